Context: an optimization exercise on an open-source flow, tuned for small area, a short achievable clock period and few clock cycles. The choices shown serve that exercise and are no tape-out recipe.
Where RTL was checked, it was by simulation tests only, not by an equivalence proof against the original.
The runs stand in the order in which they began. Some may have run side by side, so a run need not build on the results above it, and the first need not be the original design.
Not every run is shown, and edits may drop behaviour that the tests do not exercise.
Only the layout flow was run in runs 2, 4 and 5; the RTL was not checked for function there.
No activity file was given, so power comes from the tool's default toggle rates.

$ cat flow/config.mk
export PLATFORM = sky130hd
export DESIGN_NAME = interval_room_partition_unit
export DESIGN_NICKNAME = interval_room_partition_unit
export VERILOG_FILES = /design/flow/design.v
export SDC_FILE = /design/flow/constraint.sdc
export NUM_CORES = 4
export LEC_CHECK = 0
export CAP_MARGIN = 20
export CORE_MARGIN = 2
export CORE_UTILIZATION = 40
export SLEW_MARGIN = 20
$ cat flow/constraint.sdc
create_clock -name core_clock -period 9.0 [get_ports {clk_i}]
set_input_delay 1.8000 -clock core_clock [delete_from_list [all_inputs] [get_ports {clk_i}]]
set_output_delay 1.8000 -clock core_clock [all_outputs]
set_load 0.01 [all_outputs]
$ cat flow/design.v
`timescale 1ns / 1ps
package irp_pkg;
  localparam int unsigned MaxActivitiesDefault = 16;
  localparam int unsigned IdW   = 8;
  localparam int unsigned TimeW = 16;
  localparam int unsigned RoomW = 5;
  typedef struct packed {
    logic [IdW-1:0]   act_id;
    logic [TimeW-1:0] start_time;
    logic [TimeW-1:0] end_time;
    logic             last;
  } in_beat_t;
  typedef struct packed {
    logic [IdW-1:0]   act_id_res;
    logic [RoomW-1:0] room;
    logic [RoomW-1:0] room_count;
    logic             last_result;
  } out_beat_t;
  typedef enum logic [2:0] {
    ST_LOAD,
    ST_SORT,
    ST_OPEN,
    ST_SCAN,
    ST_EMIT
  } state_e;
  typedef struct packed {
    logic load;        
    logic sort_init;   
    logic sort_step;   
    logic open_init;   
    logic open_step;   
    logic scan_step;   
    logic emit_init;   
    logic emit_step;   
  } cmd_t;
  typedef struct packed {
    logic sort_done;
    logic open_done;
    logic scan_done;
    logic emit_last;
  } status_t;
endpackage
`timescale 1ns / 1ps
import irp_pkg::*;
module irp_dpath #(
  parameter int unsigned MaxActivities = irp_pkg::MaxActivitiesDefault
) (
  input  logic               clk_i,
  input  logic               rst_ni,
  input  irp_pkg::in_beat_t  in_beat_i,
  input  irp_pkg::cmd_t      cmd_i,
  output irp_pkg::status_t   status_o,
  output irp_pkg::out_beat_t out_beat_o
);
  localparam int unsigned IdxW = (MaxActivities > 1) ? $clog2(MaxActivities) : 1;
  localparam int unsigned CntW = $clog2(MaxActivities + 1);
  logic [TimeW-1:0] st_start_q [MaxActivities];
  logic [TimeW-1:0] st_end_q   [MaxActivities];
  logic [IdW-1:0]   st_id_q    [MaxActivities];
  logic [RoomW-1:0] room_q     [MaxActivities];
  logic [CntW-1:0]  count_q;
  logic [CntW-1:0]  i_q;       
  logic [CntW-1:0]  k_q;       
  logic [RoomW-1:0] rooms_q;
  logic [TimeW-1:0] latest_q;
  logic [IdxW-1:0] ia, ka, km1;
  logic            k_pos, swap;
  assign ia    = i_q[IdxW-1:0];
  assign ka    = k_q[IdxW-1:0];
  assign km1   = ka - IdxW'(1);
  assign k_pos = (k_q != '0);
  always_comb begin
    if (st_end_q[km1] != st_end_q[ka]) begin
      swap = st_end_q[km1] > st_end_q[ka];
    end else begin
      swap = st_start_q[km1] > st_start_q[ka];
    end
  end
  assign status_o.sort_done = (i_q >= count_q);
  assign status_o.open_done = (i_q >= count_q);
  assign status_o.scan_done = (k_q >= count_q);
  assign status_o.emit_last = (i_q + CntW'(1) == count_q);
  always_ff @(posedge clk_i) begin
    if (cmd_i.load && (count_q < CntW'(MaxActivities))) begin
      st_start_q[count_q[IdxW-1:0]] <= in_beat_i.start_time;
      st_end_q[count_q[IdxW-1:0]]   <= in_beat_i.end_time;
      st_id_q[count_q[IdxW-1:0]]    <= in_beat_i.act_id;
    end else if (cmd_i.sort_step && k_pos && swap) begin
      st_start_q[km1] <= st_start_q[ka];
      st_start_q[ka]  <= st_start_q[km1];
      st_end_q[km1]   <= st_end_q[ka];
      st_end_q[ka]    <= st_end_q[km1];
      st_id_q[km1]    <= st_id_q[ka];
      st_id_q[ka]     <= st_id_q[km1];
    end
  end
  always_ff @(posedge clk_i or negedge rst_ni) begin
    if (!rst_ni) begin
      for (int n = 0; n < MaxActivities; n++) room_q[n] <= '0;
    end else if (cmd_i.open_init) begin
      for (int n = 0; n < MaxActivities; n++) room_q[n] <= '0;
    end else if (cmd_i.open_step && room_q[ia] == '0) begin
      room_q[ia] <= rooms_q + RoomW'(1);
    end else if (cmd_i.scan_step && room_q[ka] == '0 && st_start_q[ka] > latest_q) begin
      room_q[ka] <= rooms_q;
    end
  end
  always_ff @(posedge clk_i or negedge rst_ni) begin
    if (!rst_ni) begin
      count_q  <= '0;
      i_q      <= '0;
      k_q      <= '0;
      rooms_q  <= '0;
      latest_q <= '0;
    end else begin
      if (cmd_i.load && (count_q < CntW'(MaxActivities))) begin
        count_q <= count_q + CntW'(1);
      end
      if (cmd_i.sort_init) begin
        i_q <= CntW'(1);
        k_q <= CntW'(1);
      end else if (cmd_i.sort_step) begin
        if (k_pos && swap) begin
          k_q <= k_q - CntW'(1);
        end else begin
          i_q <= i_q + CntW'(1);
          k_q <= i_q + CntW'(1);
        end
      end else if (cmd_i.open_init) begin
        i_q     <= '0;
        rooms_q <= '0;
      end else if (cmd_i.open_step) begin
        if (room_q[ia] == '0) begin
          rooms_q  <= rooms_q + RoomW'(1);
          latest_q <= st_end_q[ia];
          k_q      <= i_q + CntW'(1);
        end else begin
          k_q <= count_q;
        end
        i_q <= i_q + CntW'(1);
      end else if (cmd_i.scan_step) begin
        if (room_q[ka] == '0 && st_start_q[ka] > latest_q) begin
          latest_q <= st_end_q[ka];
        end
        k_q <= k_q + CntW'(1);
      end else if (cmd_i.emit_init) begin
        i_q <= '0;
      end else if (cmd_i.emit_step) begin
        i_q <= i_q + CntW'(1);
        if (status_o.emit_last) begin
          count_q <= '0;
        end
      end
    end
  end
  assign out_beat_o.act_id_res  = st_id_q[ia];
  assign out_beat_o.room        = room_q[ia];
  assign out_beat_o.room_count  = rooms_q;
  assign out_beat_o.last_result = status_o.emit_last;
endmodule
`timescale 1ns / 1ps
import irp_pkg::*;
module irp_ctrl (
  input  logic              clk_i,
  input  logic              rst_ni,
  input  logic              in_valid_i,
  input  logic              in_last_i,
  output logic              in_stall_o,
  output logic              out_valid_o,
  input  logic              out_stall_i,
  input  irp_pkg::status_t  status_i,
  output irp_pkg::cmd_t     cmd_o
);
  irp_pkg::state_e state_q;
  irp_pkg::state_e state_d;
  always_ff @(posedge clk_i or negedge rst_ni) begin
    if (!rst_ni) begin
      state_q <= ST_LOAD;
    end else begin
      state_q <= state_d;
    end
  end
  always_comb begin
    state_d     = state_q;
    cmd_o       = '0;
    in_stall_o  = 1'b1;
    out_valid_o = 1'b0;
    case (state_q)
      ST_LOAD: begin
        in_stall_o = 1'b0;
        if (in_valid_i) begin
          cmd_o.load = 1'b1;
          if (in_last_i) begin
            cmd_o.sort_init = 1'b1;
            state_d = ST_SORT;
          end
        end
      end
      ST_SORT: begin
        if (status_i.sort_done) begin
          cmd_o.open_init = 1'b1;
          state_d = ST_OPEN;
        end else begin
          cmd_o.sort_step = 1'b1;
        end
      end
      ST_OPEN: begin
        if (status_i.open_done) begin
          cmd_o.emit_init = 1'b1;
          state_d = ST_EMIT;
        end else begin
          cmd_o.open_step = 1'b1;
          state_d = ST_SCAN;
        end
      end
      ST_SCAN: begin
        if (status_i.scan_done) begin
          state_d = ST_OPEN;
        end else begin
          cmd_o.scan_step = 1'b1;
        end
      end
      ST_EMIT: begin
        out_valid_o = 1'b1;
        if (!out_stall_i) begin
          cmd_o.emit_step = 1'b1;
          if (status_i.emit_last) begin
            state_d = ST_LOAD;
          end
        end
      end
      default: begin
        state_d = ST_LOAD;
      end
    endcase
  end
endmodule
`timescale 1ns / 1ps
import irp_pkg::*;
module interval_room_partition_unit #(
  parameter int unsigned MaxActivities = irp_pkg::MaxActivitiesDefault
) (
  input  logic        clk_i,
  input  logic        rst_ni,
  input  logic        in_valid_i,
  output logic        in_stall_o,
  input  logic [40:0] in_data_i,
  output logic        out_valid_o,
  input  logic        out_stall_i,
  output logic [18:0] out_data_o
);
  irp_pkg::cmd_t      cmd;
  irp_pkg::status_t   status;
  irp_pkg::in_beat_t  in_beat;
  irp_pkg::out_beat_t out_beat;
  assign in_beat    = in_data_i;
  assign out_data_o = out_beat;
  irp_ctrl u_ctrl (
    .clk_i       (clk_i),
    .rst_ni      (rst_ni),
    .in_valid_i  (in_valid_i),
    .in_last_i   (in_beat.last),
    .in_stall_o  (in_stall_o),
    .out_valid_o (out_valid_o),
    .out_stall_i (out_stall_i),
    .status_i    (status),
    .cmd_o       (cmd)
  );
  irp_dpath #(.MaxActivities(MaxActivities)) u_dpath (
    .clk_i      (clk_i),
    .rst_ni     (rst_ni),
    .in_beat_i  (in_beat),
    .cmd_i      (cmd),
    .status_o   (status),
    .out_beat_o (out_beat)
  );
endmodule
$ cat flow/run.sh
#!/bin/bash
# synth_recipe.tcl (not shown) runs the flow's synth.tcl, then flattens the netlist and writes it again
# the make line also repeats each setting of config.mk as NAME=value (left out here)
make -C /OpenROAD-flow-scripts/flow DESIGN_CONFIG=/design/flow/config.mk WORK_HOME=/design/flow/orfs CLKGATE_MAP_FILE= SYNTH_SCRIPT=/design/flow/synth_recipe.tcl finish
==> flow_summary.yaml, run 1 <==
run_status:
  run_status: "complete, no violations"
worst_setup_path:
  setup.worst_path.start_class: "register"
  r2r_worst_path_depth: 18
  critical_path_depth: 18
  crit_chain: "inv_1 > ha_4 > buf_4 > mux4_2 > nand2_1 > nand3_1 > o21ai_2 > inv_1 > ha_1 > and4_1 > nand2_1 > a2111oi_0 > o31ai_1 > buf_4 > nor3_4 > a21oi_1 > o22ai_4 > buf_12"
  cp.required_ns: 9.34
  setup.worst_path.end_class: "register"
  crit_path_end: "u_dpath.st_id_q[10][1]"
  crit_slowest_cell: "a2111oi_0"
  launching_point_of_the_worst_reg2reg_path: "u_dpath.k_q[0]"
  crit_path_max_incr_delay_ns: 1.07
  startpoint: "u_dpath.k_q[0]"
  cp_num_buf_inv: 5
  worstSetupPathType: "register to register"
  regToRegEndpoint: "u_dpath.st_id_q[10][1]"
  critical-path-top-delay-family: "compound AO/OA/AOI/OAI gates"
  critical_path.max_fanout: 32
  worst_ep_arrival_time_ns: 8.57
  worst-r2r-setup-slack_ns: 0.77
synthesis:
  ys_types: 84
  yosys_most_used_dff: "edfxtp_1"
  async_set_or_reset_register_ratio_after_synthesis_pct: 15.68
  syn_inst: 3384
  syn_avg_cell_area_um2: 14.54
  number_of_register_bits_inferred_by_synthesis: 759
  yosysSeqAreaShare_pct: 45.10
  synth_fp_nets: 3497
  synth-warning-count: 3
  synth.cell_area_um2: 49220
  synth_enable_flop_cells: 640
route:
  postRouteAntennaNets: 0
  vias_per_cell: 6.568
  drt-pass1-iter-count: 6
  drc: 0
  route.vias.total: 33160
  detail_route.iter0.violations: 4258
  drt_wl_total_um: 163500
  detail_route.wl_per_cell_um: 32.38
floorplanning:
  die-area_um2: 125900
  floorplan.die.width_um: 354.8
  ios: 66
  std_cell_rows: 128
  initial_core_utilization_pct: 40.38
  die_height_um: 354.8
  core_um2: 121900
sta:
  timing_max_transition_violations_final: 0
  slew_headroom_pct: 13.86
  final.min_clock_period_ns: 8.227
  final_period_utilization_pct: 91.41
  rsz0062_at_grt: "no"
  tightest_slew_ns: 1.259
  tns_ns: 0
  max_freq_ghz: 0.1216
  fin_worst_skew_ns: 0.03165
  final-setup-viol-count: 0
  hold_violations: 0
cts:
  clkSinkCount: 759
  tritoncts: "built"
  clk_pin_slew_ns: 0.06
  cts-buffers-inserted: 90
  worst_skew_pair.late_latency_ns: 0.68
  post_cts_resize_count: 0
  post_cts.repair.setup_buffers: 0
  clock_tree.htree_level_count: 3
  max-clock-path-buffers: 3
  cts_hold_buffers: 0
  ctsRootBufferMaster: "clkbuf_16"
global_routing:
  overall_track_demand_over_capacity_in_global_routing_pct: 25.73
  pin_count_of_the_biggest_net_entering_global_routing: 105
  antenna_found_initial: 0
  grt.overflow.total: 0
  grt_pass1_wl_um: 237300
  grt_pass1_vias: 32880
cells_and_area:
  nFillCells: 10780
  seqCellArea_um2: 22230
  antenna_cells_inserted: 0
  area_delta_synth_final_pct: 11.01
  mostFrequentLayoutCells: "687 x mux2i_1, 640 x edfxtp_1, 481 x mux4_2"
  layout-drive-gt1-share_pct: 28.74
  area_used_by_multi_input_combinational_logic_um2: 24850
  num-nets-final: 3464
  layout_commonest_cell: "mux2i_1"
placed_design:
  buffer_ports.inserted: 65
  gpl.final_weighted_congestion: 0.8999
  dp_hpwl_um: 96300
worst_hold_path:
  hold_path.class: "register to register"
job:
  cap_violations: 0
[worst min path at each step]
stage                                    start              endpoint  slack [ns]  depth (start not counted)
after floorplan            u_dpath.latest_q[0]   u_dpath.latest_q[0]        0.46                          1
after global placement     u_dpath.latest_q[0]   u_dpath.latest_q[0]        0.51                          1
after detailed placement  u_dpath.room_q[3][3]  u_dpath.room_q[3][3]        0.52                          1
after CTS                 u_dpath.room_q[3][3]  u_dpath.room_q[3][3]        0.54                          1
after global routing      u_dpath.room_q[3][0]  u_dpath.room_q[3][0]        0.55                          1
final                      u_dpath.latest_q[0]   u_dpath.latest_q[0]        0.53                          1
[synthesized netlist by cell type, types with 18 or more instances]
cell type,number,share of area (%)
mux2i_1,687,14
edfxtp_1,640,39
mux4_2,481,22
nand2_1,271,2.1
buf_2,132,1.3
dfrtp_1,119,6.1
inv_1,101,0.77
mux2_2,81,1.9
clkbuf_1,76,0.58
ha_1,68,1.7
nor2_1,66,0.50
nand3_1,65,0.66
buf_4,60,0.92
buf_6,59,1.3
a21oi_1,56,0.57
o21ai_0,36,0.37
o21ai_1,29,0.29
a21oi_2,26,0.46
nor3_1,26,0.26
a22oi_1,24,0.37
nand4_1,20,0.25
a31oi_1,19,0.24
o22ai_1,18,0.23
[layout make-up]
type	count	area share, %
clock buffer	103	4.250
tap	1625	3.721
inverter	102	0.7008
multi-input combinational	2178	45.48
timing repair buffer	220	3.939
clock inverter	62	1.225
sequential	759	40.68
[cell families after synthesis]
logic type,after synthesis,synth area share (%)
muxes,1259,38.15
AOI/OAI and AO/OA,312,4.594
and+or+nand+nor,522,5.003
xor gates and xnor gates,17,0.3025
DFF,759,45.10
adders and majority gates,68,1.729
buffers and inverters,447,5.128
[per-layer routing]
| metal | share of wire (%) | vias to the layer above | GRT usage (%) |
|---|---|---|---|
| met5 | 0 | - | 0 |
| met4 | 3.5 | 0 | 8.847 |
| met3 | 8.8 | 318 | 4.528 |
| met2 | 46 | 1852 | 40.17 |
| met1 | 41 | 17580 | 36.34 |
| li1 | - | 13410 | - |
[sequential cells by signal (all words and copies together), names as in the netlist]
signal / flops
u_dpath.i_q: 5
u_dpath.room_q: 80
u_ctrl.state_q: 3
u_dpath.st_start_q: 256
u_dpath.rooms_q: 5
u_dpath.count_q: 5
u_dpath.k_q: 5
u_dpath.st_id_q: 128
u_dpath.latest_q: 16
u_dpath.st_end_q: 256
[stage by stage]
stage	hold WS [ns]	util, %	std cells	setup WS (ns)	area [µm²]
2_1_floorplan	0.4649	-	3384	0.07319	49220
3_3_place_gp	0.5111	42.32	4882	1.179	51580
3_5_place_dp	0.5244	42.33	4883	1.132	51600
4_1_cts	0.5377	44.79	5048	1.113	54590
5_1_grt	0.5501	44.83	5049	0.6958	54630
6_report	0.5348	44.83	5049	0.7733	54630
Testbench counts, summed over its fixed seeds: cycles 16,529.
Power of run 1 is not shown: the default activity estimate is doubtful for this run.
==> inputs of run 2 (changes only) <==
==> flow/design.v (replaced) <==
`timescale 1ns / 1ps
package irp_pkg;
  localparam int unsigned MaxActivitiesDefault = 16;
  localparam int unsigned IdW   = 8;
  localparam int unsigned TimeW = 16;
  localparam int unsigned RoomW = 5;
  typedef struct packed {
    logic [IdW-1:0]   act_id;
    logic [TimeW-1:0] start_time;
    logic [TimeW-1:0] end_time;
    logic             last;
  } in_beat_t;
  typedef struct packed {
    logic [IdW-1:0]   act_id_res;
    logic [RoomW-1:0] room;
    logic [RoomW-1:0] room_count;
    logic             last_result;
  } out_beat_t;
  typedef enum logic [2:0] {
    ST_LOAD,
    ST_SORT,
    ST_OPEN,
    ST_SCAN,
    ST_EMIT
  } state_e;
  typedef struct packed {
    logic load;        
    logic sort_init;   
    logic sort_step;   
    logic open_init;   
    logic open_step;   
    logic scan_step;   
    logic emit_init;   
    logic emit_step;   
  } cmd_t;
  typedef struct packed {
    logic sort_done;
    logic open_done;
    logic scan_done;
    logic emit_last;
  } status_t;
endpackage
module irp_cmp16 (
  input  logic [15:0] a_i,
  input  logic [15:0] b_i,
  output logic        gt_o,
  output logic        eq_o
);
  logic [15:0] g0, e0;
  logic [7:0]  g1, e1;
  logic [3:0]  g2, e2;
  logic [1:0]  g3, e3;
  assign g0 = a_i & ~b_i;
  assign e0 = ~(a_i ^ b_i);
  for (genvar i = 0; i < 8; i++) begin : g_l1
    assign g1[i] = g0[2*i+1] | (e0[2*i+1] & g0[2*i]);
    assign e1[i] = e0[2*i+1] & e0[2*i];
  end
  for (genvar i = 0; i < 4; i++) begin : g_l2
    assign g2[i] = g1[2*i+1] | (e1[2*i+1] & g1[2*i]);
    assign e2[i] = e1[2*i+1] & e1[2*i];
  end
  for (genvar i = 0; i < 2; i++) begin : g_l3
    assign g3[i] = g2[2*i+1] | (e2[2*i+1] & g2[2*i]);
    assign e3[i] = e2[2*i+1] & e2[2*i];
  end
  assign gt_o = g3[1] | (e3[1] & g3[0]);
  assign eq_o = e3[1] & e3[0];
endmodule
`timescale 1ns / 1ps
import irp_pkg::*;
module irp_dpath #(
  parameter int unsigned N = 16
) (
  input  logic                  clk_i,
  input  logic                  rst_ni,
  input  logic                  in_valid_i,
  input  logic [40:0]           in_data_i,
  output logic                  in_stall_o,
  input  logic                  xfer_i,      
  output logic                  done_o,      
  output logic [N-1:0]          vld_o,
  output logic [N-1:0][15:0]    start_o,
  output logic [N-1:0][15:0]    end_o,
  output logic [N-1:0][7:0]     id_o
);
  logic [N-1:0]       vld_q;
  logic [N-1:0][15:0] start_q, end_q;
  logic [N-1:0][7:0]  id_q;
  logic               done_q;
  logic [7:0]  new_id;
  logic [15:0] new_start, new_end;
  logic        new_last;
  assign {new_id, new_start, new_end, new_last} = in_data_i;
  logic accept, ins;
  logic [N-1:0] vld_eff, f;
  assign in_stall_o = done_q & ~xfer_i;
  assign accept     = in_valid_i & ~in_stall_o;
  assign vld_eff    = xfer_i ? '0 : vld_q;
  assign ins        = accept & ~vld_eff[N-1];
  for (genvar i = 0; i < N; i++) begin : g_cmp
    logic gt_e, eq_e, gt_s, eq_s;
    irp_cmp16 u_ce (.a_i(end_q[i]), .b_i(new_end), .gt_o(gt_e), .eq_o(eq_e));
    irp_cmp16 u_cs (.a_i(start_q[i]), .b_i(new_start), .gt_o(gt_s), .eq_o(eq_s));
    assign f[i] = ~vld_eff[i] | gt_e | (eq_e & gt_s);
  end
  for (genvar i = 0; i < N; i++) begin : g_ent
    always_ff @(posedge clk_i) begin
      if (ins) begin
        if (i > 0 && f[(i > 0) ? i - 1 : 0]) begin
          start_q[i] <= start_q[(i > 0) ? i - 1 : 0];
          end_q[i]   <= end_q[(i > 0) ? i - 1 : 0];
          id_q[i]    <= id_q[(i > 0) ? i - 1 : 0];
        end else if (f[i]) begin
          start_q[i] <= new_start;
          end_q[i]   <= new_end;
          id_q[i]    <= new_id;
        end
      end
    end
  end
  always_ff @(posedge clk_i or negedge rst_ni) begin
    if (!rst_ni) begin
      vld_q  <= '0;
      done_q <= 1'b0;
    end else begin
      vld_q <= ins ? {vld_eff[N-2:0], 1'b1} : vld_eff;
      if (accept && new_last) begin
        done_q <= 1'b1;
      end else if (xfer_i) begin
        done_q <= 1'b0;
      end
    end
  end
  assign done_o  = done_q;
  assign vld_o   = vld_q;
  assign start_o = start_q;
  assign end_o   = end_q;
  assign id_o    = id_q;
endmodule
`timescale 1ns / 1ps
import irp_pkg::*;
module irp_ctrl #(
  parameter int unsigned N = 16
) (
  input  logic                  clk_i,
  input  logic                  rst_ni,
  input  logic                  l_done_i,
  input  logic [N-1:0]          l_vld_i,
  input  logic [N-1:0][15:0]    l_start_i,
  input  logic [N-1:0][15:0]    l_end_i,
  input  logic [N-1:0][7:0]     l_id_i,
  output logic                  l_xfer_o,    
  input  logic                  e_empty_i,   
  input  logic                  e_xfer_i,    
  output logic                  done_o,      
  output logic [N-1:0]          vld_o,
  output logic [N-1:0][7:0]     id_o,
  output logic [N-1:0][4:0]     room_o,
  output logic [4:0]            rooms_o
);
  logic [N-1:0]       vld_q, asg_q, after_q;
  logic [N-1:0][15:0] start_q, end_q;
  logic [N-1:0][7:0]  id_q;
  logic [N-1:0][4:0]  room_q;
  logic [15:0]        latest_q;
  logic [4:0]         rc_q;
  logic               busy_q, done_q;
  assign l_xfer_o = l_done_i & ~busy_q & (~done_q | e_empty_i);
  logic [N-1:0] unas, cand, pick_a, pick_b, pick, pre_a, pre_b, after_d;
  logic         any_c;
  logic [15:0]  pick_end;
  logic [4:0]   room_new;
  assign unas = vld_q & ~asg_q;
  for (genvar j = 0; j < N; j++) begin : g_cand
    logic gt_s, eq_s;
    irp_cmp16 u_cs (.a_i(start_q[j]), .b_i(latest_q), .gt_o(gt_s), .eq_o(eq_s));
    assign cand[j] = unas[j] & after_q[j] & gt_s;
  end
  assign any_c = |cand;
  always_comb begin
    pre_a[0] = 1'b0;
    pre_b[0] = 1'b0;
    for (int j = 1; j < N; j++) begin
      pre_a[j] = pre_a[j-1] | cand[j-1];
      pre_b[j] = pre_b[j-1] | unas[j-1];
    end
  end
  assign pick_a  = cand & ~pre_a;
  assign pick_b  = unas & ~pre_b;
  assign pick    = any_c ? pick_a : pick_b;
  assign after_d = any_c ? (pre_a | cand) & ~pick_a : (pre_b | unas) & ~pick_b;
  always_comb begin
    pick_end = '0;
    for (int j = 0; j < N; j++) pick_end |= {16{pick[j]}} & end_q[j];
  end
  assign room_new = any_c ? rc_q : rc_q + 5'd1;
  always_ff @(posedge clk_i) begin
    if (l_xfer_o) begin
      start_q  <= l_start_i;
      end_q    <= l_end_i;
      id_q     <= l_id_i;
      latest_q <= l_end_i[0];
      room_q[0] <= 5'd1;
      after_q  <= {{(N-1){1'b1}}, 1'b0};
    end else if (busy_q) begin
      latest_q <= pick_end;
      after_q  <= after_d;
      for (int j = 0; j < N; j++) begin
        if (pick[j]) room_q[j] <= room_new;
      end
    end
  end
  always_ff @(posedge clk_i or negedge rst_ni) begin
    if (!rst_ni) begin
      vld_q  <= '0;
      asg_q  <= '0;
      rc_q   <= '0;
      busy_q <= 1'b0;
      done_q <= 1'b0;
    end else begin
      if (l_xfer_o) begin
        vld_q  <= l_vld_i;
        asg_q  <= {{(N-1){1'b0}}, 1'b1};
        rc_q   <= 5'd1;
        busy_q <= l_vld_i[1];
        done_q <= ~l_vld_i[1];
      end else begin
        if (busy_q) begin
          asg_q <= asg_q | pick;
          rc_q  <= room_new;
          if ((unas & ~pick) == '0) begin
            busy_q <= 1'b0;
            done_q <= 1'b1;
          end
        end
        if (e_xfer_i) done_q <= 1'b0;
      end
    end
  end
  assign done_o  = done_q;
  assign vld_o   = vld_q;
  assign id_o    = id_q;
  assign room_o  = room_q;
  assign rooms_o = rc_q;
endmodule
module irp_emit #(
  parameter int unsigned N = 16
) (
  input  logic                  clk_i,
  input  logic                  rst_ni,
  input  logic                  s_done_i,
  input  logic [N-1:0]          s_vld_i,
  input  logic [N-1:0][7:0]     s_id_i,
  input  logic [N-1:0][4:0]     s_room_i,
  input  logic [4:0]            s_rooms_i,
  output logic                  s_xfer_o,
  output logic                  empty_o,
  output logic                  out_valid_o,
  input  logic                  out_stall_i,
  output logic [18:0]           out_data_o
);
  logic [N-1:0]        vld_q;
  logic [N-1:0][12:0]  res_q;
  logic [4:0]          rc_q;
  logic                take;
  assign take     = vld_q[0] & ~out_stall_i;
  assign s_xfer_o = s_done_i & (~vld_q[0] | (~vld_q[1] & ~out_stall_i));
  always_ff @(posedge clk_i) begin
    if (s_xfer_o) begin
      for (int j = 0; j < N; j++) res_q[j] <= {s_id_i[j], s_room_i[j]};
      rc_q <= s_rooms_i;
    end else if (take) begin
      for (int j = 0; j < N - 1; j++) res_q[j] <= res_q[j+1];
    end
  end
  always_ff @(posedge clk_i or negedge rst_ni) begin
    if (!rst_ni) begin
      vld_q <= '0;
    end else if (s_xfer_o) begin
      vld_q <= s_vld_i;
    end else if (take) begin
      vld_q <= {1'b0, vld_q[N-1:1]};
    end
  end
  assign empty_o     = ~vld_q[0];
  assign out_valid_o = vld_q[0];
  assign out_data_o  = {res_q[0], rc_q, ~vld_q[1]};
endmodule
`timescale 1ns / 1ps
import irp_pkg::*;
module interval_room_partition_unit #(
  parameter int unsigned MaxActivities = irp_pkg::MaxActivitiesDefault
) (
  input  logic        clk_i,
  input  logic        rst_ni,
  input  logic        in_valid_i,
  output logic        in_stall_o,
  input  logic [40:0] in_data_i,
  output logic        out_valid_o,
  input  logic        out_stall_i,
  output logic [18:0] out_data_o
);
  localparam int unsigned N = MaxActivities;
  logic                l_done, l_xfer;
  logic [N-1:0]        l_vld;
  logic [N-1:0][15:0]  l_start, l_end;
  logic [N-1:0][7:0]   l_id;
  logic                s_done, s_xfer;
  logic [N-1:0]        s_vld;
  logic [N-1:0][7:0]   s_id;
  logic [N-1:0][4:0]   s_room;
  logic [4:0]          s_rooms;
  logic                e_empty;
  irp_dpath #(.N(N)) u_load (
    .clk_i      (clk_i),
    .rst_ni     (rst_ni),
    .in_valid_i (in_valid_i),
    .in_data_i  (in_data_i),
    .in_stall_o (in_stall_o),
    .xfer_i     (l_xfer),
    .done_o     (l_done),
    .vld_o      (l_vld),
    .start_o    (l_start),
    .end_o      (l_end),
    .id_o       (l_id)
  );
  irp_ctrl #(.N(N)) u_sweep (
    .clk_i     (clk_i),
    .rst_ni    (rst_ni),
    .l_done_i  (l_done),
    .l_vld_i   (l_vld),
    .l_start_i (l_start),
    .l_end_i   (l_end),
    .l_id_i    (l_id),
    .l_xfer_o  (l_xfer),
    .e_empty_i (e_empty),
    .e_xfer_i  (s_xfer),
    .done_o    (s_done),
    .vld_o     (s_vld),
    .id_o      (s_id),
    .room_o    (s_room),
    .rooms_o   (s_rooms)
  );
  irp_emit #(.N(N)) u_emit (
    .clk_i       (clk_i),
    .rst_ni      (rst_ni),
    .s_done_i    (s_done),
    .s_vld_i     (s_vld),
    .s_id_i      (s_id),
    .s_room_i    (s_room),
    .s_rooms_i   (s_rooms),
    .s_xfer_o    (s_xfer),
    .empty_o     (e_empty),
    .out_valid_o (out_valid_o),
    .out_stall_i (out_stall_i),
    .out_data_o  (out_data_o)
  );
endmodule
==> flow_summary.yaml, run 2 <==
synthesis:
  synthMostInstantiatedCell: "edfxtp_1"
  synth_enable_flop_cells: 1568
  yosysSeqAreaShare_pct: 63.26
  synth_top_cell_area_share_pct: 60.44
  ys_types: 77
  number_of_register_bits_inferred_by_synthesis: 1660
  synth_fp_nets: 6379
  syn_inst: 5643
  yosys_most_used_dff: "edfxtp_1"
  async_set_or_reset_register_ratio_after_synthesis_pct: 4.337
  synth.cell_area_um2: 77910
  synth-warning-count: 3
  library_cell_occupying_the_most_area_in_the_post_synthesis_netlist: "edfxtp_1"
  synth.cells.most_frequent: "1,568 x edfxtp_1, 882 x nand2_1, 691 x ha_1"
  syn_avg_cell_area_um2: 13.81
  synthTopCellsByArea: "edfxtp_1 60%, ha_1 11%, mux2_2 6.9%"
worst_setup_path:
  critical_path_depth: 13
  setup.worst_path.end_class: "register"
  r2r_worst_path_depth: 13
  critical-path-top-delay-family: "compound AO/OA/AOI/OAI gates"
  critical_path.max_fanout: 17
  crit_chain: "inv_1 > ha_1 > nand4_1 > a211oi_1 > o21ai_1 > nand2_1 > or4b_4 > or4_1 > buf_4 > or4_4 > a21oi_4 > a221oi_1 > a31oi_1"
  cp_num_buf_inv: 2
  cp.required_ns: 9.55
  worst_ep_arrival_time_ns: 7.34
  worst-r2r-setup-slack_ns: 2.21
  worstSetupPathType: "register to register"
  crit_path_max_incr_delay_ns: 0.89
  setup.worst_path.start_class: "register"
  crit_slowest_cell: "a21oi_4"
cells_and_area:
  num-nets-final: 6560
  mostFrequentLayoutCells: "1,568 x edfxtp_1, 881 x nand2_1, 691 x ha_1"
  area_delta_synth_final_pct: 13.62
  layout_commonest_cell: "edfxtp_1"
  layout-drive-gt1-share_pct: 16.39
  largestRegisters: "u_load.end_q x256, u_load.start_q x256, u_sweep.end_q x256"
  finalCoreUtilization_pct: 45.87
sta:
  final-setup-viol-count: 0
  tightest_slew_ns: 1.260
  slew_headroom_pct: 16.00
  timing_max_transition_violations_final: 0
  max_freq_ghz: 0.1472
  rsz0062_at_grt: "no"
  final_period_utilization_pct: 75.47
  fin_worst_skew_ns: 0.07216
  final.min_clock_period_ns: 6.793
  tns_ns: 0
  hold_violations: 0
cts:
  clk_pin_slew_ns: 0.07
  worst_skew_pair.late_latency_ns: 0.87
  cts-buffers-inserted: 174
  post_cts_resize_count: 0
  post_cts.repair.setup_buffers: 0
  tritoncts: "built"
  ctsRootBufferMaster: "clkbuf_16"
  max-clock-path-buffers: 3
  clock_tree.htree_level_count: 4
  cts_hold_buffers: 0
  clkSinkCount: 1660
pwr:
  leakage_power_total_nw: 33.70
  pwr-share-clk_pct: 22.7
  combinational_power_share_pct: 31.1
  switching_component_of_the_power_w: 0.01163
  power-per-cell-area_nw_per_um2: 360.8
  intPower_w: 0.02031
  share_seq_of_total_power_pct: 46.2
  switching_share_pct: 36.42
  irDropWorstVdd_uv: 336.3
route:
  vias_per_cell: 5.957
  drc: 0
  detail_route.wl_per_cell_um: 29.55
  route.vias.total: 50580
  postRouteAntennaNets: 0
  detail_route.iter0.violations: 6468
  drt-pass1-iter-count: 8
  drt_wl_total_um: 250900
floorplanning:
  ios: 66
  core_um2: 193000
  die_height_um: 445.3
  die-area_um2: 198300
  initial_core_utilization_pct: 40.37
  std_cell_rows: 161
  floorplan.die.width_um: 445.3
worst_hold_path:
  worstHoldPathCells: 0
  hold_path.class: "register to register"
placed_design:
  gpl.final_weighted_congestion: 0.9930
  dp_hpwl_um: 174900
  buffer_ports.inserted: 65
global_routing:
  grt_pass1_vias: 49270
  overall_track_demand_over_capacity_in_global_routing_pct: 25.02
  grt.overflow.total: 0
  antenna_found_initial: 10
  pin_count_of_the_biggest_net_entering_global_routing: 170
  grt_pass1_wl_um: 358800
job:
  cap_violations: 0
run_status:
  run_status: "complete, no violations"
==> run 2: metal layers <==
metal | track usage [%] | share of wire, % | up-vias
li1 | - | - | 22050
met1 | 34.25 | 42 | 25630
met2 | 38.52 | 45 | 2416
met3 | 5.526 | 9.2 | 476
met4 | 10.29 | 4.3 | 4
met5 | 0 | 0.0096 | -
==> run 2: power groups by stage <==
stage,combinational (W),clock (W),sequential (W)
2_1_floorplan,0.00613,0,0.0143
3_3_place_gp,0.00957,0,0.0148
3_5_place_dp,0.00983,0,0.0148
4_1_cts,0.00991,0.00733,0.0147
5_1_grt,0.0109,0.00762,0.0150
6_report,0.00994,0.00724,0.0148
==> run 2: final cells by class <==
cell class	count	area [µm²]
fill	16860	104500
tap	2526	3161
timing repair buffer	241	2182
sequential	1660	49290
antenna	3	7.507
inverter	67	267.8
clock buffer	208	4482
clock inverter	106	1231
multi-input combinational	3680	27900
==> run 2: cell families (layout without fill, tap and decap cells) <==
family / Yosys count / in the layout / share of synthesized area, %
AND/OR/NAND/NOR: 1414 / 1414 / 8.200
other: 0 / 3 / 0
AO/OA/AOI/OAI: 1091 / 1091 / 8.926
flip-flops: 1660 / 1660 / 63.26
buffers and inverters: 303 / 622 / 1.534
multiplexers: 480 / 480 / 6.933
XOR/XNOR: 4 / 4 / 0.04498
adder cells (fa/ha/maj): 691 / 691 / 11.10
==> run 2: worst paths after layout <==
path,from,endpoint
worst max-delay path,u_sweep.latest_q[6],u_sweep.latest_q[5]
worst min-delay path,u_load.start_q[250],u_sweep.start_q[250]
worst max register to register,u_sweep.latest_q[6],u_sweep.latest_q[5]
worst min register to register,u_load.start_q[250],u_sweep.start_q[250]
max in group asynchronous,rst_ni,u_sweep.busy_q
min in group asynchronous,rst_ni,u_sweep.vld_q[0]
==> run 2: through the flow <==
stage	area, µm²	hold slack (ns)	setup slack (ns)	std cells	power, W
after detailed placement	82780	0.4045	1.861	8174	0.02463
after global placement	82780	0.4003	1.901	8174	0.02435
after CTS	88500	0.4053	2.394	8488	0.03193
final	88520	0.4122	2.207	8491	0.03194
after floorplan	77910	0.4003	0.9099	5643	0.02045
after global routing	88510	0.4183	2.237	8489	0.03352
==> inputs of run 3 (changes only) <==
==> flow/design.v (replaced) <==
`timescale 1ns / 1ps
package irp_pkg;
  localparam int unsigned MaxActivitiesDefault = 16;
  localparam int unsigned IdW   = 8;
  localparam int unsigned TimeW = 16;
  localparam int unsigned RoomW = 5;
  typedef struct packed {
    logic [IdW-1:0]   act_id;
    logic [TimeW-1:0] start_time;
    logic [TimeW-1:0] end_time;
    logic             last;
  } in_beat_t;
  typedef struct packed {
    logic [IdW-1:0]   act_id_res;
    logic [RoomW-1:0] room;
    logic [RoomW-1:0] room_count;
    logic             last_result;
  } out_beat_t;
  typedef enum logic [2:0] {
    ST_LOAD,
    ST_SORT,
    ST_OPEN,
    ST_SCAN,
    ST_EMIT
  } state_e;
  typedef struct packed {
    logic load;        
    logic sort_init;   
    logic sort_step;   
    logic open_init;   
    logic open_step;   
    logic scan_step;   
    logic emit_init;   
    logic emit_step;   
  } cmd_t;
  typedef struct packed {
    logic sort_done;
    logic open_done;
    logic scan_done;
    logic emit_last;
  } status_t;
endpackage
module irp_cmp16 (
  input  logic [15:0] a_i,
  input  logic [15:0] b_i,
  output logic        gt_o,
  output logic        eq_o
);
  logic [15:0] g0, e0;
  logic [7:0]  g1, e1;
  logic [3:0]  g2, e2;
  logic [1:0]  g3, e3;
  assign g0 = a_i & ~b_i;
  assign e0 = ~(a_i ^ b_i);
  for (genvar i = 0; i < 8; i++) begin : g_l1
    assign g1[i] = g0[2*i+1] | (e0[2*i+1] & g0[2*i]);
    assign e1[i] = e0[2*i+1] & e0[2*i];
  end
  for (genvar i = 0; i < 4; i++) begin : g_l2
    assign g2[i] = g1[2*i+1] | (e1[2*i+1] & g1[2*i]);
    assign e2[i] = e1[2*i+1] & e1[2*i];
  end
  for (genvar i = 0; i < 2; i++) begin : g_l3
    assign g3[i] = g2[2*i+1] | (e2[2*i+1] & g2[2*i]);
    assign e3[i] = e2[2*i+1] & e2[2*i];
  end
  assign gt_o = g3[1] | (e3[1] & g3[0]);
  assign eq_o = e3[1] & e3[0];
endmodule
`timescale 1ns / 1ps
import irp_pkg::*;
module irp_dpath #(
  parameter int unsigned N = 16
) (
  input  logic                  clk_i,
  input  logic                  rst_ni,
  input  logic                  in_valid_i,
  input  logic [40:0]           in_data_i,
  output logic                  in_stall_o,
  input  logic                  e_empty_i,   
  input  logic                  e_free_i,    
  output logic                  xfer_o,      
  output logic [N-1:0]          vld_o,
  output logic [N-1:0][7:0]     id_o,
  output logic [N-1:0][4:0]     room_o,
  output logic [4:0]            rooms_o
);
  logic [N-1:0]       vld_q;
  logic [N-1:0][15:0] start_q, end_q;
  logic [N-1:0][7:0]  id_q;
  logic [N-1:0][4:0]  room_q;
  logic [N-1:0]       asg_q, after_q;
  logic [15:0]        latest_q;
  logic [4:0]         rc_q;
  logic [4:0]         rem_q;       
  logic               busy_q;      
  logic               fin_q;       
  logic               swept_q;     
  logic [7:0]  new_id;
  logic [15:0] new_start, new_end;
  logic        new_last;
  assign {new_id, new_start, new_end, new_last} = in_data_i;
  logic ready, accept, ins, clr;
  logic [N-1:0] vld_eff, f, gt_s;
  assign ready      = (busy_q & fin_q) | swept_q;
  assign xfer_o     = ready & e_free_i;
  assign in_stall_o = (busy_q | swept_q) & ~(ready & e_empty_i);
  assign accept     = in_valid_i & ~in_stall_o;
  assign clr        = xfer_o;
  assign vld_eff    = clr ? '0 : vld_q;
  assign ins        = accept & ~vld_eff[N-1];
  logic [15:0] cmp_b;
  assign cmp_b = busy_q ? latest_q : new_start;
  for (genvar i = 0; i < N; i++) begin : g_cmp
    logic gt_e, eq_e, eq_s;
    irp_cmp16 u_ce (.a_i(end_q[i]),   .b_i(new_end), .gt_o(gt_e),    .eq_o(eq_e));
    irp_cmp16 u_cs (.a_i(start_q[i]), .b_i(cmp_b),   .gt_o(gt_s[i]), .eq_o(eq_s));
    assign f[i] = ~vld_eff[i] | gt_e | (eq_e & gt_s[i]);
  end
  for (genvar i = 0; i < N; i++) begin : g_ent
    always_ff @(posedge clk_i) begin
      if (ins) begin
        if (i > 0 && f[(i > 0) ? i - 1 : 0]) begin
          start_q[i] <= start_q[(i > 0) ? i - 1 : 0];
          end_q[i]   <= end_q[(i > 0) ? i - 1 : 0];
          id_q[i]    <= id_q[(i > 0) ? i - 1 : 0];
        end else if (f[i]) begin
          start_q[i] <= new_start;
          end_q[i]   <= new_end;
          id_q[i]    <= new_id;
        end
      end
    end
  end
  logic [N-1:0] unas, cand, pick_a, pick_b, pick, pre_a, pre_b, after_d;
  logic         any_c;
  logic [15:0]  pick_end;
  logic [4:0]   room_new;
  assign unas = vld_q & ~asg_q;
  assign cand = unas & after_q & gt_s;
  assign any_c = |cand;
  always_comb begin
    pre_a[0] = 1'b0;
    pre_b[0] = 1'b0;
    for (int j = 1; j < N; j++) begin
      pre_a[j] = pre_a[j-1] | cand[j-1];
      pre_b[j] = pre_b[j-1] | unas[j-1];
    end
  end
  assign pick_a  = cand & ~pre_a;
  assign pick_b  = unas & ~pre_b;
  assign pick    = any_c ? pick_a : pick_b;
  assign after_d = any_c ? (pre_a | cand) & ~pick_a : (pre_b | unas) & ~pick_b;
  always_comb begin
    pick_end = '0;
    for (int j = 0; j < N; j++) pick_end |= {16{pick[j]}} & end_q[j];
  end
  assign room_new = any_c ? rc_q : rc_q + 5'd1;
  logic first;
  logic [4:0] n_next;
  assign first = accept & new_last;
  always_comb begin
    n_next = '0;
    for (int j = 0; j < N; j++) n_next += {4'd0, vld_o_next(j)};
  end
  function automatic logic vld_o_next(input int j);
    vld_o_next = ins ? ((j == 0) ? 1'b1 : vld_eff[j-1]) : vld_eff[j];
  endfunction
  always_ff @(posedge clk_i) begin
    if (first) begin
      latest_q  <= (ins && f[0]) ? new_end : end_q[0];
      after_q   <= {{(N-1){1'b1}}, 1'b0};
      room_q[0] <= 5'd1;
    end else if (busy_q) begin
      latest_q <= pick_end;
      after_q  <= after_d;
      for (int j = 0; j < N; j++) begin
        if (pick[j]) room_q[j] <= room_new;
      end
    end
  end
  always_ff @(posedge clk_i or negedge rst_ni) begin
    if (!rst_ni) begin
      vld_q   <= '0;
      asg_q   <= '0;
      rc_q    <= '0;
      rem_q   <= '0;
      busy_q  <= 1'b0;
      fin_q   <= 1'b0;
      swept_q <= 1'b0;
    end else begin
      vld_q <= ins ? {vld_eff[N-2:0], 1'b1} : vld_eff;
      if (first) begin
        asg_q   <= {{(N-1){1'b0}}, 1'b1};
        rc_q    <= 5'd1;
        rem_q   <= n_next - 5'd1;
        busy_q  <= (n_next != 5'd1);
        fin_q   <= (n_next == 5'd2);
        swept_q <= (n_next == 5'd1);
      end else if (busy_q) begin
        asg_q <= asg_q | pick;
        rc_q  <= room_new;
        rem_q <= rem_q - 5'd1;
        fin_q <= (rem_q == 5'd2);
        if (fin_q) begin
          busy_q  <= 1'b0;
          swept_q <= ~xfer_o;
        end
      end else if (xfer_o) begin
        swept_q <= 1'b0;
      end
    end
  end
  assign vld_o = vld_q;
  assign id_o  = id_q;
  for (genvar j = 0; j < N; j++) begin : g_res
    assign room_o[j] = pick[j] ? room_new : room_q[j];
  end
  assign rooms_o = busy_q ? room_new : rc_q;
endmodule
`timescale 1ns / 1ps
import irp_pkg::*;
module irp_ctrl #(
  parameter int unsigned N = 16
) (
  input  logic                  clk_i,
  input  logic                  rst_ni,
  input  logic                  xfer_i,
  input  logic [N-1:0]          s_vld_i,
  input  logic [N-1:0][7:0]     s_id_i,
  input  logic [N-1:0][4:0]     s_room_i,
  input  logic [4:0]            s_rooms_i,
  output logic                  empty_o,
  output logic                  free_o,
  output logic                  out_valid_o,
  input  logic                  out_stall_i,
  output logic [18:0]           out_data_o
);
  logic [N-1:0]        vld_q;
  logic [N-1:0][12:0]  res_q;
  logic [4:0]          rc_q;
  logic                take;
  assign take    = vld_q[0] & ~out_stall_i;
  assign empty_o = ~vld_q[0];
  assign free_o  = ~vld_q[0] | (~vld_q[1] & ~out_stall_i);
  always_ff @(posedge clk_i) begin
    if (xfer_i) begin
      for (int j = 0; j < N; j++) res_q[j] <= {s_id_i[j], s_room_i[j]};
      rc_q <= s_rooms_i;
    end else if (take) begin
      for (int j = 0; j < N - 1; j++) res_q[j] <= res_q[j+1];
    end
  end
  always_ff @(posedge clk_i or negedge rst_ni) begin
    if (!rst_ni) begin
      vld_q <= '0;
    end else if (xfer_i) begin
      vld_q <= s_vld_i;
    end else if (take) begin
      vld_q <= {1'b0, vld_q[N-1:1]};
    end
  end
  assign out_valid_o = vld_q[0];
  assign out_data_o  = {res_q[0], rc_q, ~vld_q[1]};
endmodule
`timescale 1ns / 1ps
import irp_pkg::*;
module interval_room_partition_unit #(
  parameter int unsigned MaxActivities = irp_pkg::MaxActivitiesDefault
) (
  input  logic        clk_i,
  input  logic        rst_ni,
  input  logic        in_valid_i,
  output logic        in_stall_o,
  input  logic [40:0] in_data_i,
  output logic        out_valid_o,
  input  logic        out_stall_i,
  output logic [18:0] out_data_o
);
  localparam int unsigned N = MaxActivities;
  logic                xfer, e_empty, e_free;
  logic [N-1:0]        s_vld;
  logic [N-1:0][7:0]   s_id;
  logic [N-1:0][4:0]   s_room;
  logic [4:0]          s_rooms;
  irp_dpath #(.N(N)) u_sort (
    .clk_i      (clk_i),
    .rst_ni     (rst_ni),
    .in_valid_i (in_valid_i),
    .in_data_i  (in_data_i),
    .in_stall_o (in_stall_o),
    .e_empty_i  (e_empty),
    .e_free_i   (e_free),
    .xfer_o     (xfer),
    .vld_o      (s_vld),
    .id_o       (s_id),
    .room_o     (s_room),
    .rooms_o    (s_rooms)
  );
  irp_ctrl #(.N(N)) u_emit (
    .clk_i       (clk_i),
    .rst_ni      (rst_ni),
    .xfer_i      (xfer),
    .s_vld_i     (s_vld),
    .s_id_i      (s_id),
    .s_room_i    (s_room),
    .s_rooms_i   (s_rooms),
    .empty_o     (e_empty),
    .free_o      (e_free),
    .out_valid_o (out_valid_o),
    .out_stall_i (out_stall_i),
    .out_data_o  (out_data_o)
  );
endmodule
==> flow_summary.yaml, run 3 <==
sta:
  rsz0062_at_grt: "no"
  final-setup-viol-count: 0
  hold_violations: 0
  postLayoutSetupSlackWorst_ns: 1.647
  fin_worst_skew_ns: 0.05110
  slew_headroom_pct: 18.50
  max_freq_ghz: 0.1360
  tns_ns: 0
  tightest_slew_ns: 1.210
  final.min_clock_period_ns: 7.353
  final_period_utilization_pct: 81.70
  timing_max_transition_violations_final: 0
route:
  detail_route.wl_per_cell_um: 27.97
  drt-pass1-iter-count: 8
  detail_route.iter0.violations: 4423
  vias_per_cell: 6.006
  route.vias.total: 38990
  drc: 0
  postRouteAntennaNets: 0
  drt_wl_total_um: 181600
synthesis:
  synth.cell_area_um2: 55670
  number_of_register_bits_inferred_by_synthesis: 1025
  synth.cells.most_frequent: "944 x edfxtp_1, 740 x nand2_1, 559 x mux2_2"
  synthTopCellsByArea: "edfxtp_1 51%, mux2_2 11%, ha_1 11%"
  synthMostInstantiatedCell: "edfxtp_1"
  yosys_most_used_dff: "edfxtp_1"
  library_cell_occupying_the_most_area_in_the_post_synthesis_netlist: "edfxtp_1"
  ys_types: 86
  async_set_or_reset_register_ratio_after_synthesis_pct: 5.951
  synth-warning-count: 2
  yosysSeqAreaShare_pct: 54.38
  synth_top_cell_area_share_pct: 50.92
  synth_enable_flop_cells: 944
  syn_inst: 4495
  synth_fp_nets: 5039
  syn_avg_cell_area_um2: 12.39
worst_setup_path:
  cp.required_ns: 9.62
  setup.worst_path.end_class: "register"
  worst_ep_arrival_time_ns: 7.98
  worstSetupPathType: "input pin to register"
  setup.worst_path.start_class: "input pin"
  critical_path.max_fanout: 15
  r2r_worst_path_depth: 20
  launching_point_of_the_worst_reg2reg_path: "u_sort.busy_q"
  regToRegEndpoint: "u_sort.rem_q[4]"
  worst-r2r-setup-slack_ns: 2.00
cts:
  clock_tree.htree_level_count: 3
  clk_pin_slew_ns: 0.06
  cts-buffers-inserted: 115
  worst_skew_pair.late_latency_ns: 0.78
  max-clock-path-buffers: 3
  clkSinkCount: 1025
  ctsRootBufferMaster: "clkbuf_16"
  tritoncts: "built"
  cts_hold_buffers: 0
  post_cts_resize_count: 0
  post_cts.repair.setup_buffers: 0
worst_hold_path:
  hold_path_end: "u_emit.res_q[204]"
  worstHoldPathCells: 0
  hold_path.class: "register to register"
  worst_hold_startpoint: "u_sort.id_q[124]"
cells_and_area:
  area_delta_synth_final_pct: 13.01
  layout_commonest_cell: "edfxtp_1"
  num-nets-final: 5141
  mostFrequentLayoutCells: "944 x edfxtp_1, 738 x nand2_1, 559 x mux2_2"
  layout-drive-gt1-share_pct: 20.78
  largestRegisters: "u_sort.end_q x256, u_sort.start_q x256, u_emit.res_q x208"
floorplanning:
  initial_core_utilization_pct: 40.39
  std_cell_rows: 136
  die-area_um2: 142200
  core_um2: 137800
  ios: 66
  die_height_um: 377.1
  floorplan.die.width_um: 377.1
pwr:
  leakage_power_total_nw: 24.38
  irDropWorstVdd_uv: 214.3
  power-per-cell-area_nw_per_um2: 368.4
global_routing:
  grt.overflow.total: 0
  grt_pass1_vias: 38270
  pin_count_of_the_biggest_net_entering_global_routing: 152
  overall_track_demand_over_capacity_in_global_routing_pct: 25.24
  grt_pass1_wl_um: 265000
  antenna_found_initial: 6
run_status:
  run_status: "complete, no violations"
placed_design:
  gpl.final_weighted_congestion: 0.9264
  buffer_ports.inserted: 65
  pre_cts_ws_ns: 0.9246
  dp_hpwl_um: 122500
job:
  cap_violations: 0
## run 3: changes by cell type after synthesis, moves of 24 or more
cell,delta
a21o_1,-57
a221o_1,-24
buf_2,+32
clkbuf_1,-38
edfxtp_1,-624
ha_1,-202
mux2_2,+82
mux2i_1,+32
nand2_1,-142
nand4_1,-35
nor2_1,+77
nor2b_1,-29
o21ai_0,-210
## run 3: cell type report
| cell class | count | area (µm²) |
|---|---|---|
| diodes | 1 | 2.502 |
| clock buffers | 158 | 3090 |
| clock inverters | 58 | 545.5 |
| fillers | 12480 | 74910 |
| inverters | 67 | 260.3 |
| multi-input cells | 3163 | 24490 |
| flip-flops and latches | 1025 | 30280 |
| well taps | 1794 | 2245 |
| repair buffers | 225 | 2009 |
## run 3: per-layer routing
metal	GRT usage (%)	share of wire, %
met5	0	0.024
met1	34.82	43
met2	39.25	45
met3	4.599	8.2
met4	10.02	3.9
## run 3: where the power goes
part | switching, W | internal [W]
Combinational | 0.00579 | 0.00352
Sequential | 0.00122 | 0.00803
Clock | 0.00204 | 0.00258
## run 3: how the worst max path moves through the flow
stage                      from         endpoint  slack, ns  cells after the start
finish              out_stall_i  u_sort.rem_q[4]       1.65                     22
global route        out_stall_i  u_sort.rem_q[4]       1.31                     22
CTS                 out_stall_i  u_sort.rem_q[4]       1.73                     22
detailed placement  out_stall_i  u_sort.rem_q[4]       0.92                     22
global placement    out_stall_i  u_sort.rem_q[4]       0.92                     22
floorplan           out_stall_i  u_sort.rem_q[4]       0.64                     22
## run 3: critical path: stages
cell and delay [ns]:
clkdlybuf4s50_1 0.48, o21ai_0 0.38, nand2_4 0.23, nand2_1 0.14, nand2_2 0.10, buf_4 0.27, mux2i_1 0.13, or2_2 0.30
fa_1 0.49, inv_1 0.06, fa_1 0.50, fa_1 0.53, fa_1 0.56, inv_1 0.06, fa_1 0.46, fa_1 0.58
ha_1 0.20, nand2_1 0.09, o211ai_1 0.19, nand2_1 0.09, a221oi_1 0.26, a21oi_1 0.06
## run 3: cells by family after synthesis
group,synth area share (%)
AO/OA/AOI/OAI,9.738
XOR/XNOR,0.2764
adder cells (fa/ha/maj),11.35
buffers and inverters,2.360
flip-flops,54.38
multiplexers,11.99
AND/OR/NAND/NOR,9.911
## run 3: metrics by stage
step | util, % | instances | total power, W | hold slack (ns) | cell area (µm²)
after detailed placement | 42.99 | 6273 | 0.01847 | 0.4045 | 59260
after floorplan | - | 4495 | 0.01486 | 0.4003 | 55670
after global placement | 42.99 | 6273 | 0.01823 | 0.4016 | 59250
final | 45.65 | 6491 | 0.02318 | 0.4168 | 62920
after global routing | 45.65 | 6490 | 0.02443 | 0.4318 | 62920
after CTS | 45.63 | 6489 | 0.02313 | 0.4180 | 62900
Testbench counts for the RTL of run 3, summed over its fixed seeds: cycles 3,246.
==> inputs of run 4 (changes only) <==
--- a/flow/design.v
+++ b/flow/design.v
@@ -98,2 +98,4 @@
   logic               swept_q;     
+  logic [40:0] in_q;
+  logic        in_vq, can_take;
   logic [7:0]  new_id;
@@ -101,4 +103,5 @@
   logic        new_last;
-  assign {new_id, new_start, new_end, new_last} = in_data_i;
-  logic ready, accept, ins, clr;
+  assign {new_id, new_start, new_end, new_last} = in_q;
+  logic ready, accept, ins, clr, full;
+  logic [4:0] cnt_q;   
   logic [N-1:0] vld_eff, f, gt_s;
@@ -106,7 +109,21 @@
   assign xfer_o     = ready & e_free_i;
-  assign in_stall_o = (busy_q | swept_q) & ~(ready & e_empty_i);
-  assign accept     = in_valid_i & ~in_stall_o;
-  assign clr        = xfer_o;
+  assign clr        = ready & e_empty_i;
+  assign can_take   = ~(busy_q | swept_q) | clr;
+  assign in_stall_o = in_vq & ~can_take;
+  assign accept     = in_vq & can_take;
+  always_ff @(posedge clk_i) begin
+    if (in_valid_i && !in_stall_o) in_q <= in_data_i;
+  end
+  always_ff @(posedge clk_i or negedge rst_ni) begin
+    if (!rst_ni) begin
+      in_vq <= 1'b0;
+    end else if (in_valid_i && !in_stall_o) begin
+      in_vq <= 1'b1;
+    end else if (accept) begin
+      in_vq <= 1'b0;
+    end
+  end
   assign vld_eff    = clr ? '0 : vld_q;
-  assign ins        = accept & ~vld_eff[N-1];
+  assign full       = clr ? 1'b0 : cnt_q[4];
+  assign ins        = accept & ~full;
   logic [15:0] cmp_b;
@@ -159,11 +176,6 @@
   logic first;
-  logic [4:0] n_next;
-  assign first = accept & new_last;
-  always_comb begin
-    n_next = '0;
-    for (int j = 0; j < N; j++) n_next += {4'd0, vld_o_next(j)};
-  end
-  function automatic logic vld_o_next(input int j);
-    vld_o_next = ins ? ((j == 0) ? 1'b1 : vld_eff[j-1]) : vld_eff[j];
-  endfunction
+  logic [4:0] cnt_eff, n_next;
+  assign first   = accept & new_last;
+  assign cnt_eff = clr ? 5'd0 : cnt_q;
+  assign n_next  = cnt_eff + {4'd0, ins};
   always_ff @(posedge clk_i) begin
@@ -184,2 +196,3 @@
       vld_q   <= '0;
+      cnt_q   <= '0;
       asg_q   <= '0;
@@ -191,3 +204,4 @@
     end else begin
-      vld_q <= ins ? {vld_eff[N-2:0], 1'b1} : vld_eff;
+      vld_q <= ins ? {vld_eff[N-2:0], 1'b1} : (xfer_o ? '0 : vld_q);
+      cnt_q <= xfer_o ? {4'd0, ins} : cnt_q + {4'd0, ins};
       if (first) begin
--- a/flow/config.mk
+++ b/flow/config.mk
@@ -10,2 +10,3 @@
 export CORE_UTILIZATION = 40
+export SETUP_SLACK_MARGIN = 4
 export SLEW_MARGIN = 20
==> flow_summary.yaml, run 4 <==
floorplanning:
  std_cell_rows: 138
  floorplan.die.width_um: 382.3
  initial_core_utilization_pct: 40.38
  ios: 66
  die_height_um: 382.3
  core_um2: 141800
  die-area_um2: 146200
worst_hold_path:
  worst_hold_startpoint: "u_sort.id_q[122]"
  hold_path.class: "register to register"
  hold_path_end: "u_emit.res_q[202]"
  worstHoldPathCells: 0
worst_setup_path:
  critical_path.max_fanout: 10
  r2r_worst_path_depth: 21
  worstSetupPathType: "register to register"
  setup.worst_path.end_class: "register"
  regToRegEndpoint: "u_emit.res_q[39]"
  setup.worst_path.start_class: "register"
  cp_num_buf_inv: 10
  crit_chain: "buf_12 > mux2i_4 > buf_12 > buf_4 > ha_1 > a21o_1 > a221o_2 > a211oi_4 > a21oi_2 > nor4_4 > buf_4 > nand3_2 > buf_12 > buf_2 > buf_4 > o31ai_4 > buf_6 > buf_12 > buf_4 > a21oi_2 > mux2_2"
  cp.required_ns: 9.50
  crit_slowest_cell: "dfrtp_4"
  worst_ep_arrival_time_ns: 5.59
  crit_path_max_incr_delay_ns: 0.50
  launching_point_of_the_worst_reg2reg_path: "u_sort.busy_q"
  critical-path-top-delay-family: "buffers and inverters"
  worst-r2r-setup-slack_ns: 3.91
cts:
  cts-buffers-inserted: 117
  worst_skew_pair.late_latency_ns: 0.79
  tritoncts: "built"
  clock_tree.htree_level_count: 3
  clk_pin_slew_ns: 0.06
  ctsRootBufferMaster: "clkbuf_16"
  clkSinkCount: 1072
  cts_hold_buffers: 0
  max-clock-path-buffers: 3
global_routing:
  overall_track_demand_over_capacity_in_global_routing_pct: 25.96
  grt.overflow.total: 0
  grt_pass1_wl_um: 277800
  antenna_found_initial: 1
  pin_count_of_the_biggest_net_entering_global_routing: 150
  grt_pass1_vias: 38970
synthesis:
  ys_types: 92
  syn_avg_cell_area_um2: 13.01
  synth-warning-count: 2
  synth.cells.most_frequent: "985 x edfxtp_1, 663 x mux2_2, 540 x nand2_1"
  number_of_register_bits_inferred_by_synthesis: 1072
  synth_top_cell_area_share_pct: 51.67
  library_cell_occupying_the_most_area_in_the_post_synthesis_netlist: "edfxtp_1"
  yosys_most_used_dff: "edfxtp_1"
  synth_fp_nets: 4950
  yosysSeqAreaShare_pct: 55.29
  synthMostInstantiatedCell: "edfxtp_1"
  synth_enable_flop_cells: 985
  async_set_or_reset_register_ratio_after_synthesis_pct: 6.250
  synth.cell_area_um2: 57250
  synthTopCellsByArea: "edfxtp_1 52%, mux2_2 13%, ha_1 11%"
  syn_inst: 4401
sta:
  final_period_utilization_pct: 56.59
  hold_violations: 0
  final-setup-viol-count: 0
  timing_max_transition_violations_final: 0
  tightest_slew_ns: 1.156
  final.min_clock_period_ns: 5.093
  rsz0062_at_grt: "yes"
  tns_ns: 0
  max_freq_ghz: 0.1964
  fin_worst_skew_ns: 0.09770
  slew_headroom_pct: 22.68
cells_and_area:
  layout-drive-gt1-share_pct: 27.54
  area_delta_synth_final_pct: 18.29
  largestRegisters: "u_sort.end_q x256, u_sort.start_q x256, u_emit.res_q x208"
  num-nets-final: 5215
  mostFrequentLayoutCells: "985 x edfxtp_1, 663 x mux2_2, 537 x nand2_1"
  layout_commonest_cell: "edfxtp_1"
  final_design_area_no_fill_um2: 67720
route:
  drt_wl_total_um: 196800
  detail_route.wl_per_cell_um: 29.55
  postRouteAntennaNets: 0
  drt-pass1-iter-count: 7
  route.vias.total: 40350
  detail_route.iter0.violations: 4956
  drc: 0
  vias_per_cell: 6.060
placed_design:
  buffer_ports.inserted: 65
  gpl.final_weighted_congestion: 0.9470
  post_placement_cell_area_um2: 60640
  dp_hpwl_um: 123900
run_status:
  run_status: "complete, no violations"
job:
  cap_violations: 0
==> run 4: cell count changes in the layout (fill, tap and decap cells not counted), sizes merged, moves of 17 or more <==
| cell | delta |
|---|---|
| nand2 | -200 |
| buf | +133 |
| mux2 | +109 |
| o21ai | -49 |
| edfxtp | +41 |
| a21oi | +34 |
| nand3 | +26 |
| inv | -21 |
| nor2 | -17 |
==> run 4: repair_timing <==
item	CTS	global route
gates cloned	10	9
gates resized for setup	151	90
endpoints found under the setup margin	1429	717
hold endpoints to repair	0	0
pin swaps	42	33
setup buffers	135	57
==> run 4: cell families (layout without fill, tap and decap cells) <==
family,count (synthesis),in the layout,synth area share [%]
DFF,1072,1072,55.29
buffers and inverters,275,633,1.991
and+or+nand+nor,1025,1028,8.246
muxes,699,699,13.68
other,0,1,0
AOI/OAI and AO/OA,807,812,9.453
xor gates and xnor gates,19,19,0.3169
adders and majority gates,504,504,11.02
==> run 4: stage by stage <==
stage	setup slack, ns	util (%)	hold slack, ns	instances
detailed placement	2.233	42.78	0.4065	6226
CTS	3.940	47.02	0.4072	6591
floorplan	4.051	-	0.4003	4401
global route	3.852	47.77	0.4258	6657
finish	3.907	47.77	0.4077	6658
global placement	1.970	42.77	0.4009	6225
==> run 4: worst max-delay path by stage <==
stage	start	end	slack [ns]	cells past startpoint
floorplan	u_sort.busy_q	u_sort.end_q[176]	4.05	18
global placement	u_sort.busy_q	u_emit.res_q[157]	1.97	12
detailed placement	u_sort.busy_q	u_emit.res_q[79]	2.23	12
CTS	u_sort.busy_q	u_sort.end_q[101]	3.94	21
global route	u_sort.busy_q	u_sort.latest_q[2]	3.85	25
finish	u_sort.busy_q	u_emit.res_q[39]	3.91	21
==> run 4: metal layers <==
layer | part of all wire (%) | up-vias | track usage [%]
met2 | 44 | 2048 | 39.23
li1 | - | 17580 | -
met4 | 5.1 | 0 | 11.53
met1 | 42 | 20250 | 36.18
met3 | 9.3 | 471 | 5.032
met5 | 0 | - | 0
==> run 4: layout make-up <==
type	instances	area, µm²
fillers	12380	74040
flip-flops and latches	1072	31660
multi-input cells	3062	25700
repair buffers	366	3940
clock buffers	150	3154
well taps	1890	2365
clock inverters	70	710.7
inverters	47	190.2
diodes	1	2.502
Power of run 4 is not shown: the default activity estimate is doubtful for this run.
==> inputs of run 5 (changes only) <==
--- a/flow/design.v
+++ b/flow/design.v
@@ -92,3 +92,3 @@
   logic [N-1:0]       asg_q, after_q;
-  logic [15:0]        latest_q;
+  logic [15:0]        b_q;         
   logic [4:0]         rc_q;
@@ -128,4 +128,2 @@
   assign ins        = accept & ~full;
-  logic [15:0] cmp_b;
-  assign cmp_b = busy_q ? latest_q : new_start;
   for (genvar i = 0; i < N; i++) begin : g_cmp
@@ -133,3 +131,3 @@
     irp_cmp16 u_ce (.a_i(end_q[i]),   .b_i(new_end), .gt_o(gt_e),    .eq_o(eq_e));
-    irp_cmp16 u_cs (.a_i(start_q[i]), .b_i(cmp_b),   .gt_o(gt_s[i]), .eq_o(eq_s));
+    irp_cmp16 u_cs (.a_i(start_q[i]), .b_i(b_q),     .gt_o(gt_s[i]), .eq_o(eq_s));
     assign f[i] = ~vld_eff[i] | gt_e | (eq_e & gt_s[i]);
@@ -180,5 +178,12 @@
   assign n_next  = cnt_eff + {4'd0, ins};
+  logic        busy_d;
+  logic [15:0] latest_d, start_d;
+  assign busy_d   = first ? (n_next != 5'd1) : (busy_q & ~fin_q);
+  assign latest_d = first ? ((ins && f[0]) ? new_end : end_q[0]) : pick_end;
+  assign start_d  = (in_valid_i && !in_stall_o) ? in_data_i[32:17] : new_start;
+  always_ff @(posedge clk_i) begin
+    b_q <= busy_d ? latest_d : start_d;
+  end
   always_ff @(posedge clk_i) begin
     if (first) begin
-      latest_q  <= (ins && f[0]) ? new_end : end_q[0];
       after_q   <= {{(N-1){1'b1}}, 1'b0};
@@ -186,3 +191,2 @@
     end else if (busy_q) begin
-      latest_q <= pick_end;
       after_q  <= after_d;
--- a/flow/config.mk
+++ b/flow/config.mk
@@ -10,3 +10,3 @@
 export CORE_UTILIZATION = 40
-export SETUP_SLACK_MARGIN = 4
+export SETUP_SLACK_MARGIN = 5
 export SLEW_MARGIN = 20
==> flow_summary.yaml, run 5 <==
sta:
  tns_ns: 0
  fin_worst_skew_ns: 0.07193
  final.min_clock_period_ns: 4.305
  final_period_utilization_pct: 47.83
  tightest_slew_ns: 1.220
  hold_violations: 0
  max_freq_ghz: 0.2323
  timing_max_transition_violations_final: 0
  final-setup-viol-count: 0
  slew_headroom_pct: 18.69
  rsz0062_at_grt: "yes"
synthesis:
  synth.cells.most_frequent: "969 x edfxtp_1, 619 x mux2_2, 606 x nand2_1"
  ys_types: 90
  number_of_register_bits_inferred_by_synthesis: 1072
  synth.cell_area_um2: 57580
  async_set_or_reset_register_ratio_after_synthesis_pct: 6.250
  syn_avg_cell_area_um2: 12.60
  yosysSeqAreaShare_pct: 54.70
  synth_enable_flop_cells: 969
  synth-warning-count: 2
  synth_top_cell_area_share_pct: 50.54
  synthMostInstantiatedCell: "edfxtp_1"
  yosys_most_used_dff: "edfxtp_1"
  library_cell_occupying_the_most_area_in_the_post_synthesis_netlist: "edfxtp_1"
  synth_fp_nets: 5120
  synthTopCellsByArea: "edfxtp_1 51%, mux2_2 12%, ha_1 11%"
  syn_inst: 4571
route:
  drt_wl_total_um: 240700
  detail_route.wl_per_cell_um: 33.97
  detail_route.iter0.violations: 6637
  drt-pass1-iter-count: 8
  postRouteAntennaNets: 0
  drc: 0
  vias_per_cell: 6.319
  route.vias.total: 44790
cts:
  cts-buffers-inserted: 119
  clk_pin_slew_ns: 0.07
  tritoncts: "built"
  clkSinkCount: 1072
  cts_hold_buffers: 0
  max-clock-path-buffers: 3
  worst_skew_pair.late_latency_ns: 0.81
  ctsRootBufferMaster: "clkbuf_16"
  clock_tree.htree_level_count: 3
worst_setup_path:
  worstSetupPathType: "register to register"
  r2r_worst_path_depth: 17
  worst-r2r-setup-slack_ns: 4.70
  worst_ep_arrival_time_ns: 4.92
  critPathMostFrequentCell: "buf_4"
  startpoint: "u_sort.b_q[1]"
  setup.worst_path.start_class: "register"
  crit_slowest_cell: "a31oi_2"
  critical_path.max_fanout: 5
  regToRegEndpoint: "u_sort.b_q[7]"
  crit_chain: "clkinvlp_4 > buf_4 > ha_1 > nand4b_1 > a211oi_2 > o21ai_2 > o31ai_4 > nor2_4 > buf_4 > a31oi_2 > nor3_4 > buf_4 > buf_12 > a222oi_1 > nand4_1 > nor4_4 > a221oi_1"
  crit_path_max_incr_delay_ns: 0.51
  crit_path_end: "u_sort.b_q[7]"
  launching_point_of_the_worst_reg2reg_path: "u_sort.b_q[1]"
  cp.required_ns: 9.62
  setup.worst_path.end_class: "register"
cells_and_area:
  area_used_by_multi_input_combinational_logic_um2: 27750
  nFillCells: 12130
  area_delta_synth_final_pct: 28.51
  layout_commonest_cell: "edfxtp_1"
  num-nets-final: 5627
  layout-drive-gt1-share_pct: 34.30
  seqCellArea_um2: 31520
  largestRegisters: "u_sort.end_q x256, u_sort.start_q x256, u_emit.res_q x208"
  mostFrequentLayoutCells: "969 x edfxtp_1, 589 x nand2_1, 580 x mux2_2"
placed_design:
  gpl.final_weighted_congestion: 1.027
  dp_hpwl_um: 138000
  buffer_ports.inserted: 65
global_routing:
  antenna_found_initial: 8
  pin_count_of_the_biggest_net_entering_global_routing: 156
  grt_pass1_vias: 41310
  overall_track_demand_over_capacity_in_global_routing_pct: 29.59
  grt_pass1_wl_um: 311100
  grt.overflow.total: 0
floorplanning:
  die_height_um: 383.4
  std_cell_rows: 139
  ios: 66
  initial_core_utilization_pct: 40.18
  floorplan.die.width_um: 383.4
  die-area_um2: 147000
  core_um2: 143300
run_status:
  run_status: "complete, no violations"
worst_hold_path:
  hold_path.class: "register to register"
job:
  cap_violations: 0
==> run 5: changes by cell type in the layout (fill, tap and decap cells not counted), moves of 43 or more <==
cell and change:
buf_4 +46, a21oi_2 +43, buf_6 +70, mux2_2 -83, nand2_1 +52, buf_12 +61, a21oi_1 -108
==> run 5: final cells by class <==
| type | count | area share, % |
|---|---|---|
| clock buffer | 138 | 4.150 |
| clock inverter | 86 | 1.184 |
| multi-input combinational | 3185 | 37.50 |
| timing repair buffer | 607 | 10.67 |
| inverter | 91 | 0.6476 |
| tap | 1903 | 3.218 |
| timing repair inverter | 2 | 0.02029 |
| sequential | 1072 | 42.60 |
| antenna | 4 | 0.01353 |
==> run 5: through the flow <==
stage	setup slack (ns)	utilization [%]	cell area, µm²	cells	hold slack [ns]
final	4.695	51.63	73990	7088	0.4127
after global routing	4.693	51.63	73980	7085	0.4249
after CTS	4.913	48.95	70150	6915	0.4189
after detailed placement	2.218	42.42	60790	6414	0.4063
after global placement	2.323	42.40	60760	6413	0.4048
after floorplan	4.808	-	57660	4571	0.4003
==> run 5: worst min-delay path by stage <==
stage | from | depth (start not counted) | endpoint | slack (ns)
floorplan | u_sort.id_q[120] | 0 | u_emit.res_q[200] | 0.40
global placement | u_sort.id_q[121] | 0 | u_emit.res_q[201] | 0.40
detailed placement | u_sort.id_q[122] | 0 | u_emit.res_q[202] | 0.41
CTS | u_sort.id_q[121] | 0 | u_emit.res_q[201] | 0.42
global route | u_sort.id_q[125] | 0 | u_emit.res_q[205] | 0.42
finish | u_sort.id_q[121] | 0 | u_emit.res_q[201] | 0.41
==> run 5: repair_timing <==
action / CTS / global route
hold endpoints to repair: 0 / 0
setup buffers: 251 / 117
gates resized for setup: 599 / 329
setup endpoints to repair: 1483 / 1135
pin swaps: 144 / 125
gates cloned: 26 / 51
==> run 5: cells by family after synthesis <==
group | Yosys count | share of synthesized area [%]
simple gates | 1185 | 9.468
flops | 1072 | 54.70
compound gates | 806 | 9.340
mux | 664 | 12.89
fa+ha+maj | 504 | 10.95
buf+inv | 321 | 2.319
xor+xnor | 19 | 0.3282
==> run 5: worst max-delay path, delay by kind of cell (launching register included) <==
family | cells | cell delay [ns]
buffers and inverters | 5 | 0.80
adders and majority gates | 1 | 0.27
and+or+nand+nor | 5 | 0.76
DFF | 1 | 0.34
AOI/OAI and AO/OA | 6 | 1.95
==> run 5: layer usage <==
metal | routed length (µm) | vias up | track usage, %
met3 | 30150 | 845 | 6.836
li1 | - | 18570 | -
met2 | 96850 | 3003 | 42.30
met1 | 94270 | 22360 | 41.28
met5 | 185 | - | 0
met4 | 19290 | 12 | 16.54
Power of run 5 is not shown: the default activity estimate is doubtful for this run.
==> inputs of run 6 (changes only) <==
==> flow/design.v (replaced) <==
`timescale 1ns / 1ps
package irp_pkg;
  localparam int unsigned MaxActivitiesDefault = 16;
  localparam int unsigned IdW   = 8;
  localparam int unsigned TimeW = 16;
  localparam int unsigned RoomW = 5;
  typedef struct packed {
    logic [IdW-1:0]   act_id;
    logic [TimeW-1:0] start_time;
    logic [TimeW-1:0] end_time;
    logic             last;
  } in_beat_t;
  typedef struct packed {
    logic [IdW-1:0]   act_id_res;
    logic [RoomW-1:0] room;
    logic [RoomW-1:0] room_count;
    logic             last_result;
  } out_beat_t;
  typedef enum logic [2:0] {
    ST_LOAD,
    ST_SORT,
    ST_OPEN,
    ST_SCAN,
    ST_EMIT
  } state_e;
  typedef struct packed {
    logic load;        
    logic sort_init;   
    logic sort_step;   
    logic open_init;   
    logic open_step;   
    logic scan_step;   
    logic emit_init;   
    logic emit_step;   
  } cmd_t;
  typedef struct packed {
    logic sort_done;
    logic open_done;
    logic scan_done;
    logic emit_last;
  } status_t;
endpackage
module irp_cmp16 (
  input  logic [15:0] a_i,
  input  logic [15:0] b_i,
  output logic        gt_o,
  output logic        eq_o
);
  logic [15:0] g0, e0;
  logic [7:0]  g1, e1;
  logic [3:0]  g2, e2;
  logic [1:0]  g3, e3;
  assign g0 = a_i & ~b_i;
  assign e0 = ~(a_i ^ b_i);
  for (genvar i = 0; i < 8; i++) begin : g_l1
    assign g1[i] = g0[2*i+1] | (e0[2*i+1] & g0[2*i]);
    assign e1[i] = e0[2*i+1] & e0[2*i];
  end
  for (genvar i = 0; i < 4; i++) begin : g_l2
    assign g2[i] = g1[2*i+1] | (e1[2*i+1] & g1[2*i]);
    assign e2[i] = e1[2*i+1] & e1[2*i];
  end
  for (genvar i = 0; i < 2; i++) begin : g_l3
    assign g3[i] = g2[2*i+1] | (e2[2*i+1] & g2[2*i]);
    assign e3[i] = e2[2*i+1] & e2[2*i];
  end
  assign gt_o = g3[1] | (e3[1] & g3[0]);
  assign eq_o = e3[1] & e3[0];
endmodule
`timescale 1ns / 1ps
import irp_pkg::*;
module irp_dpath #(
  parameter int unsigned N = 16
) (
  input  logic        clk_i,
  input  logic        rst_ni,
  input  logic        in_valid_i,
  input  logic [40:0] in_data_i,
  output logic        in_stall_o,
  output logic        out_valid_o,
  input  logic        out_stall_i,
  output logic [18:0] out_data_o
);
  logic [N-1:0][15:0] start_q, end_q;
  logic [N-1:0][7:0]  id_q;
  logic [N-1:0][4:0]  room_q;
  logic [N-1:0]       vld_q;     
  logic [N-1:0]       ld_q;      
  logic [N-1:0]       sw_q;      
  logic [N-1:0]       asg_q;     
  logic [N-1:0]       last_q;    
  logic [N-1:0]       h_q;       
  logic [4:0]         cnt_q;     
  logic [4:0]         ldn_q;     
  logic               ldc_q;     
  logic [40:0]        in_q;      
  logic               in_vq;
  logic               busy_q;    
  logic               fin_q;     
  logic [4:0]         rem_q;     
  logic [4:0]         rc_q;      
  logic [15:0]        latest_q;  
  logic [N-1:0]       after_q;   
  logic [7:0]  new_id;
  logic [15:0] new_start, new_end;
  logic        new_last;
  assign {new_id, new_start, new_end, new_last} = in_q;
  logic drop, can_take, acc, ins, first;
  assign drop       = ldn_q[4];
  assign can_take   = ~ldc_q & (drop | ~cnt_q[4]);
  assign in_stall_o = in_vq & ~can_take;
  assign acc        = in_vq & can_take;
  assign ins        = acc & ~drop;
  assign first      = acc & new_last;
  always_ff @(posedge clk_i) begin
    if (in_valid_i && !in_stall_o) in_q <= in_data_i;
  end
  always_ff @(posedge clk_i or negedge rst_ni) begin
    if (!rst_ni) begin
      in_vq <= 1'b0;
    end else if (in_valid_i && !in_stall_o) begin
      in_vq <= 1'b1;
    end else if (acc) begin
      in_vq <= 1'b0;
    end
  end
  logic [N-1:0] f, f_prev, h_prev, sel_shift, sel_new;
  for (genvar i = 0; i < N; i++) begin : g_cmp
    logic gt_e, eq_e, gt_s, eq_s;
    irp_cmp16 u_ce (.a_i(end_q[i]),   .b_i(new_end),   .gt_o(gt_e), .eq_o(eq_e));
    irp_cmp16 u_cs (.a_i(start_q[i]), .b_i(new_start), .gt_o(gt_s), .eq_o(eq_s));
    assign f[i] = ~vld_q[i] | (ld_q[i] & (gt_e | (eq_e & gt_s)));
  end
  assign f_prev    = {f[N-2:0], f[N-1]};
  assign sel_shift = f_prev & ~h_q;
  assign sel_new   = f & (~f_prev | h_q);
  for (genvar i = 0; i < N; i++) begin : g_ent
    localparam int P = (i + N - 1) % N;
    always_ff @(posedge clk_i) begin
      if (ins) begin
        if (sel_shift[i]) begin
          start_q[i] <= start_q[P];
          end_q[i]   <= end_q[P];
          id_q[i]    <= id_q[P];
        end else if (sel_new[i]) begin
          start_q[i] <= new_start;
          end_q[i]   <= new_end;
          id_q[i]    <= new_id;
        end
      end
    end
  end
  logic [N-1:0] vld_ins, ld_ins;
  always_comb begin
    vld_ins = vld_q;
    ld_ins  = ld_q;
    if (ins) begin
      for (int i = 0; i < N; i++) begin
        if (sel_shift[i]) begin
          vld_ins[i] = vld_q[(i + N - 1) % N];
          ld_ins[i]  = ld_q[(i + N - 1) % N];
        end else if (sel_new[i]) begin
          vld_ins[i] = 1'b1;
          ld_ins[i]  = 1'b1;
        end
      end
    end
  end
  logic [N-1:0] ge_h;    
  always_comb begin
    ge_h[0] = h_q[0];
    for (int i = 1; i < N; i++) ge_h[i] = ge_h[i-1] | h_q[i];
  end
  logic [7:0] o_id;
  logic [4:0] o_room;
  logic       o_last, o_ok;
  always_comb begin
    o_id   = '0;
    o_room = '0;
    o_last = 1'b0;
    o_ok   = 1'b0;
    for (int i = 0; i < N; i++) begin
      o_id   |= {8{h_q[i]}} & id_q[i];
      o_room |= {5{h_q[i]}} & room_q[i];
      o_last |= h_q[i] & last_q[i];
      o_ok   |= h_q[i] & vld_q[i] & ~ld_q[i] & ~sw_q[i];
    end
  end
  logic       take, rcq_full;
  logic [4:0] rcq_head;
  assign out_valid_o = o_ok;
  assign take        = o_ok & ~out_stall_i;
  assign out_data_o  = {o_id, o_room, rcq_head, o_last};
  logic [N-1:0] unas, cand, gts;
  for (genvar i = 0; i < N; i++) begin : g_sw
    logic eq_l;
    irp_cmp16 u_cl (.a_i(start_q[i]), .b_i(latest_q), .gt_o(gts[i]), .eq_o(eq_l));
  end
  assign unas = sw_q & ~asg_q;
  assign cand = unas & after_q & gts;
  logic [N-1:0] ca_h, ub_h, pre_ah, pre_a, pre_bh, pre_b;
  logic [N-1:0] pick_a, pick_b, pick;
  logic         any_c, any_ah, any_bh;
  assign ca_h = cand & ge_h;
  assign ub_h = unas & ge_h;
  always_comb begin
    pre_ah[0] = 1'b0; pre_a[0] = 1'b0; pre_bh[0] = 1'b0; pre_b[0] = 1'b0;
    for (int i = 1; i < N; i++) begin
      pre_ah[i] = pre_ah[i-1] | ca_h[i-1];
      pre_a[i]  = pre_a[i-1]  | cand[i-1];
      pre_bh[i] = pre_bh[i-1] | ub_h[i-1];
      pre_b[i]  = pre_b[i-1]  | unas[i-1];
    end
  end
  assign any_c  = |cand;
  assign any_ah = |ca_h;
  assign any_bh = |ub_h;
  assign pick_a = any_ah ? (ca_h & ~pre_ah) : (cand & ~pre_a);
  assign pick_b = any_bh ? (ub_h & ~pre_bh) : (unas & ~pre_b);
  assign pick   = any_c ? pick_a : pick_b;
  logic [N-1:0] after_d;
  assign after_d = any_c ? (any_ah ? (pre_ah | ~ge_h) : (pre_a & ~ge_h))
                         : (any_bh ? (pre_bh | ~ge_h) : (pre_b & ~ge_h));
  logic [15:0] pick_end;
  always_comb begin
    pick_end = '0;
    for (int i = 0; i < N; i++) pick_end |= {16{pick[i]}} & end_q[i];
  end
  logic [4:0] room_new;
  assign room_new = any_c ? rc_q : rc_q + 5'd1;
  logic step, step_fin, cvt;
  logic [4:0] ldn_ins;
  assign step     = busy_q & ~(fin_q & rcq_full);
  assign step_fin = step & fin_q;
  assign cvt      = (ldc_q | first) & (~busy_q | step_fin);
  assign ldn_ins  = ldn_q + {4'd0, ins};
  always_ff @(posedge clk_i) begin
    if (step) begin
      for (int i = 0; i < N; i++) begin
        if (pick[i]) room_q[i] <= room_new;
      end
    end
    if (cvt) begin
      after_q <= '0;
    end else if (step) begin
      after_q  <= after_d;
    end
    if (step) latest_q <= pick_end;
  end
  logic [N-1:0] h_next, h_up, ld_nx;
  assign h_next = {h_q[N-2:0], h_q[N-1]};
  assign h_up   = {h_q[0], h_q[N-1:1]};      
  assign ld_nx  = {ld_ins[0], ld_ins[N-1:1]};   
  always_ff @(posedge clk_i or negedge rst_ni) begin
    if (!rst_ni) begin
      vld_q  <= '0;
      ld_q   <= '0;
      sw_q   <= '0;
      asg_q  <= '0;
      last_q <= '0;
      h_q    <= {{(N-1){1'b0}}, 1'b1};
      cnt_q  <= '0;
      ldn_q  <= '0;
      ldc_q  <= 1'b0;
      busy_q <= 1'b0;
      fin_q  <= 1'b0;
      rem_q  <= '0;
      rc_q   <= '0;
    end else begin
      vld_q <= vld_ins & ~({N{take}} & h_q);
      if (take) h_q <= h_next;
      cnt_q <= cnt_q + {4'd0, ins} - {4'd0, take};
      if (cvt) begin
        ld_q   <= '0;
        sw_q   <= ld_ins;
        asg_q  <= '0;
        last_q <= (last_q & ~({N{take}} & h_q)) | (ld_ins & (~ld_nx | h_up));
        ldn_q  <= '0;
        ldc_q  <= 1'b0;
        busy_q <= 1'b1;
        rem_q  <= ldn_ins;
        fin_q  <= (ldn_ins == 5'd1);
        rc_q   <= '0;
      end else begin
        ld_q   <= ld_ins;
        last_q <= last_q & ~({N{take}} & h_q);
        ldn_q  <= ldn_ins;
        if (first) ldc_q <= 1'b1;
        if (step) begin
          asg_q <= asg_q | pick;
          rc_q  <= room_new;
          rem_q <= rem_q - 5'd1;
          fin_q <= (rem_q == 5'd2);
          if (fin_q) begin
            busy_q <= 1'b0;
            sw_q   <= '0;
          end
        end
      end
    end
  end
  irp_ctrl u_rcq (
    .clk_i   (clk_i),
    .rst_ni  (rst_ni),
    .push_i  (step_fin),
    .data_i  (room_new),
    .pop_i   (take & o_last),
    .full_o  (rcq_full),
    .head_o  (rcq_head)
  );
endmodule
`timescale 1ns / 1ps
module irp_ctrl (
  input  logic       clk_i,
  input  logic       rst_ni,
  input  logic       push_i,
  input  logic [4:0] data_i,
  input  logic       pop_i,
  output logic       full_o,
  output logic [4:0] head_o
);
  logic [4:0] q0_q, q1_q;
  logic [1:0] n_q;
  always_ff @(posedge clk_i) begin
    if (pop_i) begin
      q0_q <= (push_i && n_q == 2'd1) ? data_i : q1_q;
      if (push_i) q1_q <= data_i;
    end else if (push_i) begin
      if (n_q == 2'd0) q0_q <= data_i;
      else q1_q <= data_i;
    end
  end
  always_ff @(posedge clk_i or negedge rst_ni) begin
    if (!rst_ni) begin
      n_q <= '0;
    end else begin
      n_q <= n_q + {1'b0, push_i} - {1'b0, pop_i};
    end
  end
  assign full_o = n_q[1];
  assign head_o = q0_q;
endmodule
`timescale 1ns / 1ps
import irp_pkg::*;
module interval_room_partition_unit #(
  parameter int unsigned MaxActivities = irp_pkg::MaxActivitiesDefault
) (
  input  logic        clk_i,
  input  logic        rst_ni,
  input  logic        in_valid_i,
  output logic        in_stall_o,
  input  logic [40:0] in_data_i,
  output logic        out_valid_o,
  input  logic        out_stall_i,
  output logic [18:0] out_data_o
);
  irp_dpath #(.N(MaxActivities)) u_core (
    .clk_i       (clk_i),
    .rst_ni      (rst_ni),
    .in_valid_i  (in_valid_i),
    .in_data_i   (in_data_i),
    .in_stall_o  (in_stall_o),
    .out_valid_o (out_valid_o),
    .out_stall_i (out_stall_i),
    .out_data_o  (out_data_o)
  );
endmodule
--- a/flow/config.mk
+++ b/flow/config.mk
@@ -9,3 +9,3 @@
 export CORE_MARGIN = 2
-export CORE_UTILIZATION = 40
+export CORE_UTILIZATION = 55
 export SETUP_SLACK_MARGIN = 5
==> flow_summary.yaml, run 6 <==
cells_and_area:
  layout_commonest_cell: "edfxtp_1"
  mostFrequentLayoutCells: "787 x edfxtp_1, 723 x ha_1, 524 x nand2_1"
  num-nets-final: 6394
  largestRegisters: "u_core.end_q x256, u_core.start_q x256, u_core.id_q x128"
  layout-drive-gt1-share_pct: 26.98
  final_design_area_no_fill_um2: 71810
  area_delta_synth_final_pct: 24.60
  finalCoreUtilization_pct: 69.19
sta:
  final.min_clock_period_ns: 4.943
  tns_ns: 0
  final_period_utilization_pct: 54.93
  fin_worst_skew_ns: 0.05368
  rsz0062_at_grt: "yes"
  final-setup-viol-count: 0
  hold_violations: 0
  tightest_slew_ns: 1.147
  slew_headroom_pct: 22.96
  max_freq_ghz: 0.2023
  timing_max_transition_violations_final: 0
worst_setup_path:
  worst-r2r-setup-slack_ns: 4.06
  critPathMostFrequentCell: "buf_6"
  r2r_worst_path_depth: 18
  worstSetupPathType: "register to register"
  cp.required_ns: 9.40
  regToRegEndpoint: "u_core.latest_q[12]"
  critical_path.max_fanout: 7
  setup.worst_path.end_class: "register"
  setup.worst_path.start_class: "register"
  launching_point_of_the_worst_reg2reg_path: "u_core.latest_q[6]"
  crit_slowest_cell: "edfxtp_1"
  crit_chain: "clkinvlp_4 > buf_6 > buf_6 > ha_4 > nand4_1 > a211oi_2 > o21ai_1 > o211a_1 > nor4b_4 > buf_4 > and2_4 > and3_4 > a22oi_2 > o22ai_4 > buf_6 > a222oi_1 > nand4_1 > a2111o_1"
  worst_ep_arrival_time_ns: 5.35
  crit_path_max_incr_delay_ns: 0.53
global_routing:
  grt_pass1_wl_um: 362500
  overall_track_demand_over_capacity_in_global_routing_pct: 47.98
  grt.overflow.total: 0
  pin_count_of_the_biggest_net_entering_global_routing: 73
  grt_pass1_vias: 48550
  antenna_found_initial: 17
route:
  drt-pass1-iter-count: 9
  route.top_layer_used: "met5"
  postRouteAntennaNets: 0
  detailroute.wirelength.met2_um: 111700
  detail_route.iter0.violations: 8055
  detailroute.wirelength.met3_um: 37090
  detail_route.wl_per_cell_um: 37.85
  drt_wl_total_um: 267700
  route.vias.total: 51100
  drc: 0
  vias_per_cell: 7.225
  drt-met1-wl_um: 91100
synthesis:
  synth-warning-count: 2
  ys_types: 103
  number_of_register_bits_inferred_by_synthesis: 925
  synth_top_cell_area_share_pct: 41.00
  synth_enable_flop_cells: 787
  synth.cell_area_um2: 57640
  async_set_or_reset_register_ratio_after_synthesis_pct: 13.19
  yosys_most_used_dff: "edfxtp_1"
  syn_inst: 5077
  yosysSeqAreaShare_pct: 46.86
  syn_avg_cell_area_um2: 11.35
  synthMostInstantiatedCell: "edfxtp_1"
  synth.cells.most_frequent: "787 x edfxtp_1, 749 x ha_1, 539 x nand2_1"
  synth_fp_nets: 5872
  synthTopCellsByArea: "edfxtp_1 41%, ha_1 16%, mux2_2 7.1%"
  library_cell_occupying_the_most_area_in_the_post_synthesis_netlist: "edfxtp_1"
floorplanning:
  die-area_um2: 107400
  core_um2: 103800
  ios: 66
  floorplan.die.width_um: 327.7
  die_height_um: 327.7
  initial_core_utilization_pct: 55.53
  std_cell_rows: 118
placed_design:
  buffer_ports.inserted: 65
  dp_hpwl_um: 169900
  gpl.final_weighted_congestion: 1.127
  post_placement_cell_area_um2: 60510
job:
  cap_violations: 0
cts:
  max-clock-path-buffers: 3
  worst_skew_pair.late_latency_ns: 0.75
  clock_tree.htree_level_count: 3
  tritoncts: "built"
  ctsRootBufferMaster: "clkbuf_16"
  clkSinkCount: 925
  cts-buffers-inserted: 100
  clk_pin_slew_ns: 0.07
run_status:
  run_status: "complete, no violations"
worst_hold_path:
  worst_hold_startpoint: "u_core.asg_q[13]"
  hold_path_end: "u_core.asg_q[13]"
  worstHoldPathCells: 1
  hold_path.class: "register to register"
-- run 6: final cells by class --
cell class                      count  area, µm²
Multi-Input combinational cell   3850      32420
Fill cell                        7531      31980
Timing Repair inverter              8      41.29
Antenna cell                       11      27.53
Timing Repair Buffer              601       6665
Clock inverter                     57      700.7
Sequential cell                   925      27030
Clock buffer                      128       2648
Inverter                          113      553.0
Tap cell                         1380       1727
-- run 6: what timing repair did --
action	4_1_cts	5_1_grt
pin swaps	175	121
resized for setup	729	169
endpoints found under the setup margin	1570	1009
hold buffers	0	0
setup buffers	281	105
gates cloned	35	10
-- run 6: how the worst max path moves through the flow --
stage                                   from                   to  cells after the start
after detailed placement  u_core.latest_q[7]   u_core.latest_q[5]                     13
after global placement        u_core.h_q[10]   u_core.latest_q[5]                     11
after floorplan               u_core.in_q[3]    u_core.end_q[144]                     12
final                     u_core.latest_q[6]  u_core.latest_q[12]                     18
after global routing      u_core.latest_q[6]  u_core.latest_q[12]                     18
after CTS                 u_core.latest_q[6]  u_core.latest_q[14]                     17
-- run 6: worst max-delay path, delay by kind of cell (launching register included) --
kind,cells,cell delay [ns]
AOI/OAI and AO/OA,7,1.93
buffers and inverters,5,1.00
and+or+nand+nor,5,0.84
DFF,1,0.53
adders and majority gates,1,0.26
-- run 6: cells by family after synthesis --
| group | count (synthesis) | share of synthesized area [%] |
|---|---|---|
| compound gates | 1410 | 16.19 |
| xor+xnor | 19 | 0.2887 |
| fa+ha+maj | 750 | 16.29 |
| buf+inv | 311 | 2.121 |
| flops | 925 | 46.86 |
| mux | 367 | 7.166 |
| simple gates | 1295 | 11.08 |
-- run 6: per-stage QoR --
stage / hold WS, ns / std cells / setup WS [ns]
after floorplan: 0.4428 / 5077 / 4.869
after global placement: 0.4634 / 6446 / 2.468
after detailed placement: 0.4670 / 6446 / 2.444
after CTS: 0.4809 / 6947 / 4.463
after global routing: 0.5001 / 7068 / 4.148
final: 0.4986 / 7073 / 4.057
-- run 6: metal layers --
layer | GRT usage, % | vias up
met5 | 1.819 | -
met1 | 56.82 | 24700
li1 | - | 20910
met4 | 38.08 | 18
met2 | 71.12 | 4122
met3 | 16.47 | 1348
Testbench counts for the RTL of run 6, summed over its fixed seeds: cycles 2,786.
Power of run 6 is not shown: default switching activity piles up to over one toggle a cycle in this logic, so the estimate is an artifact.
==> inputs of run 7 (changes only) <==
--- a/flow/config.mk
+++ b/flow/config.mk
@@ -9,3 +9,3 @@
 export CORE_MARGIN = 2
-export CORE_UTILIZATION = 55
+export CORE_UTILIZATION = 70
 export SETUP_SLACK_MARGIN = 5
==> flow_summary.yaml, run 7 <==
synthesis:
  library_cell_occupying_the_most_area_in_the_post_synthesis_netlist: "edfxtp_1"
  synth.cells.most_frequent: "787 x edfxtp_1, 749 x ha_1, 539 x nand2_1"
  yosys_most_used_dff: "edfxtp_1"
  synthTopCellsByArea: "edfxtp_1 41%, ha_1 16%, mux2_2 7.1%"
  ys_types: 103
  synth.cell_area_um2: 57640
  yosysSeqAreaShare_pct: 46.86
  synthMostInstantiatedCell: "edfxtp_1"
  syn_avg_cell_area_um2: 11.35
  synth_fp_nets: 5872
  async_set_or_reset_register_ratio_after_synthesis_pct: 13.19
  syn_inst: 5077
  synth_enable_flop_cells: 787
  number_of_register_bits_inferred_by_synthesis: 925
  synth_top_cell_area_share_pct: 41.00
  synth-warning-count: 2
placed_design:
  pre_cts_ws_ns: 2.482
  placed_cells_incl_taps: 6130
  dp_hpwl_um: 163100
  buffer_ports.inserted: 65
  gpl.final_weighted_congestion: 1.071
global_routing:
  overall_track_demand_over_capacity_in_global_routing_pct: 76.38
  pin_count_of_the_biggest_net_entering_global_routing: 73
  grt.overflow.total: 103
cts:
  max-clock-path-buffers: 3
  clock_tree.htree_level_count: 3
  cts-buffers-inserted: 97
  clkSinkCount: 925
  ctsRootBufferMaster: "clkbuf_16"
floorplanning:
  floorplan.die.width_um: 290.9
  initial_core_utilization_pct: 70.42
  die_height_um: 290.9
  std_cell_rows: 105
  ios: 66
run_status:
  stop_error: "[ERROR GRT-0232] Routing congestion too high. Check the congestion heatmap in the GUI."
  failing_step: "global routing"
  run_status: "aborted with a tool error"
-- run 7: cell counts after synthesis --
No cell type changed its count.
-- run 7: logic make-up after synthesis --
family                   count (synthesis)  synth area share [%]
AO/OA/AOI/OAI                         1410                 16.19
XOR/XNOR                                19                0.2887
adder cells (fa/ha/maj)                750                 16.29
buffers and inverters                  311                 2.121
flip-flops                             925                 46.86
multiplexers                           367                 7.166
AND/OR/NAND/NOR                       1295                 11.08
-- run 7: how the worst max path moves through the flow --
stage | slack (ns) | cells after the start | from | end
CTS | 4.22 | 17 | u_core.latest_q[1] | u_core.latest_q[15]
global placement | 2.46 | 13 | u_core.latest_q[7] | u_core.latest_q[2]
detailed placement | 2.48 | 11 | u_core.latest_q[7] | u_core.room_q[19]
floorplan | 4.87 | 12 | u_core.in_q[3] | u_core.end_q[144]
-- run 7: repair_timing --
action	in CTS
gates cloned	36
hold buffers	0
pin swaps	170
setup endpoints to repair	1570
gates resized for setup	641
setup buffers	268
-- run 7: per-stage QoR --
step	hold WS [ns]	utilization [%]	cell area [µm²]
after floorplan	0.4428	-	57820
after global placement	0.4599	73.36	60040
after detailed placement	0.4678	73.41	60080
after CTS	0.4945	84.24	68950
-- run 7: routing by layer --
metal,GRT overflow,GRT usage [%]
met1,0,77.88
met5,0,28.02
met2,49,92.68
met3,2,60.27
met4,52,74.85
==> inputs of run 8 (changes only) <==
--- a/flow/design.v
+++ b/flow/design.v
@@ -92,2 +92,3 @@
   logic [N-1:0]       h_q;       
+  logic [N-1:0]       tail_q;    
   logic [4:0]         cnt_q;     
@@ -95,2 +96,5 @@
   logic               ldc_q;     
+  logic [N-1:0]       wt_q;      
+  logic               wtv_q;     
+  logic [4:0]         wtn_q;     
   logic [40:0]        in_q;      
@@ -152,18 +156,6 @@
   end
-  logic [N-1:0] vld_ins, ld_ins;
-  always_comb begin
-    vld_ins = vld_q;
-    ld_ins  = ld_q;
-    if (ins) begin
-      for (int i = 0; i < N; i++) begin
-        if (sel_shift[i]) begin
-          vld_ins[i] = vld_q[(i + N - 1) % N];
-          ld_ins[i]  = ld_q[(i + N - 1) % N];
-        end else if (sel_new[i]) begin
-          vld_ins[i] = 1'b1;
-          ld_ins[i]  = 1'b1;
-        end
-      end
-    end
-  end
+  logic [N-1:0] vld_ins, ld_ins, tail_last;
+  assign vld_ins   = ins ? (vld_q | tail_q) : vld_q;
+  assign ld_ins    = ins ? (ld_q | tail_q) : ld_q;
+  assign tail_last = ins ? tail_q : {tail_q[0], tail_q[N-1:1]};
   logic [N-1:0] ge_h;    
@@ -185,10 +177,24 @@
       o_last |= h_q[i] & last_q[i];
-      o_ok   |= h_q[i] & vld_q[i] & ~ld_q[i] & ~sw_q[i];
+      o_ok   |= h_q[i] & vld_q[i] & ~ld_q[i] & ~sw_q[i] & ~wt_q[i];
     end
   end
-  logic       take, rcq_full;
-  logic [4:0] rcq_head;
-  assign out_valid_o = o_ok;
-  assign take        = o_ok & ~out_stall_i;
-  assign out_data_o  = {o_id, o_room, rcq_head, o_last};
+  logic        take, rcq_room, ov_q;
+  logic [1:0]  rcq_n;
+  logic [4:0]  rcq_head;
+  logic [18:0] od_q;
+  assign take = o_ok & (~ov_q | ~out_stall_i);
+  always_ff @(posedge clk_i) begin
+    if (take) od_q <= {o_id, o_room, rcq_head, o_last};
+  end
+  always_ff @(posedge clk_i or negedge rst_ni) begin
+    if (!rst_ni) begin
+      ov_q <= 1'b0;
+    end else if (take) begin
+      ov_q <= 1'b1;
+    end else if (!out_stall_i) begin
+      ov_q <= 1'b0;
+    end
+  end
+  assign out_valid_o = ov_q;
+  assign out_data_o  = od_q;
   logic [N-1:0] unas, cand, gts;
@@ -232,6 +238,15 @@
   logic [4:0] ldn_ins;
-  assign step     = busy_q & ~(fin_q & rcq_full);
+  assign step     = busy_q;
   assign step_fin = step & fin_q;
-  assign cvt      = (ldc_q | first) & (~busy_q | step_fin);
+  assign rcq_room = ~rcq_n[1] | (~rcq_n[0] & ~step_fin);
   assign ldn_ins  = ldn_q + {4'd0, ins};
+  logic         done_ld, cvt_ld, to_wt;
+  logic [N-1:0] src;
+  logic [4:0]   n_src;
+  assign done_ld = first | ldc_q;
+  assign cvt     = (wtv_q | first) & (~busy_q | step_fin) & rcq_room;
+  assign cvt_ld  = cvt & ~wtv_q;
+  assign to_wt   = done_ld & ~cvt_ld & (~wtv_q | cvt);
+  assign src     = wtv_q ? wt_q : ld_ins;
+  assign n_src   = wtv_q ? wtn_q : ldn_ins;
   always_ff @(posedge clk_i) begin
@@ -244,11 +259,9 @@
       after_q <= '0;
-    end else if (step) begin
+    end else begin
       after_q  <= after_d;
     end
-    if (step) latest_q <= pick_end;
+    latest_q <= pick_end;
   end
-  logic [N-1:0] h_next, h_up, ld_nx;
+  logic [N-1:0] h_next;
   assign h_next = {h_q[N-2:0], h_q[N-1]};
-  assign h_up   = {h_q[0], h_q[N-1:1]};      
-  assign ld_nx  = {ld_ins[0], ld_ins[N-1:1]};   
   always_ff @(posedge clk_i or negedge rst_ni) begin
@@ -261,2 +274,3 @@
       h_q    <= {{(N-1){1'b0}}, 1'b1};
+      tail_q <= {{(N-1){1'b0}}, 1'b1};
       cnt_q  <= '0;
@@ -264,2 +278,5 @@
       ldc_q  <= 1'b0;
+      wt_q   <= '0;
+      wtv_q  <= 1'b0;
+      wtn_q  <= '0;
       busy_q <= 1'b0;
@@ -271,19 +288,29 @@
       if (take) h_q <= h_next;
+      if (ins) tail_q <= {tail_q[N-2:0], tail_q[N-1]};
+      last_q <= (last_q & ~({N{take}} & h_q)) | ({N{first}} & tail_last);
       cnt_q <= cnt_q + {4'd0, ins} - {4'd0, take};
+      if (cvt_ld || to_wt) begin
+        ld_q  <= '0;
+        ldn_q <= '0;
+      end else begin
+        ld_q  <= ld_ins;
+        ldn_q <= ldn_ins;
+      end
+      ldc_q <= done_ld & ~cvt_ld & ~to_wt;
+      if (to_wt) begin
+        wt_q  <= ld_ins;
+        wtn_q <= ldn_ins;
+        wtv_q <= 1'b1;
+      end else if (cvt && wtv_q) begin
+        wt_q  <= '0;
+        wtv_q <= 1'b0;
+      end
       if (cvt) begin
-        ld_q   <= '0;
-        sw_q   <= ld_ins;
+        sw_q   <= src;
         asg_q  <= '0;
-        last_q <= (last_q & ~({N{take}} & h_q)) | (ld_ins & (~ld_nx | h_up));
-        ldn_q  <= '0;
-        ldc_q  <= 1'b0;
         busy_q <= 1'b1;
-        rem_q  <= ldn_ins;
-        fin_q  <= (ldn_ins == 5'd1);
+        rem_q  <= n_src;
+        fin_q  <= (n_src == 5'd1);
         rc_q   <= '0;
       end else begin
-        ld_q   <= ld_ins;
-        last_q <= last_q & ~({N{take}} & h_q);
-        ldn_q  <= ldn_ins;
-        if (first) ldc_q <= 1'b1;
         if (step) begin
@@ -307,3 +334,3 @@
     .pop_i   (take & o_last),
-    .full_o  (rcq_full),
+    .n_o     (rcq_n),
     .head_o  (rcq_head)
@@ -318,14 +345,15 @@
   input  logic       pop_i,
-  output logic       full_o,
+  output logic [1:0] n_o,
   output logic [4:0] head_o
 );
-  logic [4:0] q0_q, q1_q;
-  logic [1:0] n_q;
+  logic [2:0][4:0] q_q;
+  logic [1:0]      n_q, wr;
+  assign wr = n_q - {1'b0, pop_i};
   always_ff @(posedge clk_i) begin
-    if (pop_i) begin
-      q0_q <= (push_i && n_q == 2'd1) ? data_i : q1_q;
-      if (push_i) q1_q <= data_i;
-    end else if (push_i) begin
-      if (n_q == 2'd0) q0_q <= data_i;
-      else q1_q <= data_i;
+    for (int k = 0; k < 3; k++) begin
+      if (push_i && wr == 2'(k)) begin
+        q_q[k] <= data_i;
+      end else if (pop_i && k < 2) begin
+        q_q[k] <= q_q[(k < 2) ? k + 1 : k];
+      end
     end
@@ -339,4 +367,4 @@
   end
-  assign full_o = n_q[1];
-  assign head_o = q0_q;
+  assign n_o    = n_q;
+  assign head_o = q_q[0];
 endmodule
--- a/flow/config.mk
+++ b/flow/config.mk
@@ -9,3 +9,3 @@
 export CORE_MARGIN = 2
-export CORE_UTILIZATION = 70
+export CORE_UTILIZATION = 40
 export SETUP_SLACK_MARGIN = 5
==> flow_summary.yaml, run 8 <==
route:
  route.vias.total: 55640
  drt_wl_total_um: 309500
  vias_per_cell: 6.825
  drc: 0
  drt-pass1-iter-count: 13
  postRouteAntennaNets: 0
  detail_route.wl_per_cell_um: 37.97
  detail_route.iter0.violations: 8573
floorplanning:
  floorplan.die.width_um: 391.9
  std_cell_rows: 142
  initial_core_utilization_pct: 40.24
  ios: 66
  die_height_um: 391.9
  die-area_um2: 153600
  core_um2: 149600
worst_setup_path:
  setup.worst_path.end_class: "register"
  r2r_worst_path_depth: 18
  worstSetupPathType: "register to register"
  setup.worst_path.start_class: "register"
  worst_ep_arrival_time_ns: 5.61
  cp.required_ns: 9.36
  critical_path.max_fanout: 5
sta:
  timing_max_transition_violations_final: 6
  hold_violations: 0
  tns_ns: 0
  tightest_slew_ns: 2.093
  max_freq_ghz: 0.1907
  fin_worst_skew_ns: 0.07341
  final-setup-viol-count: 0
  slew_headroom_pct: -40.58
  final_period_utilization_pct: 58.27
  rsz0062_at_grt: "yes"
  final.min_clock_period_ns: 5.244
  postLayoutSetupSlackWorst_ns: 3.756
worst_hold_path:
  hold_path.class: "register to register"
  worstHoldPathCells: 0
global_routing:
  grt_pass1_wl_um: 379300
  grt_pass1_vias: 49630
  grt.overflow.total: 0
  overall_track_demand_over_capacity_in_global_routing_pct: 35.07
  pin_count_of_the_biggest_net_entering_global_routing: 87
  antenna_found_initial: 21
synthesis:
  synth-warning-count: 2
  synth_simple_gate_area_share_pct: 10.70
  synth-xor-area-share_pct: 0.3056
  ys_types: 94
  yosys_most_used_dff: "edfxtp_1"
  synth_compound_area_share_pct: 14.94
  synth.cells.most_frequent: "795 x edfxtp_1, 749 x ha_1, 432 x mux2_2"
  synth_enable_flop_cells: 795
  synth.cell_area_um2: 60190
  syn_avg_cell_area_um2: 11.52
  synth_fp_nets: 6021
  synth_top_cell_area_share_pct: 39.66
  syn_inst: 5226
  post_synth_mux_area_share_pct: 8.564
  synthMostInstantiatedCell: "edfxtp_1"
  library_cell_occupying_the_most_area_in_the_post_synthesis_netlist: "edfxtp_1"
  synthTopCellsByArea: "edfxtp_1 40%, ha_1 16%, mux2_2 8.1%"
  yosysSeqAreaShare_pct: 47.42
  async_set_or_reset_register_ratio_after_synthesis_pct: 16.30
  synth_comb_area_leader: "adder cells"
  number_of_register_bits_inferred_by_synthesis: 988
  area_share_of_fa_ha_maj_cells_after_synthesis_pct: 15.60
cells_and_area:
  mostFrequentLayoutCells: "795 x edfxtp_1, 710 x ha_1, 369 x buf_4"
  layout-drive-gt1-share_pct: 32.39
  layout_commonest_cell: "edfxtp_1"
  finalCoreUtilization_pct: 54.95
  area_used_by_multi_input_combinational_logic_um2: 34640
  finalNonFillerCells: 8152
  nFillCells: 12340
  largestRegisters: "u_core.end_q x256, u_core.start_q x256, u_core.id_q x128"
  num-nets-final: 6815
  seqCellArea_um2: 28560
  area_delta_synth_final_pct: 36.57
pwr:
  switching_share_pct: 40.12
  share_seq_of_total_power_pct: 37.9
  leakage_power_total_nw: 33.33
  intPower_w: 0.01276
  switching_component_of_the_power_w: 0.008551
  power-per-cell-area_nw_per_um2: 259.3
  irDropWorstVdd_uv: 243.3
  pwr-share-clk_pct: 23.0
  combinational_power_share_pct: 39.1
cts:
  max-clock-path-buffers: 3
  clk_pin_slew_ns: 0.06
  tritoncts: "built"
  cts-buffers-inserted: 114
  clkSinkCount: 988
  clock_tree.htree_level_count: 3
  ctsRootBufferMaster: "clkbuf_16"
  worst_skew_pair.late_latency_ns: 0.81
job:
  cap_violations: 3
placed_design:
  placed_cells_incl_taps: 7201
  dp_hpwl_um: 175400
  buffer_ports.inserted: 65
  gpl.final_weighted_congestion: 0.9988
  pre_cts_ws_ns: 2.447
run_status:
  so_faults: "max-capacitance violations, max-slew violations"
  run_status: "failed layout checks"
run 8: cell types whose count changed after synthesis, sizes merged, moves of 27 or more:
cell / previous run / this run
a21o: 195 / 167
a21oi: 246 / 315
clkbuf: 148 / 201
dfrtp: 121 / 159
inv: 83 / 129
mux2: 365 / 432
mux2i: 2 / 29
nand2: 539 / 303
nand3: 55 / 272
o21ai: 465 / 386
run 8: layout make-up:
type | count | share of cell area (%)
multi-input cells | 3877 | 42.14
flip-flops and latches | 988 | 34.75
repair buffers | 881 | 14.30
clock buffers | 142 | 3.711
well taps | 2016 | 3.068
clock inverters | 71 | 0.9726
inverters | 141 | 0.8371
repair inverters | 17 | 0.1689
diodes | 19 | 0.05784
run 8: cell families (layout without fill, tap and decap cells):
| group | after synthesis | in the layout |
|---|---|---|
| AND/OR/NAND/NOR | 1251 | 1256 |
| other | 0 | 19 |
| multiplexers | 461 | 461 |
| adder cells (fa/ha/maj) | 750 | 750 |
| buffers and inverters | 382 | 1252 |
| flip-flops | 988 | 988 |
| AO/OA/AOI/OAI | 1373 | 1389 |
| XOR/XNOR | 21 | 21 |
run 8: path summary, 6_finish.rpt:
check                                    start             endpoint  slack, ns
setup / recovery            u_core.latest_q[3]   u_core.latest_q[1]       3.76
hold / removal             u_core.u_rcq.q_q[3]       u_core.od_q[4]       0.43
setup reg to reg            u_core.latest_q[3]   u_core.latest_q[1]       3.76
hold reg to reg            u_core.u_rcq.q_q[3]       u_core.od_q[4]       0.43
max in group asynchronous               rst_ni       u_core.h_q[11]       6.37
min in group asynchronous               rst_ni  u_core.u_rcq.n_q[0]       1.06
run 8: critical path, cell delays in order, from the launching register on:
cell	delay (ns)
dfxtp_1	0.37
clkinvlp_4	0.18
buf_4	0.19
buf_4	0.14
ha_1	0.27
nand2_1	0.05
a211oi_1	0.27
nor2_1	0.17
o41ai_2	0.66
nand2_1	0.27
o21ai_4	0.18
buf_6	0.13
buf_6	0.10
buf_16	0.11
nor4_4	0.04
or3_4	0.50
and2_4	0.19
a2111oi_4	0.28
nand4_1	0.71
run 8: power groups by stage:
stage / sequential (W) / combinational [W] / clock [W]
4_1_cts: 0.00789 / 0.00665 / 0.00489
5_1_grt: 0.00805 / 0.00871 / 0.00507
3_5_place_dp: 0.00800 / 0.00546 / 0
6_report: 0.00808 / 0.00833 / 0.00490
3_3_place_gp: 0.00803 / 0.00531 / 0
2_1_floorplan: 0.00720 / 0.00351 / 0
run 8: per-stage QoR:
step	total power, W	area, µm²	hold slack [ns]
finish	0.02131	82210	0.4342
global route	0.02183	82180	0.4486
CTS	0.01943	75420	0.4410
detailed placement	0.01346	64020	0.4045
global placement	0.01333	63990	0.4340
floorplan	0.01072	60550	0.4003
run 8: timing repair:
item                        CTS  global route
pin swaps                   165           185
hold buffers                  0             0
cloned                       60            99
setup buffers               348           212
resized for setup           696           781
setup endpoints to repair  1530          1464
run 8: metal layers:
metal | part of all wire, % | GRT usage [%] | vias up | wire (µm)
li1 | - | - | 22130 | -
met1 | 34 | 43.47 | 27450 | 106000
met2 | 40 | 51.94 | 4532 | 122700
met3 | 15 | 12.14 | 1491 | 47530
met4 | 10 | 22.40 | 28 | 32300
met5 | 0.31 | 0 | - | 958
Testbench counts for the RTL of run 8, summed over its fixed seeds: cycles 2,721.
==> inputs of run 9 (changes only) <==
==> flow/design.v: back to that of run 6 <==
==> flow_summary.yaml, run 9 <==
synthesis:
  synth-warning-count: 2
  library_cell_occupying_the_most_area_in_the_post_synthesis_netlist: "edfxtp_1"
  yosysSeqAreaShare_pct: 46.86
  syn_inst: 5077
  number_of_register_bits_inferred_by_synthesis: 925
  synth_enable_flop_cells: 787
  syn_avg_cell_area_um2: 11.35
  synth_fp_nets: 5872
  synthMostInstantiatedCell: "edfxtp_1"
  synth_top_cell_area_share_pct: 41.00
  synthTopCellsByArea: "edfxtp_1 41%, ha_1 16%, mux2_2 7.1%"
  synth.cells.most_frequent: "787 x edfxtp_1, 749 x ha_1, 539 x nand2_1"
  ys_types: 103
  async_set_or_reset_register_ratio_after_synthesis_pct: 13.19
  synth.cell_area_um2: 57640
  yosys_most_used_dff: "edfxtp_1"
worst_setup_path:
  critical_path.max_fanout: 7
  worst-r2r-setup-slack_ns: 4.07
  setup.worst_path.end_class: "register"
  launching_point_of_the_worst_reg2reg_path: "u_core.latest_q[4]"
  worst_ep_arrival_time_ns: 5.44
  cp.required_ns: 9.51
  worstSetupPathType: "register to register"
  r2r_worst_path_depth: 18
  setup.worst_path.start_class: "register"
  regToRegEndpoint: "u_core.latest_q[0]"
sta:
  rsz0062_at_grt: "yes"
  tightest_slew_ns: 1.122
  final_period_utilization_pct: 54.79
  max_freq_ghz: 0.2028
  timing_max_transition_violations_final: 0
  final.min_clock_period_ns: 4.931
  final-setup-viol-count: 0
  hold_violations: 0
  slew_headroom_pct: 25.21
  tns_ns: 0
  fin_worst_skew_ns: 0.07572
cells_and_area:
  layout-drive-gt1-share_pct: 27.40
  largestRegisters: "u_core.end_q x256, u_core.start_q x256, u_core.id_q x128"
  area_delta_synth_final_pct: 27.53
  num-nets-final: 6424
  area_used_by_multi_input_combinational_logic_um2: 32440
  mostFrequentLayoutCells: "787 x edfxtp_1, 736 x ha_1, 527 x nand2_1"
  nFillCells: 12520
  layout_commonest_cell: "edfxtp_1"
  seqCellArea_um2: 27030
route:
  drt-pass1-iter-count: 9
  drc: 0
  drt_wl_total_um: 274100
  vias_per_cell: 6.647
  route.vias.total: 50720
  detail_route.wl_per_cell_um: 35.93
  detail_route.iter0.violations: 7180
  postRouteAntennaNets: 0
floorplanning:
  initial_core_utilization_pct: 40.22
  core_um2: 143300
  die_height_um: 383.6
  die-area_um2: 147100
  std_cell_rows: 139
  ios: 66
  floorplan.die.width_um: 383.6
placed_design:
  buffer_ports.inserted: 65
  gpl.final_weighted_congestion: 1.039
  dp_hpwl_um: 172300
job:
  cap_violations: 0
worst_hold_path:
  worstHoldPathCells: 2
  hold_path_end: "u_core.after_q[1]"
  hold_path.class: "register to register"
  worst_hold_startpoint: "u_core.after_q[1]"
cts:
  ctsRootBufferMaster: "clkbuf_16"
  max-clock-path-buffers: 3
  cts-buffers-inserted: 108
  clock_tree.htree_level_count: 3
  clkSinkCount: 925
  clk_pin_slew_ns: 0.07
  tritoncts: "built"
  worst_skew_pair.late_latency_ns: 0.80
global_routing:
  grt.overflow.total: 0
  pin_count_of_the_biggest_net_entering_global_routing: 72
  grt_pass1_vias: 47930
  grt_pass1_wl_um: 372200
  overall_track_demand_over_capacity_in_global_routing_pct: 35.89
  antenna_found_initial: 9
run_status:
  run_status: "complete, no violations"
[run 9: cell types whose count changed in the layout (fill, tap and decap cells not counted), sizes merged, moves of 67 or more]
| cell | before | now |
|---|---|---|
| nand2 | 304 | 539 |
| nand3 | 272 | 55 |
| buf | 756 | 554 |
| o21ai | 386 | 465 |
| a21oi | 321 | 246 |
| mux2 | 432 | 365 |
[run 9: worst max path at each step]
stage | start | endpoint | slack, ns | cells past startpoint
finish | u_core.latest_q[4] | u_core.latest_q[0] | 4.07 | 18
global route | u_core.latest_q[4] | u_core.latest_q[6] | 4.16 | 20
CTS | u_core.latest_q[4] | u_core.latest_q[2] | 4.26 | 15
detailed placement | u_core.latest_q[7] | u_core.room_q[17] | 2.01 | 11
global placement | u_core.latest_q[7] | u_core.room_q[31] | 2.03 | 11
floorplan | u_core.in_q[3] | u_core.end_q[144] | 4.87 | 12
[run 9: per-layer routing]
metal / up-vias / track usage (%) / wire [µm]
li1: 21010 / - / -
met1: 25090 / 44.36 / 101300
met2: 3542 / 53.80 / 116200
met4: 6 / 23.85 / 23530
met3: 1065 / 11.29 / 32950
met5: - / 0 / 167
[run 9: logic make-up after synthesis]
logic type                 share of synthesized area [%]
adders and majority gates                          16.29
DFF                                                46.86
AOI/OAI and AO/OA                                  16.19
and+or+nand+nor                                    11.08
muxes                                              7.166
buffers and inverters                              2.121
xor gates and xnor gates                          0.2887
[run 9: worst max-delay path, stage by stage, from the launching register on]
cell and delay (ns):
edfxtp_1 0.63, clkinvlp_4 0.28, buf_8 0.20, ha_4 0.27, nand2_4 0.04, nor4_4 0.37, o211ai_1 0.33, a31oi_4 0.41
buf_6 0.17, nor3b_4 0.05, nand2b_4 0.13, buf_8 0.14, buf_6 0.10, nor3_4 0.07, a31o_4 0.34, a22oi_2 0.43
o2111ai_2 0.25, and4b_1 0.31, nand4_1 0.09
[run 9: timing repair]
item	4_1_cts	5_1_grt
gates cloned	34	16
gates resized for setup	721	234
hold buffers	0	0
endpoints found under the setup margin	1578	1148
pin swaps	156	163
endpoints found under the hold margin	0	0
setup buffers	299	95
[run 9: layout make-up]
cell class                      count  share of cell area, %
Clock inverter                     74                  1.001
Antenna cell                        5                0.01702
Multi-Input combinational cell   3846                  44.13
Timing Repair inverter              1               0.006809
Tap cell                         1903                  3.239
Sequential cell                   925                  36.77
Timing Repair Buffer              634                  10.30
Clock buffer                      129                  3.825
Inverter                          113                 0.7115
[run 9: stage by stage]
stage / setup WS, ns / utilization, % / area (µm²) / cells / hold slack [ns]
after floorplan: 4.869 / - / 57820 / 5077 / 0.4428
after global placement: 2.034 / 42.71 / 61200 / 6976 / 0.4609
after detailed placement: 2.007 / 42.72 / 61220 / 6977 / 0.4667
after CTS: 4.261 / 49.76 / 71320 / 7513 / 0.4746
after global routing: 4.155 / 51.28 / 73490 / 7625 / 0.4986
final: 4.069 / 51.29 / 73510 / 7630 / 0.4748
Testbench counts for the RTL of run 9, summed over its fixed seeds: cycles 2,786.
Power of run 9 is left out: the tool's default activity adds up to more than one toggle a clock period on the data nets, which glitch-free logic cannot reach.

[re-timing with driven ports]
The flow's constraints put no driver on any port. The routed layouts listed below were extracted and timed again, unchanged, in two steps.
Step 1 sets driving cells, clkbuf_16 on the clock port and buf_2 on the other inputs (assumed; they add their load-dependent delay and slew).
Step 2 also shifts input and output timing later by t, the mid clock arrival at the registers, as if the neighbouring blocks saw the same clock.
Slacks: ideal ports / drivers / drivers and shift; pairs: ideal ports / drivers.
run	shift t [ns]	setup slack, ns	worst setup path after step 2
run 1	0.744	0.773 / 0.773 / 0.773	register to register
run 2	0.917	2.207 / 2.207 / 1.739	input to register
run 3	0.827	1.647 / 1.611 / 0.784	input to register
run 4	0.825	3.907 / 3.907 / 3.519	input to register
run 5	0.858	4.695 / 4.695 / 4.308	input to register
run 6	0.800	4.057 / 4.057 / 4.057	register to register
run 8	0.859	3.756 / 3.756 / 3.756	register to register
run 9	0.843	4.069 / 4.069 / 4.069	register to register
For run 3, which loses most, drivers alone change the setup slack by -0.036 ns; drivers and shift together by -0.863 ns.
